Background: an optimization exercise with open tools, aiming at small area. Do not read the settings as production practice. At most, simulation tests tie the RTL to the original design; equivalence was not proved. Order is by start time. A run may have started before the one above it ended, and the first run may already hold edits. The series may have gaps, and a smaller design here may also do less where the tests do not look. Only the layout flow was run in run 3; the RTL was not checked for function there. Power figures rest on the tool's default switching activity, not on a simulated workload.

## config.mk

```make
export PLATFORM = sky130hd
export DESIGN_NAME = motion_top
export DESIGN_NICKNAME = motion_top
export VERILOG_FILES = /design/flow/design.v
export SDC_FILE = /design/flow/constraint.sdc
export NUM_CORES = 4
export LEC_CHECK = 0
export CAP_MARGIN = 20
export CORE_MARGIN = 2
export CORE_UTILIZATION = 40
export PLACE_DENSITY = 0.6
export SLEW_MARGIN = 20
```

## constraint.sdc

```tcl
create_clock -name core_clock -period 10.0 [get_ports {osc_clk}]
set_input_delay 2.0000 -clock core_clock [delete_from_list [all_inputs] [get_ports {osc_clk}]]
set_output_delay 2.0000 -clock core_clock [all_outputs]
set_load 0.01 [all_outputs]
```

## design.v

```verilog
`timescale 1ns/1ps
module motion_regs
(
    input  logic                                           osc_clk,
    input  logic                                           arst_n,
    input  logic                                           reg_wr,
    input  logic [5-1:0]                      reg_addr,
    input  logic [32-1:0]                      reg_data,
    input  logic [5-1:0]                      rd_addr,
    input  logic [32-1:0]                      tick_count,
    input  logic                                           running,
    output logic [32-1:0]                      rd_data,
    output logic                                           go,
    output logic                                           abort,
    output logic [32-1:0]                      dt_limit,
    output logic [32-1:0]                      steps_limit,
    output logic [32-1:0]                      pre_n,
    output logic [32-1:0]                      pulse_n,
    output logic [32-1:0]                      post_n,
    output logic [5-1:0]                  step_bit,
    output logic [4-1:0]                    enable,
    output logic [4-1:0][32-1:0] vel,
    output logic [4-1:0][32-1:0] acc
);
    logic [32-1:0] ctrl;
    assign enable   = ctrl[0 +: 4];
    assign step_bit = ctrl[4 +: 5];
    always_ff @(posedge osc_clk or negedge arst_n) begin
        if (!arst_n) begin
            go          <= 1'b0;
            abort       <= 1'b0;
            ctrl        <= '0;
            dt_limit    <= '0;
            steps_limit <= '0;
            pre_n       <= '0;
            pulse_n     <= '0;
            post_n      <= '0;
            for (int k = 0; k < 4; k++) begin
                vel[k] <= '0;
                acc[k] <= '0;
            end
        end else begin
            go    <= reg_wr && (reg_addr == 5'd6);  
            abort <= reg_wr && (reg_addr == 5'd7);
            if (reg_wr) begin
                case (reg_addr)
                    5'd0:  ctrl        <= reg_data;
                    5'd1:    dt_limit    <= reg_data;
                    5'd2: steps_limit <= reg_data;
                    5'd3:   pre_n       <= reg_data;
                    5'd4: pulse_n     <= reg_data;
                    5'd5:  post_n      <= reg_data;
                    default: ;
                endcase
                for (int k = 0; k < 4; k++) begin
                    if (reg_addr == 5'(5'd8 + 2 * k)) begin
                        vel[k] <= reg_data;
                    end
                    if (reg_addr == 5'(5'd9 + 2 * k)) begin
                        acc[k] <= reg_data;
                    end
                end
            end
        end
    end
    always_comb begin
        rd_data = '0;  
        case (rd_addr)
            5'd0:   rd_data = ctrl;
            5'd1:     rd_data = dt_limit;
            5'd2:  rd_data = steps_limit;
            5'd3:    rd_data = pre_n;
            5'd4:  rd_data = pulse_n;
            5'd5:   rd_data = post_n;
            5'd16:  rd_data = tick_count;
            5'd17: rd_data = 32'(running);
            default: ;
        endcase
        for (int k = 0; k < 4; k++) begin
            if (rd_addr == 5'(5'd8 + 2 * k)) begin
                rd_data = vel[k];
            end
            if (rd_addr == 5'(5'd9 + 2 * k)) begin
                rd_data = acc[k];
            end
        end
    end
endmodule
`timescale 1ns/1ps
module acc_step_gen
(
    input  logic                      osc_clk,
    input  logic                      arst_n,
    input  logic                      go,
    input  logic                      abort,
    input  logic [32-1:0] dt_limit,
    input  logic [32-1:0] steps_limit,
    output logic                      tick,
    output logic                      running,
    output logic                      done,
    output logic [32-1:0] tick_count
);
    logic [32-1:0] dt_cnt;
    always_ff @(posedge osc_clk or negedge arst_n) begin
        if (!arst_n) begin
            dt_cnt     <= '0;
            tick_count <= '0;
            tick       <= 1'b0;
            running    <= 1'b0;
            done       <= 1'b0;
        end else begin
            tick <= 1'b0;
            done <= 1'b0;
            if (go) begin
                dt_cnt     <= '0;  
                tick_count <= '0;
                running    <= 1'b1;
            end else if (abort) begin
                running <= 1'b0;  
            end else if (running) begin
                if (dt_cnt + 1 >= dt_limit) begin
                    dt_cnt     <= '0;
                    tick       <= 1'b1;
                    tick_count <= tick_count + 1;
                    if (tick_count + 1 >= steps_limit) begin
                        done    <= 1'b1;  
                        running <= 1'b0;
                    end
                end else begin
                    dt_cnt <= dt_cnt + 1;
                end
            end
        end
    end
endmodule
`timescale 1ns/1ps
module acc_profile_gen
(
    input  logic                          osc_clk,
    input  logic                          arst_n,
    input  logic                          go,
    input  logic                          tick,
    input  logic [32-1:0]     vel,
    input  logic [32-1:0]     acc,
    input  logic [5-1:0] step_bit,
    output logic                          step_req,
    output logic                          req_dir
);
    logic [32-1:0] phase;
    logic [32-1:0] velocity;
    logic [32-1:0] accel;
    logic [32-1:0] phase_next;
    assign phase_next = phase + velocity;
    always_ff @(posedge osc_clk or negedge arst_n) begin
        if (!arst_n) begin
            phase    <= '0;
            velocity <= '0;
            accel    <= '0;
            step_req <= 1'b0;
            req_dir  <= 1'b0;
        end else begin
            step_req <= 1'b0;
            if (go) begin
                phase    <= '0;
                velocity <= vel;  
                accel    <= acc;
            end else if (tick) begin
                phase    <= phase_next;
                velocity <= velocity + accel;
                step_req <= phase_next[step_bit] != phase[step_bit];
                req_dir  <= ~velocity[32-1];
            end
        end
    end
endmodule
`timescale 1ns/1ps
module motor_step_gen
(
    input  logic                      osc_clk,
    input  logic                      arst_n,
    input  logic                      step_req,
    input  logic                      req_dir,
    input  logic [32-1:0] pre_n,
    input  logic [32-1:0] pulse_n,
    input  logic [32-1:0] post_n,
    output logic                      step,
    output logic                      dir
);
    localparam logic [1:0] IDLE  = 2'd0;
    localparam logic [1:0] PRE   = 2'd1;
    localparam logic [1:0] PULSE = 2'd2;
    localparam logic [1:0] POST  = 2'd3;
    logic [1:0]                state;
    logic [32-1:0] cnt;  
    always_ff @(posedge osc_clk or negedge arst_n) begin
        if (!arst_n) begin
            state <= IDLE;
            cnt   <= '0;
            step  <= 1'b0;
            dir   <= 1'b0;
        end else begin
            case (state)
                IDLE: begin
                    if (step_req) begin
                        dir <= req_dir;
                        cnt <= 32'(1);
                        if (pre_n == '0) begin
                            state <= PULSE;  
                            step  <= 1'b1;
                        end else begin
                            state <= PRE;
                        end
                    end
                end
                PRE: begin
                    if (cnt >= pre_n) begin
                        state <= PULSE;
                        step  <= 1'b1;
                        cnt   <= 32'(1);
                    end else begin
                        cnt <= cnt + 1;
                    end
                end
                PULSE: begin
                    if (cnt >= pulse_n) begin
                        step  <= 1'b0;
                        cnt   <= 32'(1);
                        state <= (post_n == '0) ? IDLE : POST;
                    end else begin
                        cnt <= cnt + 1;
                    end
                end
                POST: begin
                    if (cnt >= post_n) begin
                        state <= IDLE;
                    end else begin
                        cnt <= cnt + 1;
                    end
                end
                default: state <= IDLE;
            endcase
        end
    end
endmodule
`timescale 1ns/1ps
module motion_top
(
    input  logic                        osc_clk,
    input  logic                        arst_n,
    input  logic                        reg_wr,
    input  logic [5-1:0]   reg_addr,
    input  logic [32-1:0]   reg_data,
    input  logic [5-1:0]   rd_addr,
    output logic [32-1:0]   rd_data,
    output logic                        done,
    output logic [4-1:0] motor_step,
    output logic [4-1:0] motor_dir,
    output logic [4-1:0] motor_enable
);
    logic                                           go;
    logic                                           abort;
    logic                                           tick;
    logic                                           running;
    logic [32-1:0]                      dt_limit;
    logic [32-1:0]                      steps_limit;
    logic [32-1:0]                      pre_n;
    logic [32-1:0]                      pulse_n;
    logic [32-1:0]                      post_n;
    logic [32-1:0]                      tick_count;
    logic [5-1:0]                  step_bit;
    logic [4-1:0][32-1:0] vel;
    logic [4-1:0][32-1:0] acc;
    logic [4-1:0]                    step_req;
    logic [4-1:0]                    req_dir;
    motion_regs regs1 (
        .osc_clk     (osc_clk),
        .arst_n      (arst_n),
        .reg_wr      (reg_wr),
        .reg_addr    (reg_addr),
        .reg_data    (reg_data),
        .rd_addr     (rd_addr),
        .tick_count  (tick_count),
        .running     (running),
        .rd_data     (rd_data),
        .go          (go),
        .abort       (abort),
        .dt_limit    (dt_limit),
        .steps_limit (steps_limit),
        .pre_n       (pre_n),
        .pulse_n     (pulse_n),
        .post_n      (post_n),
        .step_bit    (step_bit),
        .enable      (motor_enable),
        .vel         (vel),
        .acc         (acc)
    );
    acc_step_gen acc_step1 (
        .osc_clk     (osc_clk),
        .arst_n      (arst_n),
        .go          (go),
        .abort       (abort),
        .dt_limit    (dt_limit),
        .steps_limit (steps_limit),
        .tick        (tick),
        .running     (running),
        .done        (done),
        .tick_count  (tick_count)
    );
    for (genvar k = 0; k < 4; k++) begin : g_axis
        acc_profile_gen acc_profile (
            .osc_clk  (osc_clk),
            .arst_n   (arst_n),
            .go       (go),
            .tick     (tick),
            .vel      (vel[k]),
            .acc      (acc[k]),
            .step_bit (step_bit),
            .step_req (step_req[k]),
            .req_dir  (req_dir[k])
        );
        motor_step_gen motor (
            .osc_clk  (osc_clk),
            .arst_n   (arst_n),
            .step_req (step_req[k]),
            .req_dir  (req_dir[k]),
            .pre_n    (pre_n),
            .pulse_n  (pulse_n),
            .post_n   (post_n),
            .step     (motor_step[k]),
            .dir      (motor_dir[k])
        );
    end
endmodule
```

## run.sh

```bash
#!/bin/bash
# synth_recipe.tcl (not shown) runs the flow's synth.tcl, then flattens the netlist and writes it again
# the make line also repeats each setting of config.mk as NAME=value (left out here)
make -C /OpenROAD-flow-scripts/flow DESIGN_CONFIG=/design/flow/config.mk WORK_HOME=/design/flow/orfs CLKGATE_MAP_FILE= SYNTH_SCRIPT=/design/flow/synth_recipe.tcl finish
```

==> impl_results.md, run 1 <==
- Row count: 156
- I/O pin cnt: 90
- Relative slew slack: 17.03%
- GR peak layer: met2
- Post-synth ARST share: 100.0%
- Synth-to-Final Area Change: 10.74%
- Routed len/inst: 29.08 um
- Fraction of layout cells with a size suffix above 1: 14.35%
- Synth Flop Type: dfrtp_1
- Die area: 185800 um2
- Met2 usage: 47.30%
- Largest net degree at the start of global routing: 173
- Achievable Freq: 120.7 MHz
- DRT iter0 DRCs: 6912
- Leakage power: 38.30 nW
- Root buf cell: clkbuf_16
- Latest clock arrival within the worst-skew pair: 0.82 ns
- Critical path data arrival time: 6.28 ns
- Initial antenna violation count: 24
- Setup Buffers After CTS: 0
- Core area: 180900 um2
- Post-synth cell types: 103
- Total track usage: 30.44%
- PD cells: 186.5 nW/um2
- ANT nets after route: 0
- Setup_tns: 0 ns
- Post-Synthesis Cells: 7479
- #FFs+latches synth: 1053
- Synthesized Nets: 8234
- Number of global-route vias before repair: 59950
- Status: complete, no violations
- CTS tree: done
- Min Hold Slack: 0.4831 ns
- CTS Buf Count: 120
- CTS Buffer Depth: 3
- Global route overflow: 0
- Die width: 431.0 um
- Final worst path period need: 8.285 ns
- Nets: 8182
- Max Slew Vio Count: 0
- Largest area contributor in the netlist: dfrtp_1
- Fin crit share: 82.85%
- Via density: 6.301
- First-pass DRT Iterations: 7
- Setup crit start kind: input port
- Max_cap viols: 0
- Chip height: 431.0 um
- Slew of the pin with the lowest slew margin: 1.241 ns
- Top cells by area, synth: dfrtp_1 (36%), ha_1 (12%), mux2_2 (9.1%)
- Worst Skew: 0.08767 ns
- Crit Path Category: in -> out
- Post-synthesis cell area: 72940 um2
- CTS H-Tree Depth: 3
- Placed cells: 9673
- Clock slew at reported path FFs: 0.06 ns
- GP Congestion: 1.017
- Dpl hpwl: 218700 um
- Cts-stage hold buffer count: 0
- Setup violators final: 0
- Worst Hold Class: reg -> reg
- Starting Density: 40.31%
- M3 GR Usage: 4.272%
- Crit-path max FO: 20
- Avg Cell Area, Syn: 9.752 um2
- Worst setup EP type: output pin
- Total chip power: 0.01506 W
- Syn. warnings: 4
- RSZ-0062 raised after global routing: false
- Cts repair resizes: 0
- DRC: 0
- Num Clock Sinks: 1053
- Layout Cells excl Fill: 9916
- Final Hold Vio Count: 0
- Detailed Route WL: 288300 um
- Top cell type's share of synthesized area: 36.13%
- Port bufs: 89
- Met1 Resource Use GR: 41.18%
- Register area share after synthesis: 36.13%
- Peak supply drop: 0.2235 mV
- Vias: 62480
- Critical path required time: 8.00 ns
- First-pass GRT wire length: 418700 um
- Number of enable flip-flop cells after synthesis: 0
==> metrics by stage <==
step	setup slack [ns]	instance area, um2	utilization [%]
6_report	1.715	80770	44.64
5_1_grt	1.701	80730	44.62
4_1_cts	1.951	80680	44.59
3_5_place_dp	1.965	76340	42.19
3_3_place_gp	1.842	76320	42.18
2_1_floorplan	4.040	72940	-
==> cells in the mapped netlist, types with 21 or more instances <==
cell type and count:
a211o_1 25, a211oi_1 63, a21o_1 302, a21oi_1 478
a221oi_1 48, a222oi_1 28, a22o_1 34, a22oi_1 57
a31o_2 23, a31oi_1 89, a32o_1 21, and2_1 26
and3_1 80, and4_1 21, buf_1 56, buf_2 35
clkbuf_1 271, dfrtp_1 1053, ha_1 702, inv_1 285
mux2_2 588, mux2i_1 226, mux4_2 46, nand2_1 493
nand2b_1 92, nand3_1 209, nand4_1 114, nor2_1 425
nor2b_1 94, nor3_1 117, nor3b_1 28, nor4_1 47
o211ai_1 47, o21a_1 52, o21ai_0 468, o21bai_1 48
o221ai_1 26, o22ai_1 24, o31ai_1 33, or2_2 24
or3_1 28, xnor2_1 173, xor2_1 113
==> sequential cells by signal, summed over array words and instances (netlist names), 4 cells and up <==
| signal | flops |
|---|---|
| acc_step1.dt_cnt | 32 |
| acc_step1.tick_count | 32 |
| g_axis.acc_profile.accel | 128 |
| g_axis.acc_profile.phase | 128 |
| g_axis.acc_profile.req_dir | 4 |
| g_axis.acc_profile.step_req | 4 |
| g_axis.acc_profile.velocity | 128 |
| g_axis.motor.cnt | 128 |
| g_axis.motor.dir | 4 |
| g_axis.motor.state | 8 |
| g_axis.motor.step | 4 |
| regs1.acc | 128 |
| regs1.ctrl | 32 |
| regs1.dt_limit | 32 |
| regs1.post_n | 32 |
| regs1.pre_n | 32 |
| regs1.pulse_n | 32 |
| regs1.steps_limit | 32 |
| regs1.vel | 128 |
==> power breakdown <==
| group | switching (W) | total (W) | leakage [nW] | internal [W] |
|---|---|---|---|---|
| clock | 0.00202 | 0.00488 | 2.12 | 0.00286 |
| sequential | 0.00126 | 0.00613 | 13.9 | 0.00487 |
| combinational | 0.00239 | 0.00405 | 22.2 | 0.00166 |
| total | 0.00567 | 0.0151 | 38.3 | 0.00939 |
==> worst max-delay path: stages <==
cell	delay (ns)
clkdlybuf4s50_1	0.69
nor3_1	0.33
nor2b_2	0.93
buf_4	0.37
a222oi_1	0.12
nand4_1	0.17
o21ai_0	0.25
nand3_1	0.21
o21ai_0	0.11
o211ai_1	0.39
clkdlybuf4s50_1	0.70
==> final timing paths <==
check,from,endpoint,slack (ns),depth (start not counted)
worst max-delay path,rd_addr[3],rd_data[21],1.72,11
worst min-delay path,g_axis[3].acc_profile.req_dir,g_axis[3].acc_profile.req_dir,0.48,2
worst max register to register,acc_step1.dt_cnt[0],acc_step1.tick_count[12],4.70,17
worst min register to register,g_axis[3].acc_profile.req_dir,g_axis[3].acc_profile.req_dir,0.48,2
max in group asynchronous,arst_n,g_axis[0].acc_profile.phase[6],6.55,3
min in group asynchronous,arst_n,g_axis[1].motor.cnt[28],1.19,1
==> placed cells by master, fill, tap and decap left out, types with 83 or more instances in the layout <==
master              n
xnor2_1           173
nand2b_1           91
nor2_1            416
o21ai_0           468
a31oi_1            88
xor2_1            113
mux2_2            588
nand4_1           114
ha_1              702
nor3_1            114
nor2b_1            91
nand2_1           493
dfrtp_1          1049
nand3_1           209
buf_4             107
mux2i_1           226
a21oi_1           476
a21o_1            302
inv_1             285
clkdlybuf4s50_1    83
clkbuf_16         120
==> layout make-up <==
class	instances	area (um2)
clock buffer	157	3382
fill	17160	100200
sequential	1053	26360
timing repair buffer	202	1788
clock inverter	66	959.7
tap	2370	2965
inverter	290	1091
antenna	18	45.04
multi-input combinational	5760	44180
==> logic make-up after synthesis <==
| family | Yosys count | synth area share, % |
|---|---|---|
| compound gates | 2054 | 18.56 |
| simple gates | 1847 | 12.40 |
| fa+ha+maj | 710 | 12.26 |
| buf+inv | 666 | 3.553 |
| xor+xnor | 287 | 3.467 |
| flops | 1053 | 36.13 |
| mux | 862 | 13.63 |
==> metal layers <==
metal  share of wire, %  routed length [um]
met5             0.0083                  24
met4                6.1               17580
met3                7.0               20270
met2                 44              128100
met1                 42              122400
==> run 2, diff against run 1 <==
--- a/design.v
+++ b/design.v
@@ -102,7 +102,19 @@
 );
     logic [32-1:0] dt_cnt;
+    logic [32-1:0] dt_cnt_inc;
+    logic [32-1:0] tick_inc;
+    logic                      dt_hit;
+    logic                      ev;
+    logic                      last;
+    assign dt_cnt_inc = dt_cnt + 1'b1;
+    assign tick_inc   = tick_count + 1'b1;
+    assign dt_hit     = dt_cnt_inc >= dt_limit;
+    assign ev         = running && !go && !abort && dt_hit;
+    assign last       = tick_inc >= steps_limit;
+    always_ff @(posedge osc_clk) begin
+        dt_cnt <= (go || dt_hit) ? '0 : dt_cnt_inc;
+    end
     always_ff @(posedge osc_clk or negedge arst_n) begin
         if (!arst_n) begin
-            dt_cnt     <= '0;
             tick_count <= '0;
             tick       <= 1'b0;
@@ -110,24 +122,11 @@
             done       <= 1'b0;
         end else begin
-            tick <= 1'b0;
-            done <= 1'b0;
+            tick    <= ev;
+            done    <= ev && last;
+            running <= go || (running && !abort && !(ev && last));
             if (go) begin
-                dt_cnt     <= '0;  
                 tick_count <= '0;
-                running    <= 1'b1;
-            end else if (abort) begin
-                running <= 1'b0;  
-            end else if (running) begin
-                if (dt_cnt + 1 >= dt_limit) begin
-                    dt_cnt     <= '0;
-                    tick       <= 1'b1;
-                    tick_count <= tick_count + 1;
-                    if (tick_count + 1 >= steps_limit) begin
-                        done    <= 1'b1;  
-                        running <= 1'b0;
-                    end
-                end else begin
-                    dt_cnt <= dt_cnt + 1;
-                end
+            end else if (ev) begin
+                tick_count <= tick_inc;
             end
         end
@@ -151,24 +150,20 @@
     logic [32-1:0] accel;
     logic [32-1:0] phase_next;
-    assign phase_next = phase + velocity;
+    logic [32-1:0] toggled;
+    logic                      vel_neg;
+    assign phase_next = phase + (velocity & {32{tick}});
+    assign toggled    = phase_next ^ phase;
+    always_ff @(posedge osc_clk) begin
+        phase    <= go ? '0 : phase_next;
+        velocity <= go ? vel : velocity + (accel & {32{tick}});
+        if (go) accel <= acc;
+        vel_neg  <= velocity[32-1];
+    end
+    assign req_dir = ~vel_neg;
     always_ff @(posedge osc_clk or negedge arst_n) begin
         if (!arst_n) begin
-            phase    <= '0;
-            velocity <= '0;
-            accel    <= '0;
             step_req <= 1'b0;
-            req_dir  <= 1'b0;
         end else begin
-            step_req <= 1'b0;
-            if (go) begin
-                phase    <= '0;
-                velocity <= vel;  
-                accel    <= acc;
-            end else if (tick) begin
-                phase    <= phase_next;
-                velocity <= velocity + accel;
-                step_req <= phase_next[step_bit] != phase[step_bit];
-                req_dir  <= ~velocity[32-1];
-            end
+            step_req <= !go && toggled[step_bit];
         end
     end
@@ -181,4 +176,6 @@
     input  logic                      step_req,
     input  logic                      req_dir,
+    input  logic                      pre_zero,
+    input  logic                      post_zero,
     input  logic [32-1:0] pre_n,
     input  logic [32-1:0] pulse_n,
@@ -193,9 +190,21 @@
     logic [1:0]                state;
     logic [32-1:0] cnt;  
+    logic [32-1:0] lim;
+    logic                      hit;
+    always_comb begin
+        case (state)
+            PRE:     lim = pre_n;
+            PULSE:   lim = pulse_n;
+            default: lim = post_n;
+        endcase
+    end
+    assign hit  = cnt >= lim;
+    assign step = (state == PULSE);
+    always_ff @(posedge osc_clk) begin
+        cnt <= (state == IDLE || hit) ? 32'(1) : cnt + 1'b1;
+    end
     always_ff @(posedge osc_clk or negedge arst_n) begin
         if (!arst_n) begin
             state <= IDLE;
-            cnt   <= '0;
-            step  <= 1'b0;
             dir   <= 1'b0;
         end else begin
@@ -203,40 +212,11 @@
                 IDLE: begin
                     if (step_req) begin
-                        dir <= req_dir;
-                        cnt <= 32'(1);
-                        if (pre_n == '0) begin
-                            state <= PULSE;  
-                            step  <= 1'b1;
-                        end else begin
-                            state <= PRE;
-                        end
-                    end
-                end
-                PRE: begin
-                    if (cnt >= pre_n) begin
-                        state <= PULSE;
-                        step  <= 1'b1;
-                        cnt   <= 32'(1);
-                    end else begin
-                        cnt <= cnt + 1;
-                    end
-                end
-                PULSE: begin
-                    if (cnt >= pulse_n) begin
-                        step  <= 1'b0;
-                        cnt   <= 32'(1);
-                        state <= (post_n == '0) ? IDLE : POST;
-                    end else begin
-                        cnt <= cnt + 1;
-                    end
-                end
-                POST: begin
-                    if (cnt >= post_n) begin
-                        state <= IDLE;
-                    end else begin
-                        cnt <= cnt + 1;
+                        dir   <= req_dir;
+                        state <= pre_zero ? PULSE : PRE;
                     end
                 end
-                default: state <= IDLE;
+                PRE:   if (hit) state <= PULSE;
+                PULSE: if (hit) state <= post_zero ? IDLE : POST;
+                default: if (hit) state <= IDLE;
             endcase
         end
@@ -273,4 +253,8 @@
     logic [4-1:0]                    step_req;
     logic [4-1:0]                    req_dir;
+    logic                                           pre_zero;
+    logic                                           post_zero;
+    assign pre_zero  = (pre_n == '0);
+    assign post_zero = (post_n == '0);
     motion_regs regs1 (
         .osc_clk     (osc_clk),
@@ -324,4 +308,6 @@
             .step_req (step_req[k]),
             .req_dir  (req_dir[k]),
+            .pre_zero (pre_zero),
+            .post_zero(post_zero),
             .pre_n    (pre_n),
             .pulse_n  (pulse_n),
==> impl_results.md, run 2 <==
- Die width: 405.6 um
- Post-Synthesis Cells: 6817
- Total chip power: 0.01516 W
- Fin crit share: 78.13%
- FILL cells: 15550
- Core area: 160400 um2
- Top cells by area, synth: dfrtp_1 (19%), dfxtp_1 (13%), ha_1 (9.0%)
- Largest area contributor in the netlist: dfrtp_1
- Critical path required time: 8.00 ns
- RSZ-0062 raised after global routing: false
- Worst R2R Path Depth: 16
- Number of global-route vias before repair: 50510
- Total track usage: 29.37%
- Post-synthesis cell area: 64500 um2
- Cell Chain, Critical Path: clkdlybuf4s50_1, inv_1, nand3_1, nor2_1, buf_4, a22o_1, a221oi_1, nand4_1, clkdlybuf4s50_1
- Number of enable flip-flop cells after synthesis: 128
- Row count: 147
- Status: complete, no violations
- CTS H-Tree Depth: 3
- #FFs+latches synth: 1045
- DRT iter0 DRCs: 6256
- Setup crit start kind: input port
- Final worst path period need: 7.813 ns
- PD cells: 212.0 nW/um2
- Setup violators final: 0
- Critical path data arrival time: 5.81 ns
- Commonest non-fill, non-tap cells in the layout: nand2_1 (585), mux2_2 (508), dfrtp_1 (499)
- Achievable Freq: 128.0 MHz
- Setup Buffers After CTS: 0
- Initial antenna violation count: 19
- Critical-path top delay cell: nor2_1
- Syn. warnings: 4
- Min Hold Slack: 0.4219 ns
- Reg area: 24720 um2
- Placed cell areas: 67470 um2
- Latest clock arrival within the worst-skew pair: 0.78 ns
- Detailed Route WL: 245800 um
- Root buf cell: clkbuf_16
- Nets: 7273
- Final Hold Vio Count: 0
- Fraction of layout cells with a size suffix above 1: 12.95%
- Area of the multi-input gates: 37820 um2
- Setup_tns: 0 ns
- Buf/Inv on CP: 4
- GP Congestion: 0.9884
- Post-synth ARST share: 47.94%
- Worst Skew: 0.05260 ns
- First-pass DRT Iterations: 9
- First-pass GRT wire length: 354200 um
- Top cell type's share of synthesized area: 19.44%
- Avg Cell Area, Syn: 9.462 um2
- Post-layout util: 44.60%
- Worst Hold Class: reg -> reg
- Post-synth cell types: 110
- Final instance area: 71520 um2
- Peak supply drop: 0.1544 mV
- Port bufs: 89
- Die area: 164500 um2
- Cell mode on critical path: clkdlybuf4s50_1
- Via density: 5.977
- Max Slew Vio Count: 0
- Num Clock Sinks: 1045
- Slew of the pin with the lowest slew margin: 1.234 ns
- Synth Flop Type: dfrtp_1
- Dpl hpwl: 185100 um
- Commonest non-fill, non-tap cell in the layout: nand2_1
- WP depth: 9
- Relative slew slack: 17.47%
- Crit-path max FO: 16
- Leakage power: 31.50 nW
- Worst setup EP type: output pin
- Global route overflow: 0
- DRC: 0
- ANT nets after route: 0
- Register area share after synthesis: 38.31%
- Routed len/inst: 27.23 um
- Starting Density: 40.22%
- Crit Path Category: in -> out
- Clock slew at reported path FFs: 0.06 ns
- Most common cell in the netlist: nand2_1
- I/O pin cnt: 90
- Cts-stage hold buffer count: 0
- CTS tree: done
- Synthesized Nets: 7332
- Crit-path leading delay family: buffers and inverters
- Vias: 53950
- Max_cap viols: 0
- Chip height: 405.6 um
- Synth-to-Final Area Change: 10.89%
- Cts repair resizes: 0
- Synth top cells by count: nand2_1 (589), mux2_2 (508), nor2_1 (504)
- Hold Crit Depth: 1
- CTS Buffer Depth: 3
- Largest net degree at the start of global routing: 221
- Crit path largest cell delay: 0.87 ns
- CTS Buf Count: 117
run 2: changes by cell type after synthesis, sizes merged, moves of 115 or more:
cell    before  now
dfrtp     1053  501
dfxtp        0  416
and2        27  299
ha         702  462
a21o       304  158
mux2i      226   82
a21oi      478  337
edfxtp       0  128
xor2       113  239
a22oi       57  172
run 2: worst register-to-register path, cell delays in order (launching register included):
cell and delay [ns]:
dfrtp_4 0.71, buf_12 0.50, and2_1 0.53, ha_1 0.17, inv_1 0.06, fa_1 0.43
nand2b_1 0.18, a21oi_1 0.29, o211ai_1 0.24, o211ai_1 0.42, a31oi_1 0.21, nand2_1 0.19
a21oi_1 0.09, o21bai_1 0.25, xnor3_1 0.29, a211o_1 0.31, a31oi_1 0.43
run 2: area by class of cell:
cell class	instances	area share [%]
clock inverters	55	0.9114
diodes	10	0.03499
well taps	2160	3.779
clock buffers	163	4.704
flip-flops and latches	1045	34.56
repair buffers	174	2.162
multi-input cells	5234	52.88
inverters	186	0.9761
run 2: per-stage QoR:
step	worst slack, ns	std cells
after floorplan	4.208	6817
after global placement	2.302	8799
after detailed placement	2.274	8799
after CTS	2.277	9017
after global routing	2.064	9017
final	2.187	9027
run 2: cells by family (layout without fill, tap and decap cells):
family	count (synthesis)	count (layout)	synth area share, %
flops	1045	1045	38.31
compound gates	1591	1591	16.22
other cells	0	10	0
buf+inv	538	578	3.234
simple gates	2092	2092	15.95
xor+xnor	487	487	6.826
mux	594	594	10.25
fa+ha+maj	470	470	9.210
run 2: worst paths after layout:
path                                          startpoint                              to  slack (ns)
setup / recovery                              rd_addr[3]                      rd_data[1]        2.19
hold / removal             g_axis[1].acc_profile.vel_neg             g_axis[1].motor.dir        0.42
setup reg to reg                          acc_step1.tick  g_axis[3].acc_profile.step_req        4.53
hold reg to reg            g_axis[1].acc_profile.vel_neg             g_axis[1].motor.dir        0.42
max in group asynchronous                         arst_n                   regs1.acc[54]        6.94
min in group asynchronous                         arst_n        acc_step1.tick_count[23]        1.23
run 2: power by group:
part | switching (W) | internal (W)
combinational | 0.00264 | 0.00174
clock | 0.00194 | 0.00261
sequential | 0.00129 | 0.00494
total | 0.00587 | 0.00929
run 2: per-layer routing:
metal / global-route usage [%] / up-vias / routed length, um / part of all wire [%]
met4: 13.78 / 2 / 12890 / 5.2
met1: 41.70 / 26560 / 107900 / 44
met2: 41.80 / 2480 / 100500 / 41
li1: - / 24470 / - / -
met5: 0 / - / 13 / 0.0053
met3: 6.889 / 447 / 24430 / 9.9
==> run 3, diff against run 2 <==
--- a/design.v
+++ b/design.v
@@ -101,17 +101,17 @@
     output logic [32-1:0] tick_count
 );
-    logic [32-1:0] dt_cnt;
-    logic [32-1:0] dt_cnt_inc;
+    logic [32-1:0] dt_cnt1;
+    logic [32-1:0] dt_cnt1_inc;
     logic [32-1:0] tick_inc;
     logic                      dt_hit;
     logic                      ev;
     logic                      last;
-    assign dt_cnt_inc = dt_cnt + 1'b1;
-    assign tick_inc   = tick_count + 1'b1;
-    assign dt_hit     = dt_cnt_inc >= dt_limit;
-    assign ev         = running && !go && !abort && dt_hit;
-    assign last       = tick_inc >= steps_limit;
+    motion_rc_inc #(.W(32)) u_dt_inc   (.a(dt_cnt1),    .s(dt_cnt1_inc));
+    motion_rc_inc #(.W(32)) u_tick_inc (.a(tick_count), .s(tick_inc));
+    motion_ge     #(.W(32)) u_dt_ge    (.a(dt_cnt1),  .b(dt_limit),    .ge(dt_hit));
+    motion_ge     #(.W(32)) u_last_ge  (.a(tick_inc), .b(steps_limit), .ge(last));
+    assign ev = running && !go && !abort && dt_hit;
     always_ff @(posedge osc_clk) begin
-        dt_cnt <= (go || dt_hit) ? '0 : dt_cnt_inc;
+        dt_cnt1 <= (go || dt_hit) ? 32'(1) : dt_cnt1_inc;
     end
     always_ff @(posedge osc_clk or negedge arst_n) begin
@@ -146,24 +146,55 @@
     output logic                          req_dir
 );
-    logic [32-1:0] phase;
-    logic [32-1:0] velocity;
-    logic [32-1:0] accel;
-    logic [32-1:0] phase_next;
-    logic [32-1:0] toggled;
-    logic                      vel_neg;
-    assign phase_next = phase + (velocity & {32{tick}});
-    assign toggled    = phase_next ^ phase;
+    localparam int W  = 32;
+    localparam int S  = 16;      
+    localparam int WH = W - S;
+    logic [W-1:0]  phase;
+    logic [S-1:0]  vel_lo;
+    logic [WH-1:0] vel_hi;
+    logic          vel_c;
+    logic [W-1:0]  accel;
+    logic          vel_neg_q;
+    logic [S-1:0]  vlo_t, alo_t, vel_lo_next, ph_lo_next;
+    logic [WH-1:0] vhi_t, ahi_t, vel_hi_next, ph_hi0, ph_hi_next;
+    logic [WH:0]   ph_hi_ones;
+    logic          vel_c_next, ph_c, vc_t;
+    logic [W-1:0]  phase_next;
+    logic [W-1:0]  tog_base;
+    logic [W-1:0]  tog_inc;
+    logic          toggled;
+    logic          vel_neg;
+    assign vlo_t = vel_lo & {S{tick}};
+    assign vhi_t = vel_hi & {WH{tick}};
+    assign vc_t  = vel_c & tick;
+    assign alo_t = accel[S-1:0] & {S{tick}};
+    assign ahi_t = accel[W-1:S] & {WH{tick}};
+    motion_rc_add #(.W(S))  u_vlo (.a(vel_lo), .b(alo_t), .cin(1'b0),  .s(vel_lo_next), .cout(vel_c_next));
+    motion_rc_add #(.W(WH)) u_vhi (.a(vel_hi), .b(ahi_t), .cin(vel_c), .s(vel_hi_next), .cout());
+    motion_rc_add #(.W(S))  u_plo (.a(phase[S-1:0]), .b(vlo_t), .cin(1'b0), .s(ph_lo_next), .cout(ph_c));
+    motion_rc_add #(.W(WH)) u_phi (.a(phase[W-1:S]), .b(vhi_t), .cin(vc_t), .s(ph_hi0), .cout());
+    assign ph_hi_ones[0] = 1'b1;
+    for (genvar i = 0; i < WH; i++) begin : g_inc
+        assign ph_hi_ones[i+1] = ph_hi_ones[i] & ph_hi0[i];
+        assign ph_hi_next[i]   = ph_hi0[i] ^ (ph_c & ph_hi_ones[i]);
+    end
+    assign phase_next = {ph_hi_next, ph_lo_next};
+    assign tog_base = {ph_hi0 ^ phase[W-1:S], ph_lo_next ^ phase[S-1:0]};
+    assign tog_inc  = {ph_hi_ones[WH-1:0], {S{1'b0}}};
+    assign toggled  = tog_base[step_bit] ^ (ph_c & tog_inc[step_bit]);
+    assign vel_neg = vel_hi[WH-1] ^ (vel_c & (&vel_hi[WH-2:0]));
     always_ff @(posedge osc_clk) begin
-        phase    <= go ? '0 : phase_next;
-        velocity <= go ? vel : velocity + (accel & {32{tick}});
+        phase     <= go ? '0 : phase_next;
+        vel_lo    <= go ? vel[S-1:0] : vel_lo_next;
+        vel_hi    <= go ? vel[W-1:S] : vel_hi_next;
+        vel_c     <= go ? 1'b0 : vel_c_next;
         if (go) accel <= acc;
-        vel_neg  <= velocity[32-1];
+        vel_neg_q <= vel_neg;
     end
-    assign req_dir = ~vel_neg;
+    assign req_dir = ~vel_neg_q;
     always_ff @(posedge osc_clk or negedge arst_n) begin
         if (!arst_n) begin
             step_req <= 1'b0;
         end else begin
-            step_req <= !go && toggled[step_bit];
+            step_req <= !go && toggled;
         end
     end
@@ -192,4 +223,7 @@
     logic [32-1:0] lim;
     logic                      hit;
+    logic [32-1:0] cnt_inc;
+    motion_rc_inc #(.W(32)) u_inc (.a(cnt), .s(cnt_inc));
+    motion_ge     #(.W(32)) u_ge  (.a(cnt), .b(lim), .ge(hit));
     always_comb begin
         case (state)
@@ -199,8 +233,7 @@
         endcase
     end
-    assign hit  = cnt >= lim;
     assign step = (state == PULSE);
     always_ff @(posedge osc_clk) begin
-        cnt <= (state == IDLE || hit) ? 32'(1) : cnt + 1'b1;
+        cnt <= (state == IDLE || hit) ? 32'(1) : cnt_inc;
     end
     always_ff @(posedge osc_clk or negedge arst_n) begin
@@ -318,2 +351,43 @@
     end
 endmodule
+module motion_rc_add #(parameter int W = 16)
+(
+    input  logic [W-1:0] a,
+    input  logic [W-1:0] b,
+    input  logic         cin,
+    output logic [W-1:0] s,
+    output logic         cout
+);
+    logic [W:0] c;
+    assign c[0] = cin;
+    for (genvar i = 0; i < W; i++) begin : g_bit
+        assign s[i]   = a[i] ^ b[i] ^ c[i];
+        assign c[i+1] = (a[i] & b[i]) | (c[i] & (a[i] ^ b[i]));
+    end
+    assign cout = c[W];
+endmodule
+module motion_rc_inc #(parameter int W = 32)
+(
+    input  logic [W-1:0] a,
+    output logic [W-1:0] s
+);
+    logic [W:0] c;
+    assign c[0] = 1'b1;
+    for (genvar i = 0; i < W; i++) begin : g_bit
+        assign s[i]   = a[i] ^ c[i];
+        assign c[i+1] = a[i] & c[i];
+    end
+endmodule
+module motion_ge #(parameter int W = 32)
+(
+    input  logic [W-1:0] a,
+    input  logic [W-1:0] b,
+    output logic         ge
+);
+    logic [W:0] c;
+    assign c[0] = 1'b1;
+    for (genvar i = 0; i < W; i++) begin : g_bit
+        assign c[i+1] = a[i] ? (~b[i] | c[i]) : (~b[i] & c[i]);
+    end
+    assign ge = c[W];
+endmodule
==> impl_results.md, run 3 <==
- Relative slew slack: 28.89%
- Most common cell in the netlist: mux2_2
- Vias: 39900
- Worst R2R Path Depth: 29
- Dpl hpwl: 113900 um
- Max Slew Vio Count: 0
- Register area share after synthesis: 43.33%
- Synth Flop Type: dfrtp_1
- Status: complete, no violations
- Worst Hold Class: reg -> reg
- DRT iter0 DRCs: 3152
- Cts-stage hold buffer count: 0
- Dpl ws: 0.7705 ns
- Critical path required time: 10.65 ns
- Final worst path period need: 9.292 ns
- Placed cells: 6957
- Setup crit start kind: flop
- Setup Buffers After CTS: 0
- Commonest non-fill, non-tap cell in the layout: mux2_2
- Total track usage: 21.82%
- Post-synth ARST share: 47.76%
- Largest net degree at the start of global routing: 167
- Post-layout util: 45.06%
- Top cells by area, synth: dfrtp_1 (22%), dfxtp_1 (15%), mux2_2 (11%)
- Routed len/inst: 22.13 um
- CTS Buffer Depth: 3
- Avg Cell Area, Syn: 10.96 um2
- Port bufs: 89
- Final Hold Vio Count: 0
- Leakage power: 27.18 nW
- Crit Path Category: reg -> reg
- Peak supply drop: 0.1943 mV
- Post-Synthesis Cells: 5219
- Number of global-route vias before repair: 40490
- Met1 Resource Use GR: 30.49%
- Max_cap viols: 0
- Critical-path top delay cell: dfrtp_4
- M3 GR Usage: 3.068%
- WP depth: 29
- Via density: 5.560
- Hold Crit Depth: 1
- Area of the multi-input gates: 30150 um2
- DRC: 0
- RSZ-0062 raised after global routing: false
- Largest area contributor in the netlist: dfrtp_1
- Cts repair resizes: 0
- Top cell type's share of synthesized area: 21.91%
- Commonest non-fill, non-tap cells in the layout: mux2_2 (563), dfrtp_1 (497), nor2_1 (446)
- I/O pin cnt: 90
- Reg area: 24800 um2
- Critical path data arrival time: 9.94 ns
- Num Clock Sinks: 1049
- CTS Buf Count: 114
- Achievable Freq: 107.6 MHz
- GR peak layer: met2
- Layout Cells excl Fill: 7175
- Buf/Inv on CP: 5
- #FFs+latches synth: 1049
- Crit path largest cell delay: 0.56 ns
- Cell mode on critical path: fa_1
- Crit-path max FO: 49
- Root buf cell: clkbuf_16
- Row count: 138
- Nets: 5677
- CTS H-Tree Depth: 3
- Core area: 141800 um2
- Global route overflow: 0
- ANT nets after route: 0
- Post-synthesis cell area: 57210 um2
- Slew of the pin with the lowest slew margin: 1.063 ns
- Setup violators final: 0
- Die width: 382.2 um
- Starting Density: 40.36%
- First-pass GRT wire length: 246600 um
- Worst setup EP type: flop
- Setup_tns: 0 ns
- Number of enable flip-flop cells after synthesis: 128
- Syn. warnings: 4
- Min Hold Slack: 0.4035 ns
- Initial antenna violation count: 8
- Synth top cells by count: mux2_2 (563), dfrtp_1 (501), nor2_1 (452)
- First-pass DRT Iterations: 6
- Clock slew at reported path FFs: 0.06 ns
- Detailed Route WL: 158800 um
- Post-synth cell types: 91
- Met2 usage: 35.15%
- Fin crit share: 92.92%
- Latest clock arrival within the worst-skew pair: 0.73 ns
- Synth-to-Final Area Change: 11.64%
- Worst Skew: 0.02814 ns
- Die area: 146100 um2
- GP Congestion: 0.8593
- Synthesized Nets: 5712
- Chip height: 382.2 um
- Fraction of layout cells with a size suffix above 1: 17.34%
- Min setup slack post-route: 0.7082 ns
- CTS tree: done
- Crit-path leading delay family: adder cells
- PD cells: 241.7 nW/um2
- FILL cells: 13020
run 3: cell types whose count changed after synthesis, sizes merged, moves of 83 or more:
cell / before / now
ha: 462 / 208
a21o: 158 / 16
o21ai: 446 / 85
fa: 8 / 240
inv: 186 / 269
nand2: 589 / 268
nand3: 115 / 23
xor2: 239 / 102
xnor2: 238 / 73
run 3: layout make-up:
cell class | instances | area share, %
Antenna cell | 1 | 0.003917
Clock buffer | 149 | 4.813
Clock inverter | 67 | 1.387
Inverter | 269 | 1.581
Multi-Input combinational cell | 3581 | 47.20
Sequential cell | 1049 | 38.82
Tap cell | 1890 | 3.702
Timing Repair Buffer | 169 | 2.488
run 3: cell families (layout without fill, tap and decap cells):
group | Yosys count | after routing | synth area share, %
AOI/OAI and AO/OA | 892 | 892 | 10.56
xor gates and xnor gates | 175 | 175 | 2.679
adders and majority gates | 503 | 503 | 13.93
buffers and inverters | 589 | 654 | 4.129
DFF | 1049 | 1049 | 43.33
muxes | 688 | 688 | 14.10
other | 0 | 1 | 0
and+or+nand+nor | 1323 | 1323 | 11.28
run 3: stage by stage:
step / area [um2] / total power [W]
floorplan: 57210 / 0.009604
finish: 63880 / 0.01544
CTS: 63850 / 0.01555
global placement: 59870 / 0.01087
global route: 63880 / 0.01638
detailed placement: 59890 / 0.01101
run 3: where the power goes:
part	internal (W)	switching [W]
combinational	0.00219	0.00240
sequential	0.00529	0.00106
clock	0.00268	0.00182
total	0.0102	0.00528
run 3: worst paths after layout:
check                                            start                         endpoint  slack, ns
worst max-delay path                    acc_step1.tick  g_axis[0].acc_profile.phase[30]       0.71
worst min-delay path            g_axis[3].motor.cnt[0]           g_axis[3].motor.cnt[0]       0.40
worst max register to register          acc_step1.tick  g_axis[0].acc_profile.phase[30]       0.71
worst min register to register  g_axis[3].motor.cnt[0]           g_axis[3].motor.cnt[0]       0.40
max in group asynchronous                       arst_n                  regs1.post_n[2]       7.20
min in group asynchronous                       arst_n                   regs1.vel[112]       1.31
run 3: metal layers:
layer / share of wire (%) / vias to the layer above
li1: - / 18310
met1: 45 / 20310
met2: 46 / 1010
met3: 5.2 / 261
met4: 3.0 / 6
met5: 0.021 / -
==> run 4, diff against run 3 <==
--- a/design.v
+++ b/design.v
@@ -13,52 +13,65 @@
     output logic                                           go,
     output logic                                           abort,
-    output logic [32-1:0]                      dt_limit,
-    output logic [32-1:0]                      steps_limit,
-    output logic [32-1:0]                      pre_n,
-    output logic [32-1:0]                      pulse_n,
-    output logic [32-1:0]                      post_n,
+    output logic [32-1:0]                      dt_q,
+    output logic                                           dt_f,
+    output logic [32-1:0]                      steps_q,
+    output logic                                           steps_f,
+    output logic [32-1:0]                      pre_q,
+    output logic                                           pre_f,
+    output logic [32-1:0]                      pulse_q,
+    output logic                                           pulse_f,
+    output logic [32-1:0]                      post_q,
+    output logic                                           post_f,
     output logic [5-1:0]                  step_bit,
     output logic [4-1:0]                    enable,
-    output logic [4-1:0][32-1:0] vel,
-    output logic [4-1:0][32-1:0] acc
+    output logic [4-1:0][32-1:0] vel_q,
+    output logic [4-1:0]                    vel_f,
+    output logic [4-1:0][32-1:0] acc_q,
+    output logic [4-1:0]                    acc_f
 );
-    logic [32-1:0] ctrl;
-    assign enable   = ctrl[0 +: 4];
-    assign step_bit = ctrl[4 +: 5];
+    logic [32-1:0] ctrl_q;
+    logic                      ctrl_f;
+    logic [15:0]               we;    
+    for (genvar a = 0; a < 16; a++) begin : g_we
+        assign we[a] = reg_wr && (reg_addr == 5'(a));
+    end
+    assign enable   = ctrl_q[0 +: 4] & {4{ctrl_f}};
+    assign step_bit = ctrl_q[4 +: 5] & {5{ctrl_f}};
+    always_ff @(posedge osc_clk) begin
+        if (we[5'd0])  ctrl_q  <= reg_data;
+        if (we[5'd1])    dt_q    <= reg_data;
+        if (we[5'd2]) steps_q <= reg_data;
+        if (we[5'd3])   pre_q   <= reg_data;
+        if (we[5'd4]) pulse_q <= reg_data;
+        if (we[5'd5])  post_q  <= reg_data;
+        for (int k = 0; k < 4; k++) begin
+            if (we[5'd8 + 2 * k]) vel_q[k] <= reg_data;
+            if (we[5'd9 + 2 * k]) acc_q[k] <= reg_data;
+        end
+    end
     always_ff @(posedge osc_clk or negedge arst_n) begin
         if (!arst_n) begin
-            go          <= 1'b0;
-            abort       <= 1'b0;
-            ctrl        <= '0;
-            dt_limit    <= '0;
-            steps_limit <= '0;
-            pre_n       <= '0;
-            pulse_n     <= '0;
-            post_n      <= '0;
-            for (int k = 0; k < 4; k++) begin
-                vel[k] <= '0;
-                acc[k] <= '0;
-            end
+            go      <= 1'b0;
+            abort   <= 1'b0;
+            ctrl_f  <= 1'b0;
+            dt_f    <= 1'b0;
+            steps_f <= 1'b0;
+            pre_f   <= 1'b0;
+            pulse_f <= 1'b0;
+            post_f  <= 1'b0;
+            vel_f   <= '0;
+            acc_f   <= '0;
         end else begin
-            go    <= reg_wr && (reg_addr == 5'd6);  
-            abort <= reg_wr && (reg_addr == 5'd7);
-            if (reg_wr) begin
-                case (reg_addr)
-                    5'd0:  ctrl        <= reg_data;
-                    5'd1:    dt_limit    <= reg_data;
-                    5'd2: steps_limit <= reg_data;
-                    5'd3:   pre_n       <= reg_data;
-                    5'd4: pulse_n     <= reg_data;
-                    5'd5:  post_n      <= reg_data;
-                    default: ;
-                endcase
-                for (int k = 0; k < 4; k++) begin
-                    if (reg_addr == 5'(5'd8 + 2 * k)) begin
-                        vel[k] <= reg_data;
-                    end
-                    if (reg_addr == 5'(5'd9 + 2 * k)) begin
-                        acc[k] <= reg_data;
-                    end
-                end
+            go      <= we[5'd6];  
+            abort   <= we[5'd7];
+            ctrl_f  <= ctrl_f  | we[5'd0];
+            dt_f    <= dt_f    | we[5'd1];
+            steps_f <= steps_f | we[5'd2];
+            pre_f   <= pre_f   | we[5'd3];
+            pulse_f <= pulse_f | we[5'd4];
+            post_f  <= post_f  | we[5'd5];
+            for (int k = 0; k < 4; k++) begin
+                vel_f[k] <= vel_f[k] | we[5'd8 + 2 * k];
+                acc_f[k] <= acc_f[k] | we[5'd9 + 2 * k];
             end
         end
@@ -67,10 +80,10 @@
         rd_data = '0;  
         case (rd_addr)
-            5'd0:   rd_data = ctrl;
-            5'd1:     rd_data = dt_limit;
-            5'd2:  rd_data = steps_limit;
-            5'd3:    rd_data = pre_n;
-            5'd4:  rd_data = pulse_n;
-            5'd5:   rd_data = post_n;
+            5'd0:   rd_data = ctrl_f  ? ctrl_q  : '0;
+            5'd1:     rd_data = dt_f    ? dt_q    : '0;
+            5'd2:  rd_data = steps_f ? steps_q : '0;
+            5'd3:    rd_data = pre_f   ? pre_q   : '0;
+            5'd4:  rd_data = pulse_f ? pulse_q : '0;
+            5'd5:   rd_data = post_f  ? post_q  : '0;
             5'd16:  rd_data = tick_count;
             5'd17: rd_data = 32'(running);
@@ -79,8 +92,8 @@
         for (int k = 0; k < 4; k++) begin
             if (rd_addr == 5'(5'd8 + 2 * k)) begin
-                rd_data = vel[k];
+                rd_data = vel_f[k] ? vel_q[k] : '0;
             end
             if (rd_addr == 5'(5'd9 + 2 * k)) begin
-                rd_data = acc[k];
+                rd_data = acc_f[k] ? acc_q[k] : '0;
             end
         end
@@ -94,6 +107,8 @@
     input  logic                      go,
     input  logic                      abort,
-    input  logic [32-1:0] dt_limit,
-    input  logic [32-1:0] steps_limit,
+    input  logic [32-1:0] dt_q,
+    input  logic                      dt_f,
+    input  logic [32-1:0] steps_q,
+    input  logic                      steps_f,
     output logic                      tick,
     output logic                      running,
@@ -104,11 +119,13 @@
     logic [32-1:0] dt_cnt1_inc;
     logic [32-1:0] tick_inc;
-    logic                      dt_hit;
+    logic                      dt_hit, dt_ge;
     logic                      ev;
-    logic                      last;
+    logic                      last, last_ge;
     motion_rc_inc #(.W(32)) u_dt_inc   (.a(dt_cnt1),    .s(dt_cnt1_inc));
     motion_rc_inc #(.W(32)) u_tick_inc (.a(tick_count), .s(tick_inc));
-    motion_ge     #(.W(32)) u_dt_ge    (.a(dt_cnt1),  .b(dt_limit),    .ge(dt_hit));
-    motion_ge     #(.W(32)) u_last_ge  (.a(tick_inc), .b(steps_limit), .ge(last));
+    motion_ge     #(.W(32)) u_dt_ge    (.a(dt_cnt1),  .b(dt_q),    .ge(dt_ge));
+    motion_ge     #(.W(32)) u_last_ge  (.a(tick_inc), .b(steps_q), .ge(last_ge));
+    assign dt_hit = ~dt_f | dt_ge;
+    assign last   = ~steps_f | last_ge;
     assign ev = running && !go && !abort && dt_hit;
     always_ff @(posedge osc_clk) begin
@@ -140,6 +157,8 @@
     input  logic                          go,
     input  logic                          tick,
-    input  logic [32-1:0]     vel,
-    input  logic [32-1:0]     acc,
+    input  logic [32-1:0]     vel_q,
+    input  logic                          vel_f,
+    input  logic [32-1:0]     acc_q,
+    input  logic                          acc_f,
     input  logic [5-1:0] step_bit,
     output logic                          step_req,
@@ -160,6 +179,6 @@
     logic          vel_c_next, ph_c, vc_t;
     logic [W-1:0]  phase_next;
-    logic [W-1:0]  tog_base;
-    logic [W-1:0]  tog_inc;
+    logic [W-1:0]  go_vel, go_acc;
+    logic [W-1:0]  tog_all;
     logic          toggled;
     logic          vel_neg;
@@ -179,14 +198,15 @@
     end
     assign phase_next = {ph_hi_next, ph_lo_next};
-    assign tog_base = {ph_hi0 ^ phase[W-1:S], ph_lo_next ^ phase[S-1:0]};
-    assign tog_inc  = {ph_hi_ones[WH-1:0], {S{1'b0}}};
-    assign toggled  = tog_base[step_bit] ^ (ph_c & tog_inc[step_bit]);
+    assign tog_all = phase_next ^ phase;
+    assign toggled = tog_all[step_bit];
     assign vel_neg = vel_hi[WH-1] ^ (vel_c & (&vel_hi[WH-2:0]));
+    assign go_vel = vel_q & {W{go & vel_f}};
+    assign go_acc = acc_q & {W{go & acc_f}};
     always_ff @(posedge osc_clk) begin
-        phase     <= go ? '0 : phase_next;
-        vel_lo    <= go ? vel[S-1:0] : vel_lo_next;
-        vel_hi    <= go ? vel[W-1:S] : vel_hi_next;
-        vel_c     <= go ? 1'b0 : vel_c_next;
-        if (go) accel <= acc;
+        phase     <= phase_next & {W{~go}};
+        vel_lo    <= go_vel[S-1:0] | (vel_lo_next & {S{~go}});
+        vel_hi    <= go_vel[W-1:S] | (vel_hi_next & {WH{~go}});
+        vel_c     <= vel_c_next & ~go;
+        accel     <= go_acc | (accel & {W{~go}});
         vel_neg_q <= vel_neg;
     end
@@ -209,7 +229,10 @@
     input  logic                      pre_zero,
     input  logic                      post_zero,
-    input  logic [32-1:0] pre_n,
-    input  logic [32-1:0] pulse_n,
-    input  logic [32-1:0] post_n,
+    input  logic [32-1:0] pre_q,
+    input  logic                      pre_f,
+    input  logic [32-1:0] pulse_q,
+    input  logic                      pulse_f,
+    input  logic [32-1:0] post_q,
+    input  logic                      post_f,
     output logic                      step,
     output logic                      dir
@@ -223,12 +246,14 @@
     logic [32-1:0] lim;
     logic                      hit;
+    logic                      lim_f, lim_ge;
     logic [32-1:0] cnt_inc;
     motion_rc_inc #(.W(32)) u_inc (.a(cnt), .s(cnt_inc));
-    motion_ge     #(.W(32)) u_ge  (.a(cnt), .b(lim), .ge(hit));
+    motion_ge     #(.W(32)) u_ge  (.a(cnt), .b(lim), .ge(lim_ge));
+    assign hit = ~lim_f | lim_ge;
     always_comb begin
         case (state)
-            PRE:     lim = pre_n;
-            PULSE:   lim = pulse_n;
-            default: lim = post_n;
+            PRE:     begin lim = pre_q;   lim_f = pre_f;   end
+            PULSE:   begin lim = pulse_q; lim_f = pulse_f; end
+            default: begin lim = post_q;  lim_f = post_f;  end
         endcase
     end
@@ -275,19 +300,18 @@
     logic                                           tick;
     logic                                           running;
-    logic [32-1:0]                      dt_limit;
-    logic [32-1:0]                      steps_limit;
-    logic [32-1:0]                      pre_n;
-    logic [32-1:0]                      pulse_n;
-    logic [32-1:0]                      post_n;
+    logic [32-1:0]                      dt_q, steps_q, pre_q, pulse_q, post_q;
+    logic                                           dt_f, steps_f, pre_f, pulse_f, post_f;
     logic [32-1:0]                      tick_count;
     logic [5-1:0]                  step_bit;
-    logic [4-1:0][32-1:0] vel;
-    logic [4-1:0][32-1:0] acc;
+    logic [4-1:0][32-1:0] vel_q;
+    logic [4-1:0][32-1:0] acc_q;
+    logic [4-1:0]                    vel_f;
+    logic [4-1:0]                    acc_f;
     logic [4-1:0]                    step_req;
     logic [4-1:0]                    req_dir;
     logic                                           pre_zero;
     logic                                           post_zero;
-    assign pre_zero  = (pre_n == '0);
-    assign post_zero = (post_n == '0);
+    assign pre_zero  = ~pre_f  | (pre_q == '0);
+    assign post_zero = ~post_f | (post_q == '0);
     motion_regs regs1 (
         .osc_clk     (osc_clk),
@@ -302,13 +326,20 @@
         .go          (go),
         .abort       (abort),
-        .dt_limit    (dt_limit),
-        .steps_limit (steps_limit),
-        .pre_n       (pre_n),
-        .pulse_n     (pulse_n),
-        .post_n      (post_n),
+        .dt_q        (dt_q),
+        .dt_f        (dt_f),
+        .steps_q     (steps_q),
+        .steps_f     (steps_f),
+        .pre_q       (pre_q),
+        .pre_f       (pre_f),
+        .pulse_q     (pulse_q),
+        .pulse_f     (pulse_f),
+        .post_q      (post_q),
+        .post_f      (post_f),
         .step_bit    (step_bit),
         .enable      (motor_enable),
-        .vel         (vel),
-        .acc         (acc)
+        .vel_q       (vel_q),
+        .vel_f       (vel_f),
+        .acc_q       (acc_q),
+        .acc_f       (acc_f)
     );
     acc_step_gen acc_step1 (
@@ -317,6 +348,8 @@
         .go          (go),
         .abort       (abort),
-        .dt_limit    (dt_limit),
-        .steps_limit (steps_limit),
+        .dt_q        (dt_q),
+        .dt_f        (dt_f),
+        .steps_q     (steps_q),
+        .steps_f     (steps_f),
         .tick        (tick),
         .running     (running),
@@ -330,6 +363,8 @@
             .go       (go),
             .tick     (tick),
-            .vel      (vel[k]),
-            .acc      (acc[k]),
+            .vel_q    (vel_q[k]),
+            .vel_f    (vel_f[k]),
+            .acc_q    (acc_q[k]),
+            .acc_f    (acc_f[k]),
             .step_bit (step_bit),
             .step_req (step_req[k]),
@@ -343,7 +378,10 @@
             .pre_zero (pre_zero),
             .post_zero(post_zero),
-            .pre_n    (pre_n),
-            .pulse_n  (pulse_n),
-            .post_n   (post_n),
+            .pre_q    (pre_q),
+            .pre_f    (pre_f),
+            .pulse_q  (pulse_q),
+            .pulse_f  (pulse_f),
+            .post_q   (post_q),
+            .post_f   (post_f),
             .step     (motor_step[k]),
             .dir      (motor_dir[k])
--- a/config.mk
+++ b/config.mk
@@ -8,5 +8,6 @@
 export CAP_MARGIN = 20
 export CORE_MARGIN = 2
-export CORE_UTILIZATION = 40
-export PLACE_DENSITY = 0.6
+export CORE_UTILIZATION = 55
+export CTS_BUF_LIST = sky130_fd_sc_hd__clkbuf_4
+export PLACE_DENSITY = 0.7
 export SLEW_MARGIN = 20
==> impl_results.md, run 4 <==
- Status: complete, no violations
- Setup_tns: 0 ns
- Sw Pwr: 0.006063 W
- Critical-path top delay cell: or4_4
- Dpl hpwl: 116900 um
- Post-synth cell types: 91
- Final worst path period need: 9.751 ns
- Row count: 114
- Placed cells: 6311
- Relative slew slack: 22.10%
- Cell mode on critical path: fa_2
- Worst Skew: 0.1240 ns
- CTS tree: done
- Slew of the pin with the lowest slew margin: 1.169 ns
- Setup violators final: 0
- Synth-to-Final Area Change: 11.97%
- Max_cap viols: 0
- Synth top cells by count: nand2_1 (587), dfxtp_1 (548), inv_1 (486)
- Root buf cell: clkbuf_4
- Worst setup EP type: flop
- Detailed Route WL: 166400 um
- Achievable Freq: 102.6 MHz
- Total chip power: 0.01608 W
- First-pass DRT Iterations: 12
- Post-synthesis cell area: 53550 um2
- Sw Ratio: 37.71%
- Worst Hold Class: reg -> reg
- Port bufs: 89
- Vias: 41420
- ANT nets after route: 0
- Fraction of layout cells with a size suffix above 1: 13.41%
- #FFs+latches synth: 1063
- Crit Path Category: reg -> reg
- Peak supply drop: 0.1370 mV
- Die area: 99880 um2
- Number of global-route vias before repair: 40980
- Clock power share: 24.5%
- CTS H-Tree Depth: 5
- I/O pin cnt: 90
- Internal power: 0.01001 W
- Starting Density: 55.45%
- Latest clock arrival within the worst-skew pair: 1.21 ns
- Final Hold Vio Count: 0
- Cts-stage hold buffer count: 0
- First-pass GRT wire length: 246900 um
- Commonest non-fill, non-tap cells in the layout: nand2_1 (582), dfxtp_1 (548), inv_1 (486)
- Chip height: 316.0 um
- Num Clock Sinks: 1063
- DRT iter0 DRCs: 4973
- DRC: 0
- Top cell type's share of synthesized area: 25.12%
- Die width: 316.0 um
- PD cells: 268.1 nW/um2
- Via density: 6.048
- Avg Cell Area, Syn: 10.47 um2
- RSZ-0062 raised after global routing: true
- Core area: 96570 um2
- Initial antenna violation count: 10
- Number of enable flip-flop cells after synthesis: 448
- Commonest non-fill, non-tap cell in the layout: nand2_1
- Synth Flop Type: dfxtp_1
- Leakage power: 24.00 nW
- Nets: 5842
- Flop-to-flop setup slack: 0.25 ns
- Global route overflow: 0
- Min Hold Slack: 0.4024 ns
- Clock slew at reported path FFs: 0.06 ns
- Routed len/inst: 24.29 um
- Critical path required time: 11.03 ns
- Setup crit start kind: flop
- Layout Cells excl Fill: 6849
- Syn. warnings: 4
- Max Slew Vio Count: 0
- Total track usage: 33.28%
- Largest area contributor in the netlist: edfxtp_1
- Critical path data arrival time: 10.78 ns
- GP Congestion: 0.9981
- CTS Buf Count: 299
- Fin crit share: 97.51%
- Top cells by area, synth: edfxtp_1 (25%), dfxtp_1 (20%), fa_1 (9.0%)
- Seq pwr share: 37.8%
- Crit path largest cell delay: 0.53 ns
- Largest net degree at the start of global routing: 196
- Post-synth ARST share: 6.303%
- Post-Synthesis Cells: 5113
- Synthesized Nets: 5606
- Logic pwr share: 37.6%
- Crit-path max FO: 6
- Most common cell in the netlist: nand2_1
- CTS Buffer Depth: 4
- Register area share after synthesis: 48.74%
[run 4: cell count changes after synthesis, sizes merged, moves of 115 or more]
cell | previous run | this run
inv | 269 | 488
a22oi | 136 | 251
o21ai | 85 | 312
a21oi | 301 | 147
edfxtp | 128 | 448
nand2 | 268 | 588
mux2 | 565 | 4
dfrtp | 501 | 67
dfxtp | 420 | 548
[run 4: metrics by stage]
stage	worst slack, ns	utilization [%]	cell area (um2)
floorplan	-0.03564	-	53650
global placement	-0.2146	57.94	55950
global route	-0.03758	62.09	59960
detailed placement	-0.3170	57.94	55950
finish	0.2487	62.09	59960
CTS	0.01018	61.90	59780
[run 4: area by class of cell]
cell class              instances  area, um2
fillers                      7946      36600
repair buffers                206       1790
flip-flops and latches       1063      26110
diodes                          9      22.52
well taps                    1276       1597
clock buffers                 447       3356
clock inverters                69      336.6
inverters                     488       1832
multi-input cells            3291      24920
[run 4: kinds of logic (layout without fill, tap and decap cells)]
family,Yosys count,count (layout),share of synthesized area (%)
AND/OR/NAND/NOR,1497,1497,13.05
flip-flops,1063,1063,48.74
AO/OA/AOI/OAI,1048,1048,13.14
buffers and inverters,759,1210,5.449
adder cells (fa/ha/maj),486,486,14.54
XOR/XNOR,188,188,3.089
multiplexers,72,72,1.986
other,0,9,0
[run 4: metal layers]
layer	GRT usage, %	vias to the layer above	part of all wire, %
met1	42.27	20040	37
met4	19.96	8	6.1
li1	-	18450	-
met2	52.38	2370	46
met5	0	-	0.030
met3	7.443	556	10
[run 4: worst max-delay path: cells and delay by family (launching register included)]
kind	cells	cell delay [ns]
flops	1	0.47
compound gates	3	0.88
buf+inv	1	0.05
xor+xnor	2	0.28
fa+ha+maj	16	5.92
simple gates	8	2.05
[run 4: repair_timing]
action / CTS / global route
endpoints found under the setup margin: 4 / 4
gates resized for setup: 26 / 31
setup buffers: 5 / 7
pin swaps: 8 / 27
[run 4: power groups by stage]
stage,Combinational (W),Clock [W],Sequential (W)
finish,0.00605,0.00395,0.00608
global route,0.00679,0.00423,0.00614
CTS,0.00596,0.00399,0.00606
detailed placement,0.00587,0,0.00615
global placement,0.00567,0,0.00614
floorplan,0.00455,0,0.00581
[run 4: final timing paths]
kind	endpoint	from	depth (start not counted)
worst max-delay path	g_axis[0].acc_profile.step_req	acc_step1.tick	30
worst min-delay path	acc_step1.dt_cnt1[0]	acc_step1.dt_cnt1[0]	1
worst max register to register	g_axis[0].acc_profile.step_req	acc_step1.tick	30
worst min register to register	acc_step1.dt_cnt1[0]	acc_step1.dt_cnt1[0]	1
max in group asynchronous	g_axis[1].acc_profile.step_req	arst_n	2
min in group asynchronous	acc_step1.tick_count[1]	arst_n	1
==> run 5, diff against run 4 <==
--- a/config.mk
+++ b/config.mk
@@ -8,6 +8,5 @@
 export CAP_MARGIN = 20
 export CORE_MARGIN = 2
-export CORE_UTILIZATION = 55
-export CTS_BUF_LIST = sky130_fd_sc_hd__clkbuf_4
-export PLACE_DENSITY = 0.7
+export CORE_UTILIZATION = 40
+export PLACE_DENSITY = 0.6
 export SLEW_MARGIN = 20
==> impl_results.md, run 5 <==
- Placed cells: 6808
- Cell mode on critical path: fa_2
- Post-synth ARST share: 6.303%
- Post-Synthesis Cells: 5113
- Leakage power: 23.62 nW
- Initial antenna violation count: 6
- Slew of the pin with the lowest slew margin: 1.117 ns
- WL met2: 77390 um
- #FFs+latches synth: 1063
- Clock slew at reported path FFs: 0.06 ns
- First-pass GRT wire length: 251400 um
- Critical path required time: 10.65 ns
- Top cell type's share of synthesized area: 25.12%
- Synth-to-Final Area Change: 13.32%
- Number of global-route vias before repair: 38560
- Worst setup EP type: flop
- Vias: 39370
- Latest clock arrival within the worst-skew pair: 0.74 ns
- Top cells by area, synth: edfxtp_1 (25%), dfxtp_1 (20%), fa_1 (9.0%)
- Achievable Freq: 102.0 MHz
- RSZ-0062 raised after global routing: true
- Commonest non-fill, non-tap cells in the layout: nand2_1 (583), dfxtp_1 (548), inv_1 (485)
- Synth Flop Type: dfxtp_1
- Synthesized Nets: 5606
- Routed len/inst: 24.16 um
- Dpl ws: -0.2639 ns
- Post-layout util: 45.58%
- Port bufs: 89
- Worst Hold Class: reg -> reg
- CTS tree: done
- Flop-to-flop setup slack: 0.20 ns
- Total track usage: 24.63%
- Chip height: 369.9 um
- DRT iter0 DRCs: 4107
- CTS Buffer Depth: 3
- Largest net degree at the start of global routing: 123
- Via density: 5.588
- GP Congestion: 0.9168
- DRC: 0
- Starting Density: 40.23%
- Number of enable flip-flop cells after synthesis: 448
- Crit path largest cell delay: 0.52 ns
- First-pass DRT Iterations: 8
- Cts-stage hold buffer count: 0
- Setup violators final: 0
- Dpl hpwl: 121900 um
- Num Clock Sinks: 1063
- PD cells: 268.4 nW/um2
- Die area: 136800 um2
- Reg area: 26110 um2
- Status: complete, no violations
- Global route overflow: 0
- Placed cell areas: 56610 um2
- Post-synthesis cell area: 53550 um2
- CTS H-Tree Depth: 3
- Core area: 133100 um2
- Commonest non-fill, non-tap cell in the layout: nand2_1
- Nets: 5669
- CTS Buf Count: 112
- Met3 wire len: 13690 um
- Crit-path max FO: 5
- Final instance area: 60680 um2
- Synth top cells by count: nand2_1 (587), dfxtp_1 (548), inv_1 (486)
- Crit Path Category: reg -> reg
- Row count: 134
- Die width: 369.9 um
- Worst Skew: 0.02253 ns
- Syn. warnings: 4
- Root buf cell: clkbuf_16
- Fraction of layout cells with a size suffix above 1: 8.645%
- Min setup slack post-route: 0.1997 ns
- ANT nets after route: 0
- Setup crit start kind: flop
- Final Hold Vio Count: 0
- Area of the multi-input gates: 24960 um2
- Fin crit share: 98.00%
- Most common cell in the netlist: nand2_1
- Max_cap viols: 0
- Critical-path top delay cell: or4_4
- I/O pin cnt: 90
- Detailed Route WL: 170200 um
- M1 WL: 71430 um
- Max Slew Vio Count: 0
- Post-synth cell types: 91
- Critical path data arrival time: 10.45 ns
- Final worst path period need: 9.800 ns
- Avg Cell Area, Syn: 10.47 um2
- Max Used Layer: met5
- Largest area contributor in the netlist: edfxtp_1
- Register area share after synthesis: 48.74%
- Peak supply drop: 0.1770 mV
- FILL cells: 12520
- Relative slew slack: 25.50%
- Layout Cells excl Fill: 7045
==> run 5: cell counts after synthesis <==
No cell type changed its count.
==> run 5: final cells by class <==
type                    count  share of cell area [%]
multi-input cells        3291                   41.13
repair buffers            220                   3.163
clock buffers             155                   5.105
well taps                1768                   3.646
clock inverters            58                  0.9052
diodes                      2                0.008248
flip-flops and latches   1063                   43.02
inverters                 488                   3.019
==> run 5: power by group <==
part	switching [W]	total, W	internal [W]
clock	0.00182	0.00419	0.00237
combinational	0.00351	0.00607	0.00256
sequential	0.000658	0.00602	0.00536
total	0.00599	0.0163	0.0103
==> run 5: cell families after synthesis <==
family	Yosys count	share of synthesized area, %
and+or+nand+nor	1497	13.05
DFF	1063	48.74
AOI/OAI and AO/OA	1048	13.14
buffers and inverters	759	5.449
adders and majority gates	486	14.54
xor gates and xnor gates	188	3.089
muxes	72	1.986
==> run 5: routing by layer <==
| layer | GRT usage [%] | vias up |
|---|---|---|
| met1 | 33.66 | 19550 |
| li1 | - | 17890 |
| met4 | 10.25 | 4 |
| met2 | 38.67 | 1616 |
| met3 | 4.244 | 306 |
| met5 | 0 | - |
==> run 5: path summary, 6_finish.rpt <==
kind / start / end / cells past startpoint
max in group asynchronous: arst_n / regs1.acc_f[1] / 2
setup reg to reg: acc_step1.tick / g_axis[0].acc_profile.step_req / 31
min in group asynchronous: arst_n / acc_step1.tick_count[1] / 1
hold / removal: g_axis[2].motor.cnt[0] / g_axis[2].motor.cnt[0] / 1
setup / recovery: acc_step1.tick / g_axis[0].acc_profile.step_req / 31
hold reg to reg: g_axis[2].motor.cnt[0] / g_axis[2].motor.cnt[0] / 1
==> run 5: worst max-delay path: cells and delay by family, from the launching register on <==
kind	cells	cell delay, ns
buffers and inverters	2	0.16
and+or+nand+nor	8	2.21
xor gates and xnor gates	2	0.27
AOI/OAI and AO/OA	3	0.78
adders and majority gates	16	5.88
DFF	1	0.41
==> run 5: metrics by stage <==
| stage | setup TNS, ns | hold WS (ns) | power, W |
|---|---|---|---|
| 5_1_grt | -0.06609 | 0.4197 | 0.01735 |
| 3_3_place_gp | -0.6138 | 0.3860 | 0.01184 |
| 4_1_cts | 0 | 0.4027 | 0.01626 |
| 2_1_floorplan | -0.03564 | 0.3727 | 0.01036 |
| 3_5_place_dp | -0.7618 | 0.3879 | 0.01200 |
| 6_report | 0 | 0.3982 | 0.01628 |
==> run 5: repair_timing <==
item                                    4_1_cts  5_1_grt
setup buffers                                11        8
gates resized for setup                      28       37
pin swaps                                    10       38
endpoints found under the setup margin        4        4
==> run 6, diff against run 5 <==
--- a/design.v
+++ b/design.v
@@ -161,5 +161,5 @@
     input  logic [32-1:0]     acc_q,
     input  logic                          acc_f,
-    input  logic [5-1:0] step_bit,
+    input  logic [32-1:0]     step_sel,   
     output logic                          step_req,
     output logic                          req_dir
@@ -180,5 +180,4 @@
     logic [W-1:0]  phase_next;
     logic [W-1:0]  go_vel, go_acc;
-    logic [W-1:0]  tog_all;
     logic          toggled;
     logic          vel_neg;
@@ -198,6 +197,5 @@
     end
     assign phase_next = {ph_hi_next, ph_lo_next};
-    assign tog_all = phase_next ^ phase;
-    assign toggled = tog_all[step_bit];
+    assign toggled = (|(phase_next & step_sel)) ^ (|(phase & step_sel));
     assign vel_neg = vel_hi[WH-1] ^ (vel_c & (&vel_hi[WH-2:0]));
     assign go_vel = vel_q & {W{go & vel_f}};
@@ -312,4 +310,6 @@
     logic                                           pre_zero;
     logic                                           post_zero;
+    logic [32-1:0]                      step_sel;
+    assign step_sel  = 32'(1) << step_bit;
     assign pre_zero  = ~pre_f  | (pre_q == '0);
     assign post_zero = ~post_f | (post_q == '0);
@@ -367,5 +367,5 @@
             .acc_q    (acc_q[k]),
             .acc_f    (acc_f[k]),
-            .step_bit (step_bit),
+            .step_sel (step_sel),
             .step_req (step_req[k]),
             .req_dir  (req_dir[k])
==> flow/run.sh (new file) <==
#!/bin/bash
# The standard layout with two changes: clock tree synthesis without dummy
# loads, with clkbuf_8 buffers and sink clusters of at most 12 flip-flops within
# 60 um (a smaller clock tree); and buf_1 as the port buffer cell.
set -euo pipefail
export CTS_ARGS="-sink_clustering_enable -repair_clock_nets -dont_use_dummy_load -buf_list sky130_fd_sc_hd__clkbuf_8 -sink_clustering_size 12 -sink_clustering_max_diameter 60"
export BUFFER_PORTS_ARGS="-buffer_cell sky130_fd_sc_hd__buf_1"
bash standard.sh > standard.log 2>&1
==> standard.sh (new file) <==
#!/bin/bash
# synth_recipe.tcl (not shown) runs the flow's synth.tcl, then flattens the netlist and writes it again
# the make line also repeats each setting of config.mk as NAME=value (left out here)
make -C /OpenROAD-flow-scripts/flow DESIGN_CONFIG=/design/flow/config.mk WORK_HOME=/design/flow/orfs CLKGATE_MAP_FILE= SYNTH_SCRIPT=/design/flow/synth_recipe.tcl "${@:-finish}"
removed: run.sh
==> impl_results.md, run 6 <==
- Largest net degree at the start of global routing: 134
- Clock slew at reported path FFs: 0.09 ns
- PD cells: 225.8 nW/um2
- Max Slew Vio Count: 0
- Syn. warnings: 4
- Largest area contributor in the netlist: edfxtp_1
- Hold Crit Depth: 1
- Nets: 5574
- Critical-path top delay cell: or4_4
- Fin crit share: 97.27%
- CP startpoint: acc_step1.tick
- Crit Path Category: reg -> reg
- Top cells by area, synth: edfxtp_1 (25%), dfxtp_1 (21%), fa_1 (9.0%)
- Area of the multi-input gates: 25040 um2
- GR peak layer: met2
- RSZ-0062 raised after global routing: true
- Commonest non-fill, non-tap cell in the layout: nand2_1
- Dpl hpwl: 147500 um
- Starting Density: 40.37%
- Port bufs: 89
- ANT nets after route: 0
- I/O pin cnt: 90
- Worst Skew: 0.1118 ns
- Total track usage: 28.93%
- First-pass DRT Iterations: 6
- Setup_tns: 0 ns
- Critical path required time: 10.66 ns
- Final Hold Vio Count: 0
- First-pass GRT wire length: 284900 um
- Register area share after synthesis: 49.20%
- DRT iter0 DRCs: 6002
- R2r startpoint: acc_step1.tick
- Met1 Resource Use GR: 39.97%
- #FFs+latches synth: 1067
- Post-synth ARST share: 6.279%
- Hold EP: g_axis[1].motor.cnt[0]
- Initial antenna violation count: 15
- Slew of the pin with the lowest slew margin: 1.273 ns
- Setup violators final: 0
- Met2 usage: 42.48%
- Achievable Freq: 102.8 MHz
- CTS tree: done
- R2r endpoint: g_axis[2].acc_profile.step_req
- DRC: 0
- Dpl ws: -0.3874 ns
- Hold_sp: g_axis[1].motor.cnt[0]
- CTS H-Tree Depth: 3
- Crit path largest cell delay: 0.46 ns
- Leakage power: 21.56 nW
- Buf/Inv on CP: 4
- Relative slew slack: 14.65%
- Post-Synthesis Cells: 5006
- Synth Flop Type: dfxtp_1
- Avg Cell Area, Syn: 10.63 um2
- Cell mode on critical path: fa_2
- Peak supply drop: 0.2056 mV
- GP Congestion: 0.9925
- Via density: 6.063
- Chip height: 368.7 um
- Synthesized Nets: 5499
- Setup crit start kind: flop
- Critical path data arrival time: 10.39 ns
- Vias: 41510
- Flop-to-flop setup slack: 0.27 ns
- Row count: 133
- Most common cell in the netlist: nand2_1
- Synth top cells by count: nand2_1 (583), dfxtp_1 (552), edfxtp_1 (448)
- Top cell type's share of synthesized area: 25.28%
- Max_cap viols: 0
- Final worst path period need: 9.727 ns
- Die area: 136000 um2
- Min setup slack post-route: 0.2731 ns
- Fraction of layout cells with a size suffix above 1: 8.486%
- Routed len/inst: 29.12 um
- Detailed Route WL: 199400 um
- M3 GR Usage: 6.803%
- Root buf cell: clkbuf_8
- Num Clock Sinks: 1067
- Core area: 131800 um2
- Crit-path leading delay family: adder cells
- Total chip power: 0.01306 W
- Reg area: 26190 um2
- Die width: 368.7 um
- Post-synth cell types: 92
- Worst setup EP type: flop
- Number of enable flip-flop cells after synthesis: 448
- Worst Hold Class: reg -> reg
- Latest clock arrival within the worst-skew pair: 0.87 ns
- FILL cells: 12570
- CTS Buf Count: 108
- Commonest non-fill, non-tap cells in the layout: nand2_1 (581), dfxtp_1 (552), edfxtp_1 (448)
- Global route overflow: 0
- Worst R2R Path Depth: 32
- CTS Buffer Depth: 3
- Crit-path max FO: 20
- Synth-to-Final Area Change: 8.755%
- Number of global-route vias before repair: 39450
- Status: complete, no violations
- Post-synthesis cell area: 53210 um2
run 6: worst max-delay path by stage:
stage               slack, ns                             end  cells past startpoint
global placement        -0.32  g_axis[1].acc_profile.step_req                     31
detailed placement      -0.39  g_axis[1].acc_profile.step_req                     31
finish                   0.27  g_axis[2].acc_profile.step_req                     32
floorplan             -0.0002  g_axis[2].acc_profile.step_req                     36
CTS                      0.01  g_axis[3].acc_profile.step_req                     31
global route            -0.02  g_axis[2].acc_profile.step_req                     32
run 6: power by group:
group | switching [W] | internal (W) | total [W]
sequential | 0.000701 | 0.00524 | 0.00594
combinational | 0.00296 | 0.00170 | 0.00466
clock | 0.00151 | 0.000953 | 0.00247
run 6: worst reg2reg max path, delay by kind of cell (launching register included):
kind / cells / cell delay, ns
AND/OR/NAND/NOR: 9 / 2.32
buffers and inverters: 4 / 0.48
XOR/XNOR: 2 / 0.29
flip-flops: 1 / 0.45
adder cells (fa/ha/maj): 16 / 5.83
AO/OA/AOI/OAI: 1 / 0.22
run 6: logic make-up after synthesis:
group | synth area share, %
AND/OR/NAND/NOR | 13.59
AO/OA/AOI/OAI | 15.76
flip-flops | 49.20
buffers and inverters | 4.553
adder cells (fa/ha/maj) | 14.61
XOR/XNOR | 1.070
multiplexers | 1.218
run 6: layout make-up:
cell class / instances / area share, %
sequential: 1067 / 45.26
multi-input combinational: 3312 / 43.28
tap: 1755 / 3.795
timing repair buffer: 245 / 2.789
clock buffer: 108 / 2.569
inverter: 347 / 2.255
antenna: 13 / 0.05622
run 6: routing by layer:
metal	vias up	share of wire, %
met1	20470	40
met5	-	0.0055
met3	461	11
met4	2	5.8
met2	2554	42
li1	18030	-
run 6: per-stage QoR:
step                      instances  cell area (um2)  hold WS (ns)  util [%]
after global routing           6837            57840        0.4235     43.89
after floorplan                5006            53390        0.3719         -
after CTS                      6828            57620        0.3992     43.72
final                          6847            57870        0.4050     43.91
after global placement         6719            56040        0.3882     42.52
after detailed placement       6720            56070        0.3936     42.55
run 6: repair_timing:
action	CTS	global route
setup buffers	0	3
pin swaps	8	16
hold buffers	0	0
setup endpoints to repair	5	5
resized for setup	19	38
==> run 7, diff against run 6 <==
--- a/config.mk
+++ b/config.mk
@@ -8,5 +8,5 @@
 export CAP_MARGIN = 20
 export CORE_MARGIN = 2
-export CORE_UTILIZATION = 40
-export PLACE_DENSITY = 0.6
+export CORE_UTILIZATION = 60
+export PLACE_DENSITY = 0.75
 export SLEW_MARGIN = 20
==> impl_results.md, run 7 <==
- Vias: 41820
- Crit-path leading delay family: adder cells
- DRT iter0 DRCs: 6425
- Detailed Route WL: 188600 um
- Clock slew at reported path FFs: 0.08 ns
- Internal power: 0.007848 W
- Post-synth cell types: 92
- CTS H-Tree Depth: 3
- First-pass DRT Iterations: 7
- Sw Ratio: 39.35%
- First-pass GRT wire length: 273200 um
- ANT nets after route: 0
- Synth Flop Type: dfxtp_1
- Achievable Freq: 103.1 MHz
- Root buf cell: clkbuf_8
- Syn. warnings: 4
- Num Clock Sinks: 1067
- Critical path required time: 10.58 ns
- Synth top cells by count: nand2_1 (583), dfxtp_1 (552), edfxtp_1 (448)
- Status: complete, no violations
- Fin crit share: 96.97%
- Starting Density: 60.39%
- Buf/Inv on CP: 2
- Commonest non-fill, non-tap cells in the layout: nand2_1 (581), dfxtp_1 (552), edfxtp_1 (448)
- FILL cells: 7018
- I/O pin cnt: 90
- Total chip power: 0.01294 W
- Initial antenna violation count: 18
- Avg Cell Area, Syn: 10.63 um2
- Setup crit start kind: flop
- CTS Buf Count: 107
- Nets: 5551
- Via density: 6.710
- Min Hold Slack: 0.4040 ns
- Die width: 301.8 um
- #FFs+latches synth: 1067
- Final Hold Vio Count: 0
- Critical path data arrival time: 10.28 ns
- Chip height: 301.8 um
- Slew of the pin with the lowest slew margin: 1.340 ns
- Relative slew slack: 10.15%
- Total track usage: 41.55%
- DRC: 0
- Peak supply drop: 0.2086 mV
- GP Congestion: 1.052
- Latest clock arrival within the worst-skew pair: 0.81 ns
- Cell mode on critical path: fa_2
- Crit Path Category: reg -> reg
- Most common cell in the netlist: nand2_1
- Sw Pwr: 0.005092 W
- Clock power share: 18.6%
- Fraction of layout cells with a size suffix above 1: 7.931%
- Top cell type's share of synthesized area: 25.28%
- Post-Synthesis Cells: 5006
- Setup_tns: 0 ns
- Max_cap viols: 0
- Register area share after synthesis: 49.20%
- Worst Skew: 0.1152 ns
- Synthesized Nets: 5499
- Setup violators final: 0
- Largest area contributor in the netlist: edfxtp_1
- PD cells: 227.6 nW/um2
- Routed len/inst: 30.25 um
- Row count: 109
- Leakage power: 21.43 nW
- Die area: 91080 um2
- CTS Buffer Depth: 3
- Commonest non-fill, non-tap cell in the layout: nand2_1
- Post-synthesis cell area: 53210 um2
- Final worst path period need: 9.697 ns
- Largest net degree at the start of global routing: 92
- Post-synth ARST share: 6.279%
- Top cells by area, synth: edfxtp_1 (25%), dfxtp_1 (21%), fa_1 (9.0%)
- Seq pwr share: 45.7%
- Number of global-route vias before repair: 39590
- Critical-path top delay cell: or4_4
- Core area: 88100 um2
- Synth-to-Final Area Change: 6.867%
- Crit path largest cell delay: 0.58 ns
- Port bufs: 89
- CTS tree: done
- Worst Hold Class: reg -> reg
- Cts-stage hold buffer count: 0
- Logic pwr share: 35.6%
- Worst setup EP type: flop
- Dpl hpwl: 140200 um
- Number of enable flip-flop cells after synthesis: 448
- Global route overflow: 0
- Crit-path max FO: 12
- Max Slew Vio Count: 0
## run 7: per-stage QoR
step                      util (%)  setup WS (ns)  cell area (um2)  std cells
after floorplan                  -     -0.0001519            53390       5006
after CTS                    64.33       0.003960            56680       6216
after global routing         64.51       -0.01205            56840       6224
after global placement       62.58        -0.1988            55140       6109
after detailed placement     62.59        -0.2138            55140       6109
final                        64.54         0.3028            56860       6233
## run 7: path summary, 6_finish.rpt
kind	start	end	slack, ns	cells past startpoint
worst max-delay path	acc_step1.tick	g_axis[0].acc_profile.step_req	0.30	31
worst min-delay path	g_axis[0].motor.cnt[0]	g_axis[0].motor.cnt[0]	0.40	1
worst max register to register	acc_step1.tick	g_axis[0].acc_profile.step_req	0.30	31
worst min register to register	g_axis[0].motor.cnt[0]	g_axis[0].motor.cnt[0]	0.40	1
max in group asynchronous	arst_n	regs1.go	7.48	2
min in group asynchronous	arst_n	regs1.vel_f[0]	1.17	1
## run 7: layer usage
| metal | part of all wire, % | GRT usage [%] | vias to the layer above |
|---|---|---|---|
| met4 | 7.5 | 24.66 | 10 |
| met1 | 37 | 56.12 | 20110 |
| met3 | 13 | 11.24 | 624 |
| met5 | 0.040 | 0 | - |
| li1 | - | - | 17970 |
| met2 | 42 | 60.35 | 3109 |
## run 7: what timing repair did
item / CTS / global route
gates cloned: 0 / 0
pin swaps: 4 / 17
setup endpoints to repair: 3 / 5
setup buffers: 0 / 3
resized for setup: 17 / 23
## run 7: area by class of cell
class / count / area [um2] / area share (%)
Multi-Input combinational cell: 3312 / 25030 / 44.01
Inverter: 347 / 1305 / 2.295
Antenna cell: 12 / 30.03 / 0.05281
Timing Repair Buffer: 223 / 1383 / 2.432
Tap cell: 1165 / 1458 / 2.564
Clock buffer: 107 / 1473 / 2.590
Sequential cell: 1067 / 26190 / 46.06
## run 7: power groups by stage
stage	clock network, W	logic, W	registers, W
after floorplan	0	0.00330	0.00562
after global placement	0	0.00437	0.00596
after detailed placement	0	0.00447	0.00597
after CTS	0.00241	0.00452	0.00588
after global routing	0.00256	0.00510	0.00596
final	0.00241	0.00461	0.00592
## run 7: kinds of logic (layout without fill, tap and decap cells)
logic type,count (synthesis),in the layout,share of synthesized area (%)
other cells,0,12,0
flops,1067,1067,49.20
simple gates,1529,1529,13.59
mux,63,63,1.218
compound gates,1171,1171,15.76
buf+inv,627,677,4.553
fa+ha+maj,484,484,14.61
xor+xnor,65,65,1.070
==> run 8, diff against run 7 <==
--- a/design.v
+++ b/design.v
@@ -214,5 +214,5 @@
             step_req <= 1'b0;
         end else begin
-            step_req <= !go && toggled;
+            step_req <= !go && tick && toggled;
         end
     end
==> impl_results.md, run 8 <==
- CTS Buffer Depth: 3
- Largest area contributor in the netlist: edfxtp_1
- Simple-gate share of the synthesized area: 15.44%
- I/O pin cnt: 90
- First-pass DRT Iterations: 9
- Largest net degree at the start of global routing: 205
- Final Hold Vio Count: 0
- Fin crit share: 96.52%
- Critical-path top delay cell: or4_4
- Hold EP: g_axis[3].acc_profile.accel[6]
- Max_cap viols: 0
- Detailed Route WL: 196800 um
- Critical path required time: 10.63 ns
- Synth Flop Type: dfxtp_1
- Chip height: 306.5 um
- Hold_sp: regs1.acc_q[102]
- Mux cell area share after synthesis: 1.467%
- Worst Skew: 0.1119 ns
- Hold Crit Depth: 2
- Min Hold Slack: 0.4042 ns
- PD cells: 221.9 nW/um2
- Post-synthesis adder-cell area fraction: 14.33%
- Leakage power: 22.11 nW
- Post-Synthesis Cells: 5316
- Achievable Freq: 103.6 MHz
- Die area: 93970 um2
- Crit path largest cell delay: 0.57 ns
- Core area: 90420 um2
- Placed cells: 6414
- Row count: 110
- Xor/xnor share of the synthesized area: 1.053%
- Setup_tns: 0 ns
- Crit-path leading delay family: adder cells
- Total track usage: 41.68%
- Flop-to-flop setup slack: 0.35 ns
- Register area share after synthesis: 47.67%
- Worst setup EP type: flop
- Top cells by area, synth: edfxtp_1 (24%), dfxtp_1 (20%), fa_1 (8.7%)
- Routed len/inst: 30.11 um
- Latest clock arrival within the worst-skew pair: 0.84 ns
- Largest family of logic cells by synthesized area: simple AND/OR/NAND/NOR gates
- #FFs+latches synth: 1067
- Slew of the pin with the lowest slew margin: 1.262 ns
- Nets: 5852
- Post-synth ARST share: 6.279%
- Min setup slack post-route: 0.3485 ns
- Worst Hold Class: reg -> reg
- CTS tree: done
- Crit Path Category: reg -> reg
- Setup violators final: 0
- Status: complete, no violations
- Vias: 43470
- Port bufs: 89
- Initial antenna violation count: 9
- Top cell type's share of synthesized area: 24.50%
- CTS Buf Count: 108
- Post-synth cell types: 93
- Most common cell in the netlist: nand2_1
- Dpl hpwl: 145600 um
- Clock slew at reported path FFs: 0.09 ns
- Reg area: 26190 um2
- Number of enable flip-flop cells after synthesis: 448
- Starting Density: 60.74%
- Avg Cell Area, Syn: 10.33 um2
- Via density: 6.651
- Global route overflow: 0
- Num Clock Sinks: 1067
- First-pass GRT wire length: 283100 um
- ANT nets after route: 0
- Synthesized Nets: 5809
- Area of the multi-input gates: 26020 um2
- Commonest non-fill, non-tap cell in the layout: nand2_1
- DRT iter0 DRCs: 7299
- R2r startpoint: acc_step1.tick
- Die width: 306.5 um
- Total chip power: 0.01298 W
- Setup crit start kind: flop
- Worst R2R Path Depth: 32
- R2r endpoint: g_axis[0].acc_profile.step_req
- Fraction of layout cells with a size suffix above 1: 8.624%
- Critical path data arrival time: 10.28 ns
- FILL cells: 7279
- Crit-path max FO: 15
- Syn. warnings: 4
- Synth-to-Final Area Change: 6.516%
- Commonest non-fill, non-tap cells in the layout: nand2_1 (641), dfxtp_1 (552), inv_1 (496)
- Cts-stage hold buffer count: 0
- Post-synthesis cell area: 54920 um2
- Number of global-route vias before repair: 41140
- DRC: 0
- Peak supply drop: 0.1563 mV
- Layout Cells excl Fill: 6536
- GP Congestion: 1.044
- Final worst path period need: 9.652 ns
- Synth top cells by count: nand2_1 (642), dfxtp_1 (552), inv_1 (496)
- Relative slew slack: 15.88%
- CTS H-Tree Depth: 3
- Dpl ws: -0.2147 ns
- Root buf cell: clkbuf_8
- Buf/Inv on CP: 2
- Cell mode on critical path: fa_2
- Compound-gate portion of the synthesized area: 14.30%
- Max Slew Vio Count: 0
==> run 8: cell types whose count changed in the layout (fill, tap and decap cells not counted), sizes merged, moves of 34 or more <==
cell	change
o21ai	+53
nor2	+70
nor4b	+93
a22o	-128
a22oi	-34
and2	-90
nand2	+59
inv	+152
==> run 8: worst max path at each step <==
stage                              start                        endpoint  depth (start not counted)  slack, ns
after floorplan           acc_step1.tick  g_axis[3].acc_profile.step_req                         36      -0.09
after global placement    acc_step1.tick  g_axis[1].acc_profile.step_req                         32      -0.14
after detailed placement  acc_step1.tick  g_axis[1].acc_profile.step_req                         32      -0.21
after CTS                 acc_step1.tick  g_axis[0].acc_profile.step_req                         32       0.03
after global routing      acc_step1.tick  g_axis[0].acc_profile.step_req                         32      -0.01
final                     acc_step1.tick  g_axis[0].acc_profile.step_req                         32       0.35
==> run 8: per-stage QoR <==
stage / util [%] / instance area (um2)
after floorplan: - / 54990
after global placement: 62.71 / 56710
after detailed placement: 62.74 / 56740
after CTS: 64.42 / 58250
after global routing: 64.69 / 58500
final: 64.69 / 58500
==> run 8: final cells by class <==
| cell class | count | share of cell area, % |
|---|---|---|
| diodes | 3 | 0.01283 |
| inverters | 499 | 3.202 |
| repair buffers | 228 | 2.487 |
| multi-input cells | 3455 | 44.48 |
| flip-flops and latches | 1067 | 44.77 |
| clock buffers | 108 | 2.541 |
| well taps | 1176 | 2.515 |
==> run 8: cell families after synthesis <==
| group | count (synthesis) |
|---|---|
| xor gates and xnor gates | 66 |
| DFF | 1067 |
| adders and majority gates | 494 |
| muxes | 79 |
| buffers and inverters | 794 |
| AOI/OAI and AO/OA | 1133 |
| and+or+nand+nor | 1683 |
==> run 8: power by group <==
group | switching (W) | internal (W) | total (W)
Combinational | 0.00292 | 0.00156 | 0.00448
Sequential | 0.000769 | 0.00530 | 0.00606
Clock | 0.00148 | 0.000953 | 0.00243
==> run 8: worst register-to-register path, delay by kind of cell, from the launching register on <==
kind                     cells  cell delay [ns]
AND/OR/NAND/NOR             11             2.28
XOR/XNOR                     2             0.32
buffers and inverters        2             0.20
flip-flops                   1             0.43
AO/OA/AOI/OAI                1             0.14
adder cells (fa/ha/maj)     16             6.12
==> run 8: routing by layer <==
layer / up-vias / wire length (um) / GRT usage (%)
met5: - / 177 / 0
met4: 16 / 14550 / 24.87
met3: 710 / 25980 / 12.36
met2: 3113 / 83790 / 61.19
met1: 20810 / 72290 / 54.86
li1: 18830 / - / -
==> run 8: what timing repair did <==
item,4_1_cts,5_1_grt
pin swaps,1,10
setup buffers,0,7
resized for setup,10,36
setup endpoints to repair,3,8

afterwards: timing with drivers on the ports:
How much do the figures lean on ideal ports? The routed layouts below were timed once more, with nothing changed but the port constraints. Step 1: set_driving_cell puts a clkbuf_16 on osc_clk and a buf_2 on each other input, an assumption about the parent block. Step 2 also shifts input and output timing later by t, the mid clock arrival at the registers, as if the neighbouring blocks saw the same clock. a / b / c = ideal / step 1 / step 2; a / b = the first two.
| run | t, ns | slack for setup (ns) | worst hold slack (ns) | worst setup path after step 2 | latest minus earliest clock arrival (ns) |
|---|---|---|---|---|---|
| run 1 | 0.869 | 1.715 / 1.664 / 1.664 | 0.483 / 0.483 / 0.483 | input to output | 0.092 / 0.092 |
| run 2 | 0.839 | 2.187 / 2.100 / 2.100 | 0.422 / 0.422 / 0.422 | input to output | 0.055 / 0.056 |
| run 3 | 0.794 | 0.708 / 0.708 / 0.708 | 0.403 / 0.403 / 0.403 | register to register | 0.029 / 0.029 |
| run 4 | 1.219 | 0.249 / 0.249 / 0.249 | 0.402 / 0.402 / 0.402 | register to register | 0.144 / 0.144 |
| run 5 | 0.809 | 0.200 / 0.200 / 0.200 | 0.398 / 0.398 / 0.398 | register to register | 0.028 / 0.028 |
| run 6 | 0.897 | 0.273 / 0.273 / 0.273 | 0.405 / 0.405 / 0.405 | register to register | 0.114 / 0.114 |
| run 7 | 0.824 | 0.303 / 0.303 / 0.303 | 0.404 / 0.404 / 0.404 | register to register | 0.123 / 0.122 |
| run 8 | 0.852 | 0.348 / 0.348 / 0.348 | 0.404 / 0.404 / 0.404 | register to register | 0.114 / 0.114 |
After both steps setup and hold are still met in every run listed. The setup slack of run 2, which loses most, moves by -0.087 ns with the drivers and by -0.087 ns with both steps.
